Source: an optimization exercise on an open RTL-to-GDS flow (aim: small area). Production flows keep margins and buffers that such runs may drop. In this exercise RTL edits were held to simulation tests only and were not proved equivalent to the original. Order is by start time. A run may have started before the one above it ended, and the first run may already hold edits. The series may have gaps, and a smaller design here may also do less where the tests do not look. Power figures rest on the tool's default switching activity, not on a simulated workload.

### config.mk
export PLATFORM = sky130hd
export DESIGN_NAME = commit_trace_top
export DESIGN_NICKNAME = commit_trace_top
export VERILOG_FILES = /design/flow/design.v
export SDC_FILE = /design/flow/constraint.sdc
export NUM_CORES = 4
export LEC_CHECK = 0
export CAP_MARGIN = 20
export CORE_MARGIN = 2
export CORE_UTILIZATION = 40
export SLEW_MARGIN = 20
### constraint.sdc
create_clock -name core_clock -period 7.0 [get_ports {clk}]
set_input_delay 1.4000 -clock core_clock [delete_from_list [all_inputs] [get_ports {clk}]]
set_output_delay 1.4000 -clock core_clock [all_outputs]
set_load 0.01 [all_outputs]
### design.v
`timescale 1ns/1ps
`default_nettype none
package commit_trace_pkg;
   localparam int DATA_W = 32;                   
   localparam int REG_AW = 5;                    
   localparam int PC_W   = 30;                   
   localparam int SEQ_W  = 16;                   
   typedef struct packed
   {
      logic              valid;                  
      logic              rd_we;                  
      logic [REG_AW-1:0] rd_addr;                
      logic [DATA_W-1:0] dout;                   
      logic [PC_W-1:0]   pc;                     
   } wb_slot_t;
   typedef struct packed
   {
      logic [SEQ_W-1:0]  seq;                    
      logic [PC_W-1:0]   pc;                     
      logic [REG_AW-1:0] rd_addr;                
      logic [DATA_W-1:0] dout;                   
   } trace_rec_t;
endpackage
`default_nettype wire
`timescale 1ns/1ps
`default_nettype none
import commit_trace_pkg::*;
module arch_regfile
(
   input  logic              clk,
   input  logic              rst_n,
   input  logic              we1,                
   input  logic [REG_AW-1:0] waddr1,
   input  logic [DATA_W-1:0] wdata1,
   input  logic              we2,                
   input  logic [REG_AW-1:0] waddr2,
   input  logic [DATA_W-1:0] wdata2,
   input  logic [REG_AW-1:0] rf_raddr,           
   output logic [DATA_W-1:0] rf_rdata            
);
   localparam int NREG = 1 << REG_AW;            
   logic [DATA_W-1:0] regs [1:NREG-1];
   always_ff @(posedge clk or negedge rst_n)
   begin
      if (!rst_n)
      begin
         for (int i = 1; i < NREG; i++)
            regs[i] <= '0;                       
      end
      else
      begin
         for (int i = 1; i < NREG; i++)
         begin
            if (we2 && (waddr2 == REG_AW'(i)))
               regs[i] <= wdata2;
            else if (we1 && (waddr1 == REG_AW'(i)))
               regs[i] <= wdata1;
         end
      end
   end
   logic [DATA_W-1:0] rd_view [NREG];
   always_comb
   begin
      rd_view[0] = '0;                           
      for (int i = 1; i < NREG; i++)
         rd_view[i] = regs[i];
   end
   assign rf_rdata = rd_view[rf_raddr];
endmodule
`default_nettype wire
`timescale 1ns/1ps
`default_nettype none
import commit_trace_pkg::*;
module commit_merge
(
   input  logic              clk,
   input  logic              rst_n,
   input  logic              take,               
   input  commit_trace_pkg::wb_slot_t          wb_slot_1,          
   input  commit_trace_pkg::wb_slot_t          wb_slot_2,          
   output logic              we1,
   output logic [REG_AW-1:0] waddr1,
   output logic [DATA_W-1:0] wdata1,
   output logic              we2,
   output logic [REG_AW-1:0] waddr2,
   output logic [DATA_W-1:0] wdata2,
   output logic              push_a,             
   output logic              push_b,             
   output commit_trace_pkg::trace_rec_t        rec_a,              
   output commit_trace_pkg::trace_rec_t        rec_b               
);
   logic             q1;                         
   logic             q2;                         
   logic [SEQ_W-1:0] seq_cnt;                    
   logic [1:0]       n_push;                     
   assign q1 = take & wb_slot_1.valid & wb_slot_1.rd_we;
   assign q2 = take & wb_slot_2.valid & wb_slot_2.rd_we;
   assign we1    = q1;
   assign waddr1 = wb_slot_1.rd_addr;
   assign wdata1 = wb_slot_1.dout;
   assign we2    = q2;
   assign waddr2 = wb_slot_2.rd_addr;
   assign wdata2 = wb_slot_2.dout;
   assign push_a = q1 | q2;
   assign push_b = q1 & q2;
   assign rec_a  = q1 ? {seq_cnt, wb_slot_1.pc, wb_slot_1.rd_addr, wb_slot_1.dout} : {seq_cnt, wb_slot_2.pc, wb_slot_2.rd_addr, wb_slot_2.dout};
   assign rec_b  = {seq_cnt + SEQ_W'(1), wb_slot_2.pc, wb_slot_2.rd_addr, wb_slot_2.dout};  
   assign n_push = {1'b0, push_a} + {1'b0, push_b};
   always_ff @(posedge clk or negedge rst_n)
   begin
      if (!rst_n)
         seq_cnt <= '0;
      else
         seq_cnt <= seq_cnt + SEQ_W'(n_push);    
   end
endmodule
`default_nettype wire
`timescale 1ns/1ps
`default_nettype none
import commit_trace_pkg::*;
module trace_fifo
#(
   parameter int FIFO_DEPTH = 8                  
)
(
   input  logic                       clk,
   input  logic                       rst_n,
   input  logic                       push_a,    
   input  logic                       push_b,    
   input  commit_trace_pkg::trace_rec_t                 rec_a,
   input  commit_trace_pkg::trace_rec_t                 rec_b,
   input  logic                       pop,       
   output commit_trace_pkg::trace_rec_t                 head,      
   output logic [$clog2(FIFO_DEPTH):0] count     
);
   localparam int AW = $clog2(FIFO_DEPTH);       
   localparam int CW = AW + 1;                   
   logic [SEQ_W+PC_W+REG_AW+DATA_W-1:0] mem [FIFO_DEPTH];  
   logic [AW-1:0]  wr_ptr;
   logic [AW-1:0]  rd_ptr;
   logic [AW-1:0]  wr_ptr_b;                     
   logic [1:0]     n_push;
   assign wr_ptr_b = wr_ptr + AW'(1);            
   assign n_push   = {1'b0, push_a} + {1'b0, push_b};
   always_ff @(posedge clk)
   begin
      if (push_a)
         mem[wr_ptr] <= rec_a;
      if (push_b)
         mem[wr_ptr_b] <= rec_b;
   end
   always_ff @(posedge clk or negedge rst_n)
   begin
      if (!rst_n)
      begin
         wr_ptr <= '0;
         rd_ptr <= '0;
         count  <= '0;
      end
      else
      begin
         wr_ptr <= wr_ptr + AW'(n_push);
         rd_ptr <= rd_ptr + AW'(pop);
         count  <= count + CW'(n_push) - CW'(pop);  
      end
   end
   assign head = mem[rd_ptr];                    
endmodule
`default_nettype wire
`timescale 1ns/1ps
`default_nettype none
module trace_ctrl
#(
   parameter int FIFO_DEPTH  = 8,                
   parameter int CREDIT_INIT = 4                 
)
(
   input  logic                       clk,
   input  logic                       rst_n,
   input  logic [$clog2(FIFO_DEPTH):0] count,    
   input  logic                       credit_return,  
   output logic                       take,      
   output logic                       wb_stall,  
   output logic                       pop,       
   output logic                       trace_valid  
);
   localparam int CW  = $clog2(FIFO_DEPTH) + 1;  
   localparam int CRW = $clog2(CREDIT_INIT + 1);  
   logic [CRW-1:0] credits;                      
   logic           non_empty;
   logic           have_credit;
   assign wb_stall = (count > CW'(FIFO_DEPTH - 2));
   assign take     = ~wb_stall;
   assign non_empty   = (count != '0);
   assign have_credit = (credits != '0);
   assign trace_valid = non_empty & have_credit;
   assign pop         = trace_valid;
   always_ff @(posedge clk or negedge rst_n)
   begin
      if (!rst_n)
         credits <= CRW'(CREDIT_INIT);
      else
      begin
         case ({trace_valid, credit_return})
            2'b10:   credits <= credits - CRW'(1);  
            2'b01:   credits <= credits + CRW'(1);  
            default: credits <= credits;         
         endcase
      end
   end
endmodule
`default_nettype wire
`timescale 1ns/1ps
`default_nettype none
import commit_trace_pkg::*;
module commit_trace_top
#(
   parameter int FIFO_DEPTH  = 8,                
   parameter int CREDIT_INIT = 4                 
)
(
   input  logic              clk,
   input  logic              rst_n,
   input  logic [68:0]       wb_slot_1,          
   input  logic [68:0]       wb_slot_2,          
   output logic              wb_stall,
   output logic              trace_valid,
   output logic [82:0]       trace_rec,          
   input  logic              credit_return,
   input  logic [REG_AW-1:0] rf_raddr,
   output logic [DATA_W-1:0] rf_rdata
);
   localparam int CW = $clog2(FIFO_DEPTH) + 1;   
   commit_trace_pkg::wb_slot_t slot_1;
   commit_trace_pkg::wb_slot_t slot_2;
   logic              take;
   logic              pop;
   logic [CW-1:0]     count;
   logic              we1;
   logic              we2;
   logic [REG_AW-1:0] waddr1;
   logic [REG_AW-1:0] waddr2;
   logic [DATA_W-1:0] wdata1;
   logic [DATA_W-1:0] wdata2;
   logic              push_a;
   logic              push_b;
   commit_trace_pkg::trace_rec_t        rec_a;
   commit_trace_pkg::trace_rec_t        rec_b;
   assign slot_1 = wb_slot_1;
   assign slot_2 = wb_slot_2;
   trace_ctrl #(.FIFO_DEPTH(FIFO_DEPTH), .CREDIT_INIT(CREDIT_INIT)) u_ctrl
   (
      .clk(clk), .rst_n(rst_n), .count(count), .credit_return(credit_return),
      .take(take), .wb_stall(wb_stall), .pop(pop), .trace_valid(trace_valid)
   );
   commit_merge u_merge
   (
      .clk(clk), .rst_n(rst_n), .take(take),
      .wb_slot_1(slot_1), .wb_slot_2(slot_2),
      .we1(we1), .waddr1(waddr1), .wdata1(wdata1),
      .we2(we2), .waddr2(waddr2), .wdata2(wdata2),
      .push_a(push_a), .push_b(push_b), .rec_a(rec_a), .rec_b(rec_b)
   );
   arch_regfile u_rf
   (
      .clk(clk), .rst_n(rst_n),
      .we1(we1), .waddr1(waddr1), .wdata1(wdata1),
      .we2(we2), .waddr2(waddr2), .wdata2(wdata2),
      .rf_raddr(rf_raddr), .rf_rdata(rf_rdata)
   );
   trace_fifo #(.FIFO_DEPTH(FIFO_DEPTH)) u_fifo
   (
      .clk(clk), .rst_n(rst_n),
      .push_a(push_a), .push_b(push_b), .rec_a(rec_a), .rec_b(rec_b),
      .pop(pop), .head(trace_rec), .count(count)  
   );
endmodule
`default_nettype wire
### run.sh
#!/bin/bash
# synth_recipe.tcl (not shown) runs the flow's synth.tcl, then flattens the netlist and writes it again
# the make line also repeats each setting of config.mk as NAME=value (left out here)
make -C /OpenROAD-flow-scripts/flow DESIGN_CONFIG=/design/flow/config.mk WORK_HOME=/design/flow/orfs CLKGATE_MAP_FILE= SYNTH_SCRIPT=/design/flow/synth_recipe.tcl finish
==> flow_summary.yaml, run 1 <==
outcome:
  outcome: "timing/DRC/antenna clean"
sta:
  rsz0062_at_grt: "false"
  max_freq_mhz: 151
  drv_slew: 0
  fin_crit_ps: 6600
  tightest_slew_ps: 1200
  final-setup-viol-count: 0
  finalHoldViolCount: 0
  timing.slew.headroom: 0.198
  timing.final.crit_share: 0.943
  setup_slack_ps: 396
  skew_ps: 33.9
clocking:
  htree_levels: 4
  numCtsBuffers: 183
  cts_buffer_depth: 3
  cts_tree: "done"
  cts-hold-fix-buffers: 0
  clock_latency_ps: 870
  postCtsSetupRepairBufs: 0
  cts-resized-gates: 0
  cts_root_buffer: "clkbuf_16"
  clk_pin_slew_ps: 60
  clock-sinks: 1685
pwr:
  pwr-share-clk: 0.286
  switching_share: 0.318
  power_frac_seq: 0.436
  p_per_area_nw_per_um2: 351
  p_leak_uw: 0.0445
  pwr-share-comb: 0.278
  power_uw: 35100
  peakVddDrop_mv: 0.282
  p_int_uw: 24000
  p_sw_uw: 11200
synthesis:
  yosys.area_share.simple: 0.0838
  synth-edff-count: 664
  yosysTopAreaCellShare: 0.287
  avgSynthCellArea_um2: 11.1
  syn_area_um2: 88900
  synth-compound-area-share: 0.121
  synth_xor_area_frac: 0.0133
  synthesis.nets: 8191
  yosysWarningCount: 6
  synth_most_common_cell: "nor2_1"
  yosys.area.top_type: "dfrtp_1"
  synthArstFlopShare: 0.606
  synth_cells: 8024
  yosysUniqueCellTypes: 78
  synth_fa_ha_area_frac: 0.00329
  synth.area.top_cells: "dfrtp_1 29%, edfxtp_1 22%, mux2i_1 10%"
  synth-seq-cells: 1685
  synthTopCellsByCount: "1091 x nor2_1, 1057 x a21oi_1, 1020 x dfrtp_1, 893 x mux2i_1, 664 x edfxtp_1"
  seq_area_frac_synth: 0.512
  synth_comb_area_leader: "multiplexers"
  synthFlopType: "dfrtp_1"
  muxShareOfSynthArea: 0.223
setup_path:
  cp_slowest_cell: "a2111oi_1"
  crit_chain: "clkdlybuf4s50_1, buf_4, nor2b_1, nand2_1, buf_12, o2bb2ai_1, a2111oi_1, nand4_1, clkdlybuf4s50_1"
  critPathTopFamily: "buffers and inverters"
  reg2reg_slack_ps: 2080
  ff2ff_path_depth: 12
  worstSetupPathType: "input pin to output port"
  required_ps: 5600
  r2r_end: "u_fifo.mem[5][70]$_DFFE_PP_"
  crit_top_cell: "clkdlybuf4s50_1"
  startpoint: "rf_raddr[2]"
  end_kind: "output port"
  arrival_ps: 5200
  path_buf_inv: 4
  crit_end: "rf_rdata[28]"
  cpPeakStageDelay_ps: 1010
  crit_path_max_fanout: 40
  rr_startpoint: "u_fifo.count[2]$_DFF_PN0_"
  start_kind: "input pin"
  cp_num_cells: 9
placement:
  place_area_um2: 94000
  gp_congestion: 0.907
  place_ws_ps: 507
  dp_hpwl_mm: 184
  port_buffers: 262
  placed_cells: 10600
die:
  chipWidth_um: 475
  core_area_um2: 222000
  fp-row-count: 173
  chipHeight_um: 475
  start_util: 0.401
  dieArea_um2: 226000
  top_level_ports: 263
grt:
  grt_usage: 0.272
  grt_overflow: 0
  grt_max_degree: 184
  antenna_found_initial: 16
  grt_pass1_wl_mm: 455
  grt_pass1_vias: 65300
layout:
  area_growth_pct: 12.8
  nNetsFinal: 8001
  seq_area_um2: 45500
  fillerInstances: 20400
  stdcell_area_um2: 100000
  multiInputGateArea_um2: 40000
  drive_gt1_frac: 0.177
  finalNonFillerCells: 11000
routing:
  vias_per_cell: 6.04
  drt_pre_antenna_iters: 8
  antenna_left: 0
  routedWlPerCell_um: 28.6
  remaining_drc_errors: 0
  drtIter0Drc: 7833
  vias: 66300
  drt-total-wl_mm: 314
min_path:
  hold_path_class: "flop to flop"
flow_run:
  maxCapViolCount: 0
[per-stage QoR]
stage               setup TNS, ps   util  hold slack, ps
floorplan                 -679700      -             442
global placement                0  0.424             462
detailed placement              0  0.424             472
CTS                             0  0.452             485
global route                    0  0.452             495
finish                          0  0.452             483
[logic make-up (layout without fill, tap and decap cells)]
group	Yosys count	count (layout)
fa+ha+maj	21	21
other cells	0	11
mux	1669	1669
simple gates	1755	1755
compound gates	1851	1851
buf+inv	908	875
xor+xnor	135	135
flops	1685	1685
[tightest hold or removal path, stage by stage (launching register included)]
cell     delay [ps]
dfrtp_1         340
nand2_1          40
o21ai_0          60
[how the worst min path moves through the flow]
stage / depth (start not counted) / end / startpoint
3_3_place_gp: 2 / u_rf.regs[27][26]$_DFFE_PN0P_ / u_rf.regs[27][26]$_DFFE_PN0P_
4_1_cts: 2 / u_rf.regs[27][28]$_DFFE_PN0P_ / u_rf.regs[27][28]$_DFFE_PN0P_
3_5_place_dp: 2 / u_rf.regs[27][25]$_DFFE_PN0P_ / u_rf.regs[27][25]$_DFFE_PN0P_
5_1_grt: 2 / u_rf.regs[27][1]$_DFFE_PN0P_ / u_rf.regs[27][1]$_DFFE_PN0P_
2_1_floorplan: 2 / u_rf.regs[27][30]$_DFFE_PN0P_ / u_rf.regs[27][30]$_DFFE_PN0P_
6_report: 2 / u_rf.regs[27][28]$_DFFE_PN0P_ / u_rf.regs[27][28]$_DFFE_PN0P_
[state kept, by name, indices dropped and copies added, names as in the netlist]
name / cells
u_fifo.mem: 664
u_merge.seq_cnt: 16
u_rf.regs: 992
u_ctrl.credits: 3
u_fifo.rd_ptr: 3
u_fifo.wr_ptr: 3
u_fifo.count: 4
[cell usage in the layout, fill, tap and decap left out, types with 12 or more instances in the layout]
| master | n |
|---|---|
| edfxtp_1 | 664 |
| a221oi_1 | 21 |
| a222oi_1 | 17 |
| o21ai_4 | 12 |
| a221o_1 | 19 |
| a21oi_1 | 1057 |
| clkbuf_1 | 44 |
| clkinv_2 | 27 |
| mux2_2 | 539 |
| and3_1 | 14 |
| clkinv_1 | 22 |
| inv_1 | 19 |
| nand4_1 | 48 |
| dfrtp_1 | 1017 |
| mux4_2 | 177 |
| clkdlybuf4s50_1 | 234 |
| xnor2_1 | 78 |
| a22o_1 | 130 |
| mux2_1 | 30 |
| nand3_1 | 58 |
| nor4_1 | 24 |
| clkbuf_8 | 30 |
| a32oi_1 | 17 |
| buf_12 | 28 |
| o22ai_1 | 56 |
| o21ai_0 | 319 |
| buf_4 | 221 |
| bufinv_16 | 14 |
| xor2_1 | 56 |
| mux2_4 | 30 |
| nand2_1 | 365 |
| nor3_1 | 26 |
| buf_2 | 26 |
| a32o_1 | 23 |
| clkbuf_16 | 188 |
| nor2_1 | 1083 |
| mux2i_1 | 893 |
| ha_1 | 17 |
| a22oi_1 | 125 |
[power groups by stage]
| stage | logic (µW) | registers, µW | clock network (µW) |
|---|---|---|---|
| 4_1_cts | 9830 | 15200 | 10200 |
| 3_3_place_gp | 9570 | 15300 | 0 |
| 5_1_grt | 10600 | 15600 | 10600 |
| 2_1_floorplan | 6550 | 14700 | 0 |
| 3_5_place_dp | 9800 | 15400 | 0 |
| 6_report | 9790 | 15300 | 10000 |
[metal layers]
metal  track usage  vias to the layer above  share of wire
li1              -                    28700              -
met1         0.346                    33400           0.39
met2         0.442                     3380           0.47
met3        0.0513                      799          0.082
met4         0.144                        4          0.057
met5             0                        -       0.000080
[final cells by class]
class | count | area share
inverters | 21 | 0.000811
diodes | 11 | 0.000275
clock buffers | 262 | 0.0527
multi-input cells | 5431 | 0.399
clock inverters | 80 | 0.00900
flip-flops and latches | 1685 | 0.454
repair buffers | 512 | 0.0473
well taps | 2975 | 0.0371
==> run 2: changes to the inputs <==
==> design.v (replaced) <==
`timescale 1ns/1ps
`default_nettype none
package commit_trace_pkg;
   localparam int DATA_W = 32;                   
   localparam int REG_AW = 5;                    
   localparam int PC_W   = 30;                   
   localparam int SEQ_W  = 16;                   
   typedef struct packed
   {
      logic              valid;                  
      logic              rd_we;                  
      logic [REG_AW-1:0] rd_addr;                
      logic [DATA_W-1:0] dout;                   
      logic [PC_W-1:0]   pc;                     
   } wb_slot_t;
   typedef struct packed
   {
      logic [SEQ_W-1:0]  seq;                    
      logic [PC_W-1:0]   pc;                     
      logic [REG_AW-1:0] rd_addr;                
      logic [DATA_W-1:0] dout;                   
   } trace_rec_t;
endpackage
`default_nettype wire
`timescale 1ns/1ps
`default_nettype none
module ct_bit
(
   input  logic s1, w1,                          
   input  logic s2, w2,                          
   input  logic we,                              
   input  logic q,                               
   output logic d
);
   assign d = ~((we | q) & ~((s1 & w1) | (s2 & w2)));
endmodule
module ct_ao8
(
   input  logic [7:0] s,
   input  logic [7:0] d,
   output logic       y
);
   assign y = |(s & d);
endmodule
module ct_ao6
(
   input  logic [5:0] s,
   input  logic [5:0] d,
   output logic       y
);
   assign y = |(s & d);
endmodule
module ct_xor2
(
   input  logic a, b,
   output logic y
);
   assign y = a ^ b;
endmodule
module ct_rd31
(
   input  logic [30:0] s,                        
   input  logic [30:0] d,
   input  logic        p,
   output logic        y
);
   logic [3:0] g;
   for (genvar k = 0; k < 3; k++)
   begin : grp
      ct_ao8 u_g (.s(s[8*k +: 8]), .d(d[8*k +: 8]), .y(g[k]));
   end
   ct_ao6 u_g3 (.s(s[29:24]), .d(d[29:24]), .y(g[3]));
   assign y = ((|g) | (s[30] & d[30])) ^ p;
endmodule
module ct_rd8
(
   input  logic [7:0] s,
   input  logic [7:0] d,
   input  logic       p,
   output logic       y
);
   logic o;
   ct_ao8  u_o (.s(s), .d(d), .y(o));
   ct_xor2 u_x (.a(o), .b(p), .y(y));
endmodule
`default_nettype wire
`timescale 1ns/1ps
`default_nettype none
import commit_trace_pkg::*;
module ct_sel
#(
   parameter int PW = 67
)
(
   input  logic              q1,                 
   input  logic              q2,                 
   input  logic [REG_AW-1:0] a1,                 
   input  logic [REG_AW-1:0] a2,                 
   input  logic [2:0]        wr_ptr,             
   input  logic [2:0]        rd_ptr,             
   input  logic [31:1]       vld,                
   input  logic [REG_AW-1:0] rf_raddr,
   input  logic              pol,                
   input  logic [PW-1:0]     p1,                 
   input  logic [PW-1:0]     p2,                 
   output logic [PW-1:0]     p1x,                
   output logic [PW-1:0]     p2x,
   output logic [31:1]       rf_s1,              
   output logic [31:1]       rf_s2,              
   output logic [31:1]       rf_we,              
   output logic [7:0]        fb_s1,              
   output logic [7:0]        fb_s2,              
   output logic [7:0]        fb_we,              
   output logic [7:0]        fb_rd,              
   output logic [31:1]       rf_rd               
);
   assign p1x = p1 ^ {PW{~pol}};
   assign p2x = p2 ^ {PW{~pol}};
   logic [2:0] wr_ptr_b;
   assign wr_ptr_b = wr_ptr + 3'(q1);            
   always_comb
   begin
      for (int i = 1; i < 32; i++)
      begin
         logic w1, w2;
         w1 = q1 & (a1 == 5'(i));
         w2 = q2 & (a2 == 5'(i));
         rf_s2[i] = w2;                          
         rf_s1[i] = w1 & ~w2;
         rf_we[i] = w1 | w2;
         rf_rd[i] = vld[i] & (rf_raddr == 5'(i));
      end
      for (int j = 0; j < 8; j++)
      begin
         fb_s1[j] = q1 & (wr_ptr == 3'(j));
         fb_s2[j] = q2 & (wr_ptr_b == 3'(j));
         fb_we[j] = fb_s1[j] | fb_s2[j];
         fb_rd[j] = (rd_ptr == 3'(j));
      end
   end
endmodule
`default_nettype wire
`timescale 1ns/1ps
`default_nettype none
import commit_trace_pkg::*;
module commit_trace_top
(
   input  logic              clk,
   input  logic              rst_n,
   input  logic [68:0]       wb_slot_1,          
   input  logic [68:0]       wb_slot_2,          
   output logic              wb_stall,
   output logic              trace_valid,
   output logic [82:0]       trace_rec,          
   input  logic              credit_return,
   input  logic [REG_AW-1:0] rf_raddr,
   output logic [DATA_W-1:0] rf_rdata
);
   localparam int PW = PC_W + REG_AW + DATA_W;   
   commit_trace_pkg::wb_slot_t s1;
   commit_trace_pkg::wb_slot_t s2;
   assign s1 = wb_slot_1;
   assign s2 = wb_slot_2;
   logic [3:0]       count;                      
   logic [2:0]       credits;                    
   logic [2:0]       rd_ptr;
   logic [2:0]       wr_ptr;
   logic [SEQ_W-1:0] head_seq;                   
   logic             pol;                        
   logic             take, pop, q1, q2;
   assign wb_stall    = (count >= 4'd7);
   assign take        = ~wb_stall;
   assign trace_valid = (count != 4'd0) & (credits != 3'd0);
   assign pop         = trace_valid;
   assign q1          = take & s1.valid & s1.rd_we;
   assign q2          = take & s2.valid & s2.rd_we;
   always_ff @(posedge clk or negedge rst_n)
   begin
      if (!rst_n)
      begin
         count    <= '0;
         credits  <= 3'd4;
         rd_ptr   <= '0;
         wr_ptr   <= '0;
         head_seq <= '0;
         pol      <= 1'b0;
      end
      else
      begin
         count    <= count + 4'(q1) + 4'(q2) - 4'(pop);
         credits  <= credits - 3'(pop) + 3'(credit_return);
         rd_ptr   <= rd_ptr + 3'(pop);
         wr_ptr   <= wr_ptr + 3'(q1) + 3'(q2);
         head_seq <= head_seq + SEQ_W'(pop);
         pol      <= ~pol;
      end
   end
   logic [31:1]   vld;                           
   logic [31:1]   rf_s1, rf_s2, rf_we, rf_rd;
   logic [7:0]    fb_s1, fb_s2, fb_we, fb_rd;
   logic [PW-1:0] p1x, p2x;
   ct_sel #(.PW(PW)) u_sel
   (
      .q1(q1), .q2(q2), .a1(s1.rd_addr), .a2(s2.rd_addr),
      .wr_ptr(wr_ptr), .rd_ptr(rd_ptr), .vld(vld), .rf_raddr(rf_raddr),
      .pol(pol), .p1({s1.pc, s1.rd_addr, s1.dout}), .p2({s2.pc, s2.rd_addr, s2.dout}),
      .p1x(p1x), .p2x(p2x),
      .rf_s1(rf_s1), .rf_s2(rf_s2), .rf_we(rf_we),
      .fb_s1(fb_s1), .fb_s2(fb_s2), .fb_we(fb_we), .fb_rd(fb_rd), .rf_rd(rf_rd)
   );
   logic [PW-1:0] mem [8];
   logic [PW-1:0] fb_d [8];
   for (genvar j = 0; j < 8; j++)
   begin : fb_bit
      for (genvar b = 0; b < PW; b++)
      begin : b_
         ct_bit u_bit (.s1(fb_s1[j]), .w1(p1x[b]), .s2(fb_s2[j]), .w2(p2x[b]), .we(fb_we[j]),
                       .q(mem[j][b]), .d(fb_d[j][b]));
      end
   end
   always_ff @(posedge clk)
   begin
      for (int j = 0; j < 8; j++)
         mem[j] <= fb_d[j];
   end
   for (genvar b = 0; b < PW; b++)
   begin : rd_fb
      logic [7:0] col;
      for (genvar j = 0; j < 8; j++)
      begin : e
         assign col[j] = mem[j][b];
      end
      ct_rd8 u_rd (.s(fb_rd), .d(col), .p(pol), .y(trace_rec[b]));
   end
   assign trace_rec[82:PW] = head_seq;
   logic [DATA_W-1:0] regs [1:31];
   always_ff @(posedge clk or negedge rst_n)
   begin
      if (!rst_n)
         vld <= '0;
      else
         vld <= vld | rf_s1 | rf_s2;
   end
   logic [DATA_W-1:0] rf_d [1:31];
   for (genvar i = 1; i < 32; i++)
   begin : rf_bit
      for (genvar b = 0; b < DATA_W; b++)
      begin : b_
         ct_bit u_bit (.s1(rf_s1[i]), .w1(p1x[b]), .s2(rf_s2[i]), .w2(p2x[b]), .we(rf_we[i]),
                       .q(regs[i][b]), .d(rf_d[i][b]));
      end
   end
   always_ff @(posedge clk)
   begin
      for (int i = 1; i < 32; i++)
         regs[i] <= rf_d[i];
   end
   logic rd_pol;
   assign rd_pol = pol & (|rf_rd);
   for (genvar b = 0; b < DATA_W; b++)
   begin : rd_rf
      logic [30:0] col;
      for (genvar i = 1; i < 32; i++)
      begin : r
         assign col[i-1] = regs[i][b];
      end
      ct_rd31 u_rd (.s(rf_rd), .d(col), .p(rd_pol), .y(rf_rdata[b]));
   end
endmodule
`default_nettype wire
==> flow/run.sh (new file) <==
#!/bin/bash
# The standard layout, with plain buffers on the ports instead of the delay
# cells the port buffering would otherwise pick.
set -e
cp standard.sh standard.sh.txt
export BUFFER_PORTS_ARGS="-buffer_cell sky130_fd_sc_hd__buf_1"
bash standard.sh > standard.log 2>&1
==> standard.sh (new file) <==
#!/bin/bash
# synth_recipe.tcl (not shown) runs the flow's synth.tcl, then flattens the netlist and writes it again
# the make line also repeats each setting of config.mk as NAME=value (left out here)
make -C /OpenROAD-flow-scripts/flow DESIGN_CONFIG=/design/flow/config.mk WORK_HOME=/design/flow/orfs CLKGATE_MAP_FILE= SYNTH_SCRIPT=/design/flow/synth_recipe.tcl "${@:-finish}"
--- a/config.mk
+++ b/config.mk
@@ -9,3 +9,9 @@
 export CORE_MARGIN = 2
 export CORE_UTILIZATION = 40
+export CTS_BUF_LIST = sky130_fd_sc_hd__clkbuf_16
+export CTS_CLUSTER_DIAMETER = 80
+export CTS_CLUSTER_SIZE = 20
+export SETUP_SLACK_MARGIN = 0.3
 export SLEW_MARGIN = 20
+export SYNTH_HIERARCHICAL = 1
+export SYNTH_MINIMUM_KEEP_SIZE = 0
removed: run.sh
==> run 2 against run 1 <==
Net effect:
- combinational power down 18%
- clock power down 34%
- largest cell class is now multi-input combinational cells
- sequential cell count down 96
- non-clock buffer count up 26
- worst setup slack better by 390 ps
==> flow_summary.yaml, run 2 <==
outcome:
  outcome: "timing/DRC/antenna clean"
synthesis:
  syn_area_um2: 63100
  synth-edff-count: 0
  synth-seq-cells: 1589
  synthArstFlopShare: 0.0384
  synth-compound-area-share: 0.404
  seq_area_frac_synth: 0.509
  synthTopCellsByCount: "2276 x a22oi_1, 1528 x dfxtp_1, 1528 x o21ai_1, 177 x xnor2_1, 170 x nand4_1"
  synthesis.nets: 6452
  synth_cells: 6288
  synth_xor_area_frac: 0.0354
  synth_most_common_cell: "a22oi_1"
  yosysWarningCount: 14
  yosys.area.top_type: "dfxtp_1"
  yosysUniqueCellTypes: 46
  avgSynthCellArea_um2: 10.0
  synthFlopType: "dfxtp_1"
  yosysTopAreaCellShare: 0.484
  synth_comb_area_leader: "compound AO/OA/AOI/OAI gates"
  muxShareOfSynthArea: 0
  synth_fa_ha_area_frac: 0.00404
  yosys.area_share.simple: 0.0430
  synth.area.top_cells: "dfxtp_1 48%, a22oi_1 27%, o21ai_1 12%"
routing:
  drt_pre_antenna_iters: 10
  vias_per_cell: 7.34
  antenna_left: 0
  drtIter0Drc: 11200
  drt-total-wl_mm: 315
  remaining_drc_errors: 0
  routedWlPerCell_um: 34.9
  vias: 66100
grt:
  antenna_found_initial: 37
  grt_pass1_wl_mm: 450
  grt_pass1_vias: 62200
  grt_overflow: 0
  grt_max_degree: 82
  grt_usage: 0.371
sta:
  rsz0062_at_grt: "false"
  timing.final.crit_share: 0.888
  tightest_slew_ps: 1280
  tns_ps: 0
  drv_slew: 0
  timing.slew.headroom: 0.147
  skew_ps: 43.8
  final-setup-viol-count: 0
  finalHoldViolCount: 0
  fin_crit_ps: 6210
  max_freq_mhz: 161
setup_path:
  start_kind: "input pin"
  arrival_ps: 4810
  rr_startpoint: "count[3]$_DFF_PN0_"
  worstSetupPathType: "input pin to output port"
  ff2ff_path_depth: 12
  r2r_end: "mem[4][21]$_DFF_P_"
  crit_end: "rf_rdata[12]"
  crit_path_max_fanout: 12
  startpoint: "rf_raddr[4]"
  reg2reg_slack_ps: 2400
  end_kind: "output port"
  required_ps: 5600
clocking:
  cts_buffer_depth: 3
  cts-resized-gates: 0
  cts_root_buffer: "clkbuf_16"
  numCtsBuffers: 100
  cts-hold-fix-buffers: 0
  htree_levels: 3
  postCtsSetupRepairBufs: 0
  clk_pin_slew_ps: 80
  cts_tree: "done"
  clock-sinks: 1589
  clock_latency_ps: 770
layout:
  nNetsFinal: 7041
  final_common_cell: "a22oi_1"
  drive_gt1_frac: 0.0946
  area_growth_pct: 16.8
  largest_reg_flops: 992
  top_register: "regs"
  final_cell_mix: "2276 x a22oi_1, 1528 x o21ai_1, 1528 x dfxtp_1, 262 x buf_4, 261 x buf_1"
  fillerInstances: 14700
  largestRegisters: "regs x992, mem x536, vld x31"
pwr:
  power_uw: 30900
  p_leak_uw: 0.0236
  peakVddDrop_mv: 0.312
  p_per_area_nw_per_um2: 419
die:
  top_level_ports: 263
  dieArea_um2: 161000
  chipHeight_um: 401
  start_util: 0.403
  core_area_um2: 157000
  fp-row-count: 145
  chipWidth_um: 401
placement:
  gp_congestion: 1.04
  dp_hpwl_mm: 182
  port_buffers: 262
min_path:
  hold_path_class: "flop to flop"
  whs_path_depth: 1
flow_run:
  maxCapViolCount: 0
run 2: final cells by class:
type                    instances  area [µm²]  area share
multi-input cells            4628       32400       0.440
clock inverters                56         712     0.00965
well taps                    2058        2570      0.0349
inverters                      20        75.1     0.00102
clock buffers                 101        2530      0.0343
flip-flops and latches       1589       32100       0.436
repair buffers                538        3230      0.0438
diodes                         22        55.1    0.000747
run 2: power by group:
group | total [µW] | switching [µW] | internal [µW]
combinational | 8060 | 4960 | 3100
sequential | 16300 | 2890 | 13400
clock | 6560 | 3480 | 3080
total | 30900 | 11300 | 19500
run 2: metal layers:
layer	track usage	vias to the layer above	share of wire
li1	-	27100	-
met1	0.488	32300	0.38
met2	0.512	5543	0.40
met3	0.136	1095	0.15
met4	0.225	42	0.069
met5	0	-	0.00087
run 2: worst max-delay path, cell delays in order:
cell     delay, ps
buf_1          330
and3b_1        290
and3_1         530
buf_4          350
a22oi_1        170
nand4_1        440
or4_1          710
a21oi_2        210
xnor2_1        170
buf_1          190
run 2: cell families after synthesis:
kind of cell,Yosys count
fa+ha+maj,18
simple gates,445
xor+xnor,255
compound gates,3910
flops,1589
buf+inv,71
run 2: worst min-delay path by stage:
stage / startpoint / end / slack (ps)
floorplan: mem[0][0]$_DFF_P_ / mem[0][0]$_DFF_P_ / 420
CTS: mem[3][24]$_DFF_P_ / mem[3][24]$_DFF_P_ / 440
finish: mem[6][51]$_DFF_P_ / mem[6][51]$_DFF_P_ / 440
global placement: mem[0][4]$_DFF_P_ / mem[0][4]$_DFF_P_ / 430
detailed placement: regs[12][29]$_DFF_P_ / regs[12][29]$_DFF_P_ / 430
global route: mem[7][64]$_DFF_P_ / mem[7][64]$_DFF_P_ / 450
run 2: stage by stage:
stage / cell area (µm²) / utilization / setup slack, ps / instances / hold WS [ps]
2_1_floorplan: 63100 / - / 302 / 6288 / 416
4_1_cts: 73600 / 0.470 / 877 / 8987 / 443
5_1_grt: 73700 / 0.471 / 822 / 9000 / 449
3_3_place_gp: 70400 / 0.449 / 931 / 8829 / 427
3_5_place_dp: 70400 / 0.450 / 881 / 8830 / 431
6_report: 73700 / 0.471 / 787 / 9012 / 442
run 2: modules after synthesis (local to each module, per instance), a selection:
module / area (µm²) / flip-flops and latches / times used
ct_ao6: 27.5 / 0 / 32
ct_rd31: 25.0 / 0 / 32
ct_xor2: 8.76 / 0 / 67
ct_ao8: 36.3 / 0 / 163
commit_trace_top: 33000 / 1589 / 1
ct_bit: 12.5 / 0 / 1528
==> run 3: changes to the inputs <==
==> run.sh (new file) <==
#!/bin/bash
# synth_recipe.tcl (not shown) runs the flow's synth.tcl, then flattens the netlist and writes it again
# the make line also repeats each setting of config.mk as NAME=value (left out here)
make -C /OpenROAD-flow-scripts/flow DESIGN_CONFIG=/design/flow/config.mk WORK_HOME=/design/flow/orfs CLKGATE_MAP_FILE= SYNTH_SCRIPT=/design/flow/synth_recipe.tcl finish
removed: flow/run.sh
removed: standard.sh
==> run 3 against run 2 <==
Net effect:
- critical path depth unchanged
- first-iteration DRC count down 13%
- core utilization grew 0.86 points
- worst setup slack got worse by 520 ps
- still clean
- final area up 1.8%
- sequential cell count did not move
- synthesized cell count did not move
- non-clock buffer count is 14 lower
- critical endpoint is now rf_rdata[27]
==> flow_summary.yaml, run 3 <==
setup_path:
  startpoint: "rf_raddr[3]"
  crit_top_cell: "clkdlybuf4s50_1"
  crit_path_max_fanout: 32
  start_kind: "input pin"
  crit_chain: "clkdlybuf4s50_1, and3b_1, and3_1, buf_4, a22oi_1, nand4_1, or4_1, a21oi_2, xnor2_1, clkdlybuf4s50_1"
  worstSetupPathType: "input pin to output port"
  cpPeakStageDelay_ps: 650
  path_buf_inv: 3
  required_ps: 5600
  cp_num_cells: 10
  ff2ff_path_depth: 8
  end_kind: "output port"
  critPathTopFamily: "simple AND/OR/NAND/NOR gates"
  arrival_ps: 5330
  rr_startpoint: "count[2]$_DFF_PN0_"
  cp_slowest_cell: "or4_1"
routing:
  drt-total-wl_mm: 306
  drtIter0Drc: 9834
  routedWlPerCell_um: 34.1
  antenna_left: 0
  vias_per_cell: 7.23
  drt_pre_antenna_iters: 10
  remaining_drc_errors: 0
  vias: 64900
clocking:
  cts-resized-gates: 0
  cts_tree: "done"
  postCtsSetupRepairBufs: 0
  cts_buffer_depth: 3
  cts_root_buffer: "clkbuf_16"
  cts-hold-fix-buffers: 0
  clock_latency_ps: 780
  clk_pin_slew_ps: 80
  numCtsBuffers: 99
  clock-sinks: 1589
  htree_levels: 3
layout:
  largestRegisters: "regs x992, mem x536, vld x31"
  drive_gt1_frac: 0.0921
  final_common_cell: "a22oi_1"
  multiInputGateArea_um2: 32400
  area_growth_pct: 18.9
  stdcell_area_um2: 75100
  final_cell_mix: "2276 x a22oi_1, 1528 x o21ai_1, 1528 x dfxtp_1, 261 x clkdlybuf4s50_1, 238 x buf_4"
  finalNonFillerCells: 8978
  top_register: "regs"
  largest_reg_flops: 992
  fillerInstances: 14500
  seq_area_um2: 32100
  nNetsFinal: 7026
grt:
  grt_overflow: 0
  grt_usage: 0.362
  grt_pass1_vias: 63000
  grt_max_degree: 108
  antenna_found_initial: 18
  grt_pass1_wl_mm: 441
sta:
  finalHoldViolCount: 0
  timing.final.crit_share: 0.961
  max_freq_mhz: 149
  tightest_slew_ps: 1310
  skew_ps: 50.9
  final-setup-viol-count: 0
  tns_ps: 0
  setup_slack_ps: 270
  rsz0062_at_grt: "false"
  fin_crit_ps: 6730
  drv_slew: 0
  timing.slew.headroom: 0.127
min_path:
  whs_path_depth: 1
  hold_path_class: "flop to flop"
  holdCritStartpoint: "regs[26][0]$_DFF_P_"
placement:
  placed_cells: 8818
  port_buffers: 262
  place_ws_ps: 571
  place_area_um2: 72100
  gp_congestion: 0.991
  dp_hpwl_mm: 169
synthesis:
  synth_cells: 6288
  synthFlopType: "dfxtp_1"
  yosys.area.top_type: "dfxtp_1"
  yosysTopAreaCellShare: 0.484
  synthArstFlopShare: 0.0384
  syn_area_um2: 63100
  yosysWarningCount: 14
  yosysUniqueCellTypes: 46
  avgSynthCellArea_um2: 10.0
  synth_most_common_cell: "a22oi_1"
  synth.area.top_cells: "dfxtp_1 48%, a22oi_1 27%, o21ai_1 12%"
  synthesis.nets: 6452
  synth-seq-cells: 1589
  seq_area_frac_synth: 0.509
  synthTopCellsByCount: "2276 x a22oi_1, 1528 x dfxtp_1, 1528 x o21ai_1, 177 x xnor2_1, 170 x nand4_1"
  synth-edff-count: 0
outcome:
  outcome: "timing/DRC/antenna clean"
die:
  fp-row-count: 145
  chipHeight_um: 401
  start_util: 0.403
  top_level_ports: 263
  chipWidth_um: 401
  core_area_um2: 157000
  dieArea_um2: 161000
pwr:
  peakVddDrop_mv: 0.305
  p_leak_uw: 0.0241
  power_uw: 30900
  p_per_area_nw_per_um2: 412
flow_run:
  maxCapViolCount: 0
[run 3: changes by cell type in the layout (fill, tap and decap cells not counted), moves of 5 or more]
cell             previous run  this run
buf_1                     261         0
clkinv_1                    9         4
buf_16                      2         8
nor2_4                     25        19
clkdlybuf4s50_1             0       261
clkinv_2                    1         8
diode_2                    22        11
nor2_2                     23        29
buf_4                     262       238
buf_12                     10        17
bufinv_16                  11         0
[run 3: logic make-up after synthesis]
family,count (synthesis),synth area share
fa+ha+maj,18,0.00404
flops,1589,0.509
compound gates,3910,0.404
xor+xnor,255,0.0354
simple gates,445,0.0430
buf+inv,71,0.00474
[run 3: worst register-to-register path, stage by stage, from the launching register on]
cell,delay (ps)
dfrtp_1,390
ha_1,200
a31oi_1,280
nand3_1,280
inv_1,680
nand4bb_1,800
o22ai_4,1180
buf_4,370
o21ai_1,80
[run 3: modules after synthesis (local to each module, per instance), a selection]
module	flip-flops and latches	copies in the design	cells	area, µm²
ct_rd31	0	32	3	25.0
ct_bit	0	1528	2	12.5
ct_xor2	0	67	1	8.76
commit_trace_top	1589	1	1718	33000
ct_ao8	0	163	5	36.3
ct_ao6	0	32	4	27.5
[run 3: stage by stage]
| step | util | hold WS [ps] |
|---|---|---|
| global route | 0.480 | 449 |
| CTS | 0.479 | 442 |
| global placement | 0.459 | 423 |
| detailed placement | 0.461 | 429 |
| finish | 0.480 | 442 |
| floorplan | - | 416 |
[run 3: layer usage]
layer  up-vias  track usage  wire, µm
met5         -     0.000892        88
met4        14        0.222     20500
met3       932        0.117     41000
met2      4946        0.523    127000
met1     31900        0.467    117000
li1      27100            -         -
[run 3: cell type report]
cell class | instances | area share
multi-input combinational | 4628 | 0.432
sequential | 1589 | 0.428
timing repair buffer | 524 | 0.0660
tap | 2058 | 0.0343
clock buffer | 102 | 0.0340
clock inverter | 46 | 0.00497
inverter | 20 | 0.00100
antenna | 11 | 0.000367
[run 3: worst paths after layout]
| kind | endpoint | slack, ps |
|---|---|---|
| min reg2reg | regs[26][0]$_DFF_P_ | 440 |
| max reg2reg | regs[10][3]$_DFF_P_ | 2610 |
| min | regs[26][0]$_DFF_P_ | 440 |
| min in group asynchronous | count[1]$_DFF_PN0_ | 760 |
| max | rf_rdata[27] | 270 |
| max in group asynchronous | pol$_DFF_PN0_ | 5540 |
[run 3: where the power goes]
group	total, µW	switching (µW)	internal [µW]	leakage, µW
logic	8970	5010	3960	0.00863
registers	15900	2520	13400	0.0140
clock network	6090	3400	2680	0.00146
==> run 4: changes to the inputs <==
==> flow/run.sh (new file) <==
#!/bin/bash
# The standard layout, with two changes: plain buffers on the ports instead of
# the delay cells the port buffering would otherwise pick, and a clock tree
# built without dummy balancing loads.
set -e
cp standard.sh standard.sh.txt
export BUFFER_PORTS_ARGS="-buffer_cell sky130_fd_sc_hd__buf_1"
export CTS_ARGS="-sink_clustering_enable -repair_clock_nets -sink_clustering_size 14 -sink_clustering_max_diameter 60 -buf_list sky130_fd_sc_hd__clkbuf_8 -dont_use_dummy_load"
bash standard.sh > standard.log 2>&1
==> standard.sh (new file) <==
#!/bin/bash
# synth_recipe.tcl (not shown) runs the flow's synth.tcl, then flattens the netlist and writes it again
# the make line also repeats each setting of config.mk as NAME=value (left out here)
make -C /OpenROAD-flow-scripts/flow DESIGN_CONFIG=/design/flow/config.mk WORK_HOME=/design/flow/orfs CLKGATE_MAP_FILE= SYNTH_SCRIPT=/design/flow/synth_recipe.tcl "${@:-finish}"
--- a/config.mk
+++ b/config.mk
@@ -9,7 +9,7 @@
 export CORE_MARGIN = 2
 export CORE_UTILIZATION = 40
-export CTS_BUF_LIST = sky130_fd_sc_hd__clkbuf_16
-export CTS_CLUSTER_DIAMETER = 80
-export CTS_CLUSTER_SIZE = 20
+export CTS_BUF_LIST = sky130_fd_sc_hd__clkbuf_8
+export CTS_CLUSTER_DIAMETER = 60
+export CTS_CLUSTER_SIZE = 14
 export SETUP_SLACK_MARGIN = 0.3
 export SLEW_MARGIN = 20
removed: run.sh
==> run 4 against run 3 <==
Net effect:
- clock skew grew 51 ps
- still clean
- clock power shrank 18%
- clock-buffer cell count grew 43
- sequential power is essentially flat
- hold slack lost 1.9 ps
- wire length grew 3.0%
- combinational power shrank about 10%
- register-to-register slack lost 180 ps
- sequential share of layout area grew 1.5 points
- global-route usage grew 0.96 points
- sequential cell count is the same
- worst setup slack gained 510 ps
==> flow_summary.yaml, run 4 <==
routing:
  remaining_drc_errors: 0
  drtIter0Drc: 11200
  vias: 66500
  routedWlPerCell_um: 35.0
  vias_per_cell: 7.39
  antenna_left: 0
  drt-total-wl_mm: 315
  drt_pre_antenna_iters: 9
setup_path:
  critPathTopFamily: "simple AND/OR/NAND/NOR gates"
  worstSetupPathType: "input pin to output port"
  cp_slowest_cell: "or4_1"
  crit_chain: "buf_1, and3b_1, and3_1, buf_4, a22oi_1, nand4_1, or4_1, a21oi_2, xnor2_1, buf_1"
  end_kind: "output port"
  required_ps: 5600
  crit_path_max_fanout: 12
  cpPeakStageDelay_ps: 700
  arrival_ps: 4820
  start_kind: "input pin"
  crit_top_cell: "buf_1"
  path_buf_inv: 3
grt:
  grt_overflow: 0
  grt_pass1_wl_mm: 450
  antenna_found_initial: 40
  grt_util_met3: 0.139
  met1_usage: 0.488
  grt_usage: 0.372
  grt_pass1_vias: 62200
  top_usage_layer: "met2"
  grt_use_met2: 0.513
  grt_max_degree: 82
synthesis:
  avgSynthCellArea_um2: 10.0
  synth_most_common_cell: "a22oi_1"
  yosysUniqueCellTypes: 46
  synthFlopType: "dfxtp_1"
  synthArstFlopShare: 0.0384
  yosys.area.top_type: "dfxtp_1"
  synthTopCellsByCount: "2276 x a22oi_1, 1528 x dfxtp_1, 1528 x o21ai_1, 177 x xnor2_1, 170 x nand4_1"
  synthesis.nets: 6452
  synth_cells: 6288
  seq_area_frac_synth: 0.509
  synth.area.top_cells: "dfxtp_1 48%, a22oi_1 27%, o21ai_1 12%"
  synth-edff-count: 0
  synth-seq-cells: 1589
  yosysWarningCount: 14
  syn_area_um2: 63100
  yosysTopAreaCellShare: 0.484
die:
  top_level_ports: 263
  dieArea_um2: 161000
  chipWidth_um: 401
  core_area_um2: 157000
  fp-row-count: 145
  chipHeight_um: 401
  start_util: 0.403
placement:
  gp_congestion: 1.04
  place_area_um2: 70400
  port_buffers: 262
  place_ws_ps: 881
  dp_hpwl_mm: 182
sta:
  finalHoldViolCount: 0
  tightest_slew_ps: 1350
  timing.slew.headroom: 0.102
  setup_slack_ps: 784
  timing.final.crit_share: 0.888
  fin_crit_ps: 6220
  rsz0062_at_grt: "false"
  tns_ps: 0
  max_freq_mhz: 161
  final-setup-viol-count: 0
  drv_slew: 0
  skew_ps: 102
layout:
  final_cell_mix: "2276 x a22oi_1, 1528 x o21ai_1, 1528 x dfxtp_1, 262 x buf_4, 261 x buf_1"
  largestRegisters: "regs x992, mem x536, vld x31"
  drive_gt1_frac: 0.0957
  final_common_cell: "a22oi_1"
  nNetsFinal: 7086
  largest_reg_flops: 992
  stdcell_area_um2: 72500
  area_growth_pct: 14.8
  top_register: "regs"
outcome:
  outcome: "timing/DRC/antenna clean"
clocking:
  clock_latency_ps: 910
  cts_root_buffer: "clkbuf_8"
  htree_levels: 4
  postCtsSetupRepairBufs: 0
  clk_pin_slew_ps: 70
  cts-hold-fix-buffers: 0
  clock-sinks: 1589
  cts_tree: "done"
  cts-resized-gates: 0
  numCtsBuffers: 145
  cts_buffer_depth: 3
pwr:
  p_per_area_nw_per_um2: 404
  peakVddDrop_mv: 0.314
  p_leak_uw: 0.0230
min_path:
  hold_path_class: "flop to flop"
flow_run:
  maxCapViolCount: 0
run 4: cell counts after synthesis:
Identical to the previous run, type by type.
run 4: logic make-up after synthesis:
family          share of synthesized area
fa+ha+maj                         0.00404
xor+xnor                           0.0354
flops                               0.509
compound gates                      0.404
buf+inv                           0.00474
simple gates                       0.0430
run 4: area by class of cell:
class                   count  area, µm²
fillers                 14900      84100
clock buffers             145       2000
inverters                  20       75.1
flip-flops and latches   1589      32100
diodes                     24       60.1
multi-input cells        4628      32400
repair buffers            538       3240
well taps                2058       2570
run 4: final timing paths:
kind                                    start                   to  slack (ps)  cells past startpoint
max in group asynchronous               rst_n        pol$_DFF_PN0_        5510                      2
hold / removal             mem[6][30]$_DFF_P_   mem[6][30]$_DFF_P_         440                      1
min in group asynchronous               rst_n  rd_ptr[0]$_DFF_PN0_         720                      2
setup reg to reg           count[3]$_DFF_PN0_   regs[4][2]$_DFF_P_        2430                     10
setup / recovery                  rf_raddr[4]         rf_rdata[12]         780                     10
hold reg to reg            mem[6][30]$_DFF_P_   mem[6][30]$_DFF_P_         440                      1
run 4: stage by stage:
| stage | utilization | hold slack (ps) | power, µW | std cells |
|---|---|---|---|---|
| final | 0.463 | 441 | 29300 | 9002 |
| after global routing | 0.463 | 450 | 30400 | 8991 |
| after CTS | 0.462 | 439 | 28900 | 8975 |
| after detailed placement | 0.450 | 431 | 23900 | 8830 |
| after global placement | 0.449 | 427 | 23800 | 8829 |
| after floorplan | - | 416 | 20200 | 6288 |
run 4: per-module statistics from Yosys, one instance, submodules excluded, excerpt:
| module | copies in the design | flops+latches | area (µm²) | cells inside |
|---|---|---|---|---|
| commit_trace_top | 1 | 1589 | 33000 | 1718 |
| ct_ao6 | 32 | 0 | 27.5 | 4 |
| ct_ao8 | 163 | 0 | 36.3 | 5 |
| ct_bit | 1528 | 0 | 12.5 | 2 |
| ct_rd31 | 32 | 0 | 25.0 | 3 |
| ct_xor2 | 67 | 0 | 8.76 | 1 |
run 4: power by group:
part	total (µW)	internal, µW	switching [µW]	leakage (µW)
sequential	16200	13400	2890	0.0140
combinational	8060	3100	4960	0.00794
clock	5010	1850	3170	0.00104
run 4: layer usage:
layer / part of all wire / up-vias
li1: - / 27200
met1: 0.38 / 32500
met2: 0.40 / 5694
met3: 0.15 / 1108
met4: 0.066 / 40
met5: 0.0012 / -
==> run 5: changes to the inputs <==
--- a/config.mk
+++ b/config.mk
@@ -8,8 +8,9 @@
 export CAP_MARGIN = 20
 export CORE_MARGIN = 2
-export CORE_UTILIZATION = 40
+export CORE_UTILIZATION = 55
 export CTS_BUF_LIST = sky130_fd_sc_hd__clkbuf_8
 export CTS_CLUSTER_DIAMETER = 60
 export CTS_CLUSTER_SIZE = 14
+export PLACE_DENSITY = 0.75
 export SETUP_SLACK_MARGIN = 0.3
 export SLEW_MARGIN = 20
==> run 5 against run 4 <==
Net effect:
- still clean
- power is 1.8% lower
- die area is 27% lower
- area after synthesis is the same
- final area is 1.7% lower
- clock skew grew 7.5 ps
- first-iteration DRC count rose by 14%
- clock-buffer cell count fell by 7
- register-to-register slack better by 190 ps
- hold slack about the same
- sequential share of layout area grew 0.76 points
- critical path type unchanged
- largest power group unchanged
==> flow_summary.yaml, run 5 <==
layout:
  top_register: "regs"
  area_growth_pct: 12.9
  nNetsFinal: 7047
  fillerInstances: 9502
  final_cell_mix: "2276 x a22oi_1, 1528 x o21ai_1, 1528 x dfxtp_1, 261 x buf_1, 239 x buf_4"
  largestRegisters: "regs x992, mem x536, vld x31"
  final_common_cell: "a22oi_1"
  final_util: 0.625
  seq_area_um2: 32100
  drive_gt1_frac: 0.0901
  largest_reg_flops: 992
  multiInputGateArea_um2: 32300
synthesis:
  seq_area_frac_synth: 0.509
  avgSynthCellArea_um2: 10.0
  synth_most_common_cell: "a22oi_1"
  synth-edff-count: 0
  yosysTopAreaCellShare: 0.484
  synth-seq-cells: 1589
  synthTopCellsByCount: "2276 x a22oi_1, 1528 x dfxtp_1, 1528 x o21ai_1, 177 x xnor2_1, 170 x nand4_1"
  synthesis.nets: 6452
  synth_cells: 6288
  yosysWarningCount: 14
  syn_area_um2: 63100
  synthFlopType: "dfxtp_1"
  synthArstFlopShare: 0.0384
  yosysUniqueCellTypes: 46
  synth.area.top_cells: "dfxtp_1 48%, a22oi_1 27%, o21ai_1 12%"
  yosys.area.top_type: "dfxtp_1"
sta:
  timing.slew.headroom: 0.149
  timing.final.crit_share: 0.900
  skew_ps: 110
  setup_slack_ps: 703
  finalHoldViolCount: 0
  final-setup-viol-count: 0
  fin_crit_ps: 6300
  drv_slew: 0
  tightest_slew_ps: 1280
  rsz0062_at_grt: "false"
  max_freq_mhz: 159
  tns_ps: 0
  holdWs_ps: 441
min_path:
  hold_path_class: "flop to flop"
setup_path:
  worstSetupPathType: "input pin to output port"
  crit_path_max_fanout: 22
  path_buf_inv: 4
  arrival_ps: 4900
  required_ps: 5600
  critPathTopFamily: "simple AND/OR/NAND/NOR gates"
  cpPeakStageDelay_ps: 580
  crit_chain: "buf_1, and3b_1, and3_1, buf_4, nor3_1, nand4_1, nor2_1, nor2_4, buf_4, xnor2_1, buf_1"
  cp_slowest_cell: "and3_1"
  end_kind: "output port"
  start_kind: "input pin"
grt:
  grt_pass1_vias: 63900
  grt_overflow: 0
  antenna_found_initial: 24
  grt_usage: 0.463
  grt_max_degree: 88
  grt_pass1_wl_mm: 414
routing:
  drt-total-wl_mm: 285
  antenna_left: 0
  drtIter0Drc: 12800
  vias: 66700
  drt_pre_antenna_iters: 13
  routedWlPerCell_um: 33.8
  remaining_drc_errors: 0
  vias_per_cell: 7.93
clocking:
  cts_root_buffer: "clkbuf_8"
  clock_latency_ps: 900
  clk_pin_slew_ps: 70
  cts_tree: "done"
  cts-hold-fix-buffers: 0
  postCtsSetupRepairBufs: 0
  htree_levels: 4
  numCtsBuffers: 138
  clock-sinks: 1589
  cts-resized-gates: 0
  cts_buffer_depth: 3
placement:
  port_buffers: 262
  gp_congestion: 1.01
  dp_hpwl_mm: 154
  place_ws_ps: 933
pwr:
  p_int_uw: 18200
  pwr-share-clk: 0.167
  p_leak_uw: 0.0228
  peakVddDrop_mv: 0.410
  switching_share: 0.368
  power_frac_seq: 0.556
  p_sw_uw: 10600
  pwr-share-comb: 0.278
  p_per_area_nw_per_um2: 404
die:
  chipHeight_um: 343
  dieArea_um2: 118000
  top_level_ports: 263
  start_util: 0.554
  core_area_um2: 114000
  fp-row-count: 124
  chipWidth_um: 343
outcome:
  outcome: "timing/DRC/antenna clean"
flow_run:
  maxCapViolCount: 0
-- run 5: per-layer routing --
layer / vias up / wire (µm) / GRT usage
li1: 27000 / - / -
met4: 16 / 22900 / 0.325
met5: - / 441 / 0.0232
met2: 6440 / 113000 / 0.644
met1: 31700 / 98800 / 0.568
met3: 1492 / 49400 / 0.203
-- run 5: cells by family after synthesis --
group                      Yosys count  share of synthesized area
AOI/OAI and AO/OA                 3910                      0.404
DFF                               1589                      0.509
and+or+nand+nor                    445                     0.0430
xor gates and xnor gates           255                     0.0354
buffers and inverters               71                    0.00474
adders and majority gates           18                    0.00404
-- run 5: final cells by class --
| class | instances | area share |
|---|---|---|
| antenna | 25 | 0.000878 |
| clock buffer | 138 | 0.0266 |
| inverter | 20 | 0.00105 |
| multi-input combinational | 4628 | 0.454 |
| sequential | 1589 | 0.451 |
| tap | 1512 | 0.0265 |
| timing repair buffer | 506 | 0.0408 |
-- run 5: power by group through the flow --
stage | Clock (µW) | Combinational [µW] | Sequential, µW
after floorplan | 0 | 5010 | 15200
after global placement | 0 | 7360 | 15900
after detailed placement | 0 | 7630 | 15900
after CTS | 4740 | 7640 | 15800
after global routing | 5060 | 8430 | 16300
final | 4810 | 7990 | 16000
-- run 5: per-module statistics from Yosys, one instance, submodules excluded, a selection --
module	flops+latches	times used
ct_rd31	0	32
commit_trace_top	1589	1
ct_bit	0	1528
ct_ao6	0	32
ct_ao8	0	163
ct_xor2	0	67
-- run 5: path summary, 6_finish.rpt --
check	from	to	slack, ps	depth (start not counted)
max in group asynchronous	rst_n	pol$_DFF_PN0_	5530	2
min reg2reg	regs[8][21]$_DFF_P_	regs[8][21]$_DFF_P_	440	1
max	rf_raddr[2]	rf_rdata[30]	700	11
max reg2reg	count[3]$_DFF_PN0_	mem[6][62]$_DFF_P_	2620	12
min	regs[8][21]$_DFF_P_	regs[8][21]$_DFF_P_	440	1
min in group asynchronous	rst_n	head_seq[4]$_DFF_PN0_	750	2
-- run 5: per-stage QoR --
step                      power, µW  instances  instance area [µm²]
final                         28800       8418                71300
after global routing          29800       8410                71300
after CTS                     28200       8390                71100
after detailed placement      23500       8252                69200
after global placement        23200       8251                69200
after floorplan               20200       6288                63100
==> run 6: changes to the inputs <==
==> run.sh (new file) <==
#!/bin/bash
# synth_recipe.tcl (not shown) runs the flow's synth.tcl, then flattens the netlist and writes it again
# the make line also repeats each setting of config.mk as NAME=value (left out here)
make -C /OpenROAD-flow-scripts/flow DESIGN_CONFIG=/design/flow/config.mk WORK_HOME=/design/flow/orfs CLKGATE_MAP_FILE= SYNTH_SCRIPT=/design/flow/synth_recipe.tcl finish
removed: flow/run.sh
removed: standard.sh
==> run 6 against run 5 <==
Net effect:
- still clean on timing, DRC and antenna
- area after synthesis stayed put
- clock-buffer cell count is 8 higher
- critical path depth is 1 lower
- synthesized cell count stayed put
- register-to-register slack better by 80 ps
- clock skew is 59 ps lower
- sequential share of layout area is 1.4 points lower
- wire length is 0.52% lower
- sequential cell count stayed put
- sequential power hardly changed
- final area is 3.2% higher
- hold slack worse by 1.7 ps
- critical path type unchanged
- largest power group unchanged
==> flow_summary.yaml, run 6 <==
grt:
  antenna_found_initial: 27
  grt_pass1_vias: 63400
  grt_max_degree: 83
  grt_pass1_wl_mm: 411
  grt_overflow: 0
  grt_usage: 0.460
sta:
  final-setup-viol-count: 0
  timing.slew.headroom: 0.162
  fin_crit_ps: 6760
  drv_slew: 0
  rsz0062_at_grt: "false"
  tightest_slew_ps: 1260
  timing.final.crit_share: 0.966
  skew_ps: 51.0
  tns_ps: 0
  max_freq_mhz: 148
  finalHoldViolCount: 0
min_path:
  hold_path_class: "flop to flop"
  min_to: "mem[4][48]$_DFF_P_"
  whs_path_depth: 1
  holdCritStartpoint: "mem[4][48]$_DFF_P_"
routing:
  antenna_left: 0
  drt_pre_antenna_iters: 9
  vias: 66600
  drt-total-wl_mm: 283
  remaining_drc_errors: 0
  routedWlPerCell_um: 33.4
  drtIter0Drc: 13000
  vias_per_cell: 7.86
layout:
  drive_gt1_frac: 0.0958
  final_cell_mix: "2276 x a22oi_1, 1528 x o21ai_1, 1528 x dfxtp_1, 261 x clkdlybuf4s50_1, 234 x buf_4"
  nNetsFinal: 7059
  finalNonFillerCells: 8470
  area_growth_pct: 16.6
  largest_reg_flops: 992
  largestRegisters: "regs x992, mem x536, vld x31"
  final_common_cell: "a22oi_1"
  top_register: "regs"
  final_util: 0.645
die:
  start_util: 0.554
  core_area_um2: 114000
  top_level_ports: 263
  chipWidth_um: 343
  chipHeight_um: 343
  dieArea_um2: 118000
  fp-row-count: 124
synthesis:
  synth_most_common_cell: "a22oi_1"
  synth-edff-count: 0
  yosys.area.top_type: "dfxtp_1"
  yosysWarningCount: 14
  synthArstFlopShare: 0.0384
  yosysTopAreaCellShare: 0.484
  synthTopCellsByCount: "2276 x a22oi_1, 1528 x dfxtp_1, 1528 x o21ai_1, 177 x xnor2_1, 170 x nand4_1"
  synth.area.top_cells: "dfxtp_1 48%, a22oi_1 27%, o21ai_1 12%"
  synth_cells: 6288
  synthesis.nets: 6452
  avgSynthCellArea_um2: 10.0
  seq_area_frac_synth: 0.509
  synth-seq-cells: 1589
  synthFlopType: "dfxtp_1"
  syn_area_um2: 63100
  yosysUniqueCellTypes: 46
pwr:
  peakVddDrop_mv: 0.399
  pwr-share-comb: 0.297
  p_per_area_nw_per_um2: 407
  p_sw_uw: 10700
  pwr-share-clk: 0.173
  power_uw: 30000
  p_leak_uw: 0.0239
  p_int_uw: 19300
  power_frac_seq: 0.529
  switching_share: 0.357
setup_path:
  required_ps: 5600
  arrival_ps: 5360
  start_kind: "input pin"
  rr_startpoint: "count[3]$_DFF_PN0_"
  end_kind: "output port"
  ff2ff_path_depth: 12
  worstSetupPathType: "input pin to output port"
  r2r_end: "mem[5][9]$_DFF_P_"
  crit_path_max_fanout: 12
  reg2reg_slack_ps: 2700
clocking:
  cts_root_buffer: "clkbuf_8"
  numCtsBuffers: 138
  htree_levels: 4
  clk_pin_slew_ps: 80
  cts_buffer_depth: 3
  cts_tree: "done"
  clock-sinks: 1589
  clock_latency_ps: 930
placement:
  gp_congestion: 1.00
  port_buffers: 262
  placed_cells: 8264
  dp_hpwl_mm: 156
outcome:
  outcome: "timing/DRC/antenna clean"
flow_run:
  maxCapViolCount: 0
run 6: metrics by stage:
stage | setup WS (ps) | hold slack, ps | instance area (µm²)
2_1_floorplan | 302 | 416 | 63100
4_1_cts | 457 | 443 | 73500
6_report | 237 | 439 | 73600
5_1_grt | 368 | 450 | 73600
3_5_place_dp | 457 | 430 | 71200
3_3_place_gp | 486 | 427 | 71100
run 6: critical path: stages:
cell,delay [ps]
clkdlybuf4s50_1,620
and3b_1,260
and3_1,490
buf_4,350
a22oi_1,200
nand4_1,500
or4_1,730
a21oi_2,140
xnor2_1,120
clkdlybuf4s50_1,550
run 6: routing by layer:
metal	vias to the layer above	global-route usage	share of wire
met2	6395	0.641	0.40
met3	1338	0.199	0.18
met5	-	0	0.0012
met4	20	0.300	0.075
met1	31700	0.577	0.35
li1	27100	-	-
run 6: power groups by stage:
stage | logic (µW) | clock network (µW) | registers [µW]
final | 8920 | 5200 | 15900
after global routing | 9380 | 5480 | 16200
after CTS | 8590 | 5160 | 15700
after detailed placement | 8570 | 0 | 15800
after global placement | 8300 | 0 | 15700
after floorplan | 5010 | 0 | 15200
run 6: worst max path at each step:
| stage | from | to | slack, ps | cells after the start |
|---|---|---|---|---|
| 6_report | rf_raddr[4] | rf_rdata[10] | 240 | 10 |
| 4_1_cts | rf_raddr[3] | rf_rdata[19] | 460 | 12 |
| 3_5_place_dp | rf_raddr[3] | rf_rdata[19] | 460 | 12 |
| 2_1_floorplan | rf_raddr[4] | rf_rdata[0] | 300 | 7 |
| 3_3_place_gp | rf_raddr[3] | rf_rdata[3] | 490 | 12 |
| 5_1_grt | rf_raddr[4] | rf_rdata[20] | 370 | 10 |
run 6: logic make-up (layout without fill, tap and decap cells):
kind of cell             count (synthesis)  count (layout)  share of synthesized area
adder cells (fa/ha/maj)                 18              18                    0.00404
buffers and inverters                   71             723                    0.00474
XOR/XNOR                               255             255                     0.0354
flip-flops                            1589            1589                      0.509
AND/OR/NAND/NOR                        445             445                     0.0430
AO/OA/AOI/OAI                         3910            3910                      0.404
other                                    0              18                          0
run 6: timing repair:
action	CTS	global route
hold buffers	0	0
endpoints found under the setup margin	0	13
setup buffers	0	0
hold endpoints to repair	0	0
gates resized for setup	0	1
run 6: layout make-up:
| type | instances | area (µm²) |
|---|---|---|
| antenna | 18 | 45.0 |
| multi-input combinational | 4628 | 32300 |
| fill | 9389 | 40400 |
| timing repair buffer | 518 | 4850 |
| clock inverter | 39 | 294 |
| inverter | 20 | 75.1 |
| clock buffer | 146 | 2010 |
| sequential | 1589 | 32100 |
| tap | 1512 | 1890 |
run 6: per-module statistics from Yosys, one instance, submodules excluded, excerpt:
module,times used,area (µm²),flops+latches
commit_trace_top,1,33000,1589
ct_ao8,163,36.3,0
ct_ao6,32,27.5,0
ct_rd31,32,25.0,0
ct_bit,1528,12.5,0
ct_xor2,67,8.76,0
==> run 7: changes to the inputs <==
--- a/design.v
+++ b/design.v
@@ -165,5 +165,5 @@
    logic [2:0]       credits;                    
    logic [2:0]       rd_ptr;
-   logic [2:0]       wr_ptr;
+   logic [2:0]       wr_ptr;                     
    logic [SEQ_W-1:0] head_seq;                   
    logic             pol;                        
@@ -175,4 +175,5 @@
    assign q1          = take & s1.valid & s1.rd_we;
    assign q2          = take & s2.valid & s2.rd_we;
+   assign wr_ptr      = rd_ptr + count[2:0];     
    always_ff @(posedge clk or negedge rst_n)
    begin
@@ -182,5 +183,4 @@
          credits  <= 3'd4;
          rd_ptr   <= '0;
-         wr_ptr   <= '0;
          head_seq <= '0;
          pol      <= 1'b0;
@@ -191,5 +191,4 @@
          credits  <= credits - 3'(pop) + 3'(credit_return);
          rd_ptr   <= rd_ptr + 3'(pop);
-         wr_ptr   <= wr_ptr + 3'(q1) + 3'(q2);
          head_seq <= head_seq + SEQ_W'(pop);
          pol      <= ~pol;
==> flow/run.sh (new file) <==
#!/bin/bash
# The standard layout, with two changes: plain buffers on the ports instead of
# the delay cells the port buffering would otherwise pick, and a clock tree
# built without dummy balancing loads.
set -e
cp standard.sh standard.sh.txt
export BUFFER_PORTS_ARGS="-buffer_cell sky130_fd_sc_hd__buf_1"
export CTS_ARGS="-sink_clustering_enable -repair_clock_nets -sink_clustering_size 16 -sink_clustering_max_diameter 60 -buf_list sky130_fd_sc_hd__clkbuf_8 -dont_use_dummy_load"
bash standard.sh > standard.log 2>&1
==> standard.sh (new file) <==
#!/bin/bash
# synth_recipe.tcl (not shown) runs the flow's synth.tcl, then flattens the netlist and writes it again
# the make line also repeats each setting of config.mk as NAME=value (left out here)
make -C /OpenROAD-flow-scripts/flow DESIGN_CONFIG=/design/flow/config.mk WORK_HOME=/design/flow/orfs CLKGATE_MAP_FILE= SYNTH_SCRIPT=/design/flow/synth_recipe.tcl "${@:-finish}"
--- a/config.mk
+++ b/config.mk
@@ -11,5 +11,5 @@
 export CTS_BUF_LIST = sky130_fd_sc_hd__clkbuf_8
 export CTS_CLUSTER_DIAMETER = 60
-export CTS_CLUSTER_SIZE = 14
+export CTS_CLUSTER_SIZE = 16
 export PLACE_DENSITY = 0.75
 export SETUP_SLACK_MARGIN = 0.3
removed: run.sh
==> run 7 against run 6 <==
Net effect:
- clock power fell by 13%
- via count is 1.4% higher
- critical path type unchanged
- register-to-register slack got worse by 230 ps
- still clean
- critical path depth unchanged
- non-clock buffer count is 6 higher
- hold slack improved by 2.2 ps
- die area barely moved
- largest power group unchanged
- core utilization is 2.1 points lower
- sequential cell count fell by 3
- power decreased by 0.38%
- area after synthesis barely moved
==> flow_summary.yaml, run 7 <==
layout:
  largestRegisters: "regs x992, mem x536, vld x31"
  top_register: "regs"
  fillerInstances: 9680
  largest_reg_flops: 992
  area_growth_pct: 12.8
  final_common_cell: "a22oi_1"
  final_util: 0.624
  final_cell_mix: "2276 x a22oi_1, 1528 x o21ai_1, 1528 x dfxtp_1, 261 x buf_1, 254 x buf_4"
  drive_gt1_frac: 0.0909
  nNetsFinal: 7044
  stdcell_area_um2: 71200
setup_path:
  required_ps: 5600
  start_kind: "input pin"
  path_buf_inv: 3
  critPathTopFamily: "simple AND/OR/NAND/NOR gates"
  cp_slowest_cell: "and3_1"
  end_kind: "output port"
  arrival_ps: 4860
  cp_num_cells: 10
  worstSetupPathType: "input pin to output port"
  ff2ff_path_depth: 11
  cpPeakStageDelay_ps: 900
  crit_path_max_fanout: 15
  crit_top_cell: "buf_1"
  crit_chain: "buf_1, nor3b_1, and3_1, nor4_1, nand4_1, nor2_1, nor2_4, buf_4, xnor2_1, buf_1"
grt:
  grt_overflow: 0
  antenna_found_initial: 21
  grt_pass1_vias: 63400
  grt_usage: 0.469
  grt_pass1_wl_mm: 419
  grt_max_degree: 103
pwr:
  pwr-share-comb: 0.312
  switching_share: 0.384
  power_uw: 29900
  p_sw_uw: 11500
  pwr-share-clk: 0.152
  p_per_area_nw_per_um2: 420
  p_leak_uw: 0.0228
  peakVddDrop_mv: 0.338
  p_int_uw: 18400
  power_frac_seq: 0.536
synthesis:
  synthTopCellsByCount: "2276 x a22oi_1, 1528 x dfxtp_1, 1528 x o21ai_1, 180 x xnor2_1, 168 x nand4_1"
  syn_area_um2: 63100
  yosysTopAreaCellShare: 0.485
  synth.area.top_cells: "dfxtp_1 48%, a22oi_1 27%, o21ai_1 12%"
  seq_area_frac_synth: 0.508
  synthFlopType: "dfxtp_1"
  synth_most_common_cell: "a22oi_1"
  synth-seq-cells: 1586
  synth-edff-count: 0
  yosysUniqueCellTypes: 50
  yosysWarningCount: 14
  yosys.area.top_type: "dfxtp_1"
  avgSynthCellArea_um2: 10.0
  synthesis.nets: 6448
  synth_cells: 6284
  synthArstFlopShare: 0.0366
sta:
  final-setup-viol-count: 0
  setup_slack_ps: 741
  skew_ps: 72.9
  timing.slew.headroom: 0.138
  rsz0062_at_grt: "false"
  fin_crit_ps: 6260
  finalHoldViolCount: 0
  tightest_slew_ps: 1290
  drv_slew: 0
  max_freq_mhz: 160
  tns_ps: 0
  timing.final.crit_share: 0.894
routing:
  met1Wirelength_mm: 100
  remaining_drc_errors: 0
  drt_pre_antenna_iters: 12
  antenna_left: 0
  routedWlPerCell_um: 34.5
  vias: 67500
  vias_per_cell: 8.03
  drtIter0Drc: 14000
  drt-total-wl_mm: 290
  wl_met3_mm: 52.9
  highest-signal-layer: "met5"
  wl_met2_mm: 115
clocking:
  postCtsSetupRepairBufs: 0
  cts_buffer_depth: 3
  cts_root_buffer: "clkbuf_8"
  clock-sinks: 1586
  clk_pin_slew_ps: 50
  cts-resized-gates: 0
  cts_tree: "done"
  htree_levels: 3
  clock_latency_ps: 910
  cts-hold-fix-buffers: 0
  numCtsBuffers: 121
die:
  start_util: 0.553
  chipWidth_um: 343
  core_area_um2: 114000
  fp-row-count: 124
  chipHeight_um: 343
  dieArea_um2: 117000
  top_level_ports: 263
placement:
  place_ws_ps: 1090
  port_buffers: 262
  dp_hpwl_mm: 160
  gp_congestion: 1.00
  place_area_um2: 69400
flow_run:
  maxCapViolCount: 0
min_path:
  whs_path_depth: 1
  hold_path_class: "flop to flop"
outcome:
  outcome: "timing/DRC/antenna clean"
-- run 7: changes by cell type in the layout (fill, tap and decap cells not counted), moves of 4 or more --
cell,change
buf_12,-14
clkdlybuf4s50_1,-261
buf_1,+261
o22ai_4,+7
clkbuf_8,-25
clkinvlp_4,-9
o22ai_2,-7
buf_4,+20
inv_1,-16
diode_2,-5
inv_6,-4
-- run 7: path summary, 6_finish.rpt --
check,start,to,slack (ps)
worst min register to register,mem[2][14]$_DFF_P_,mem[2][14]$_DFF_P_,440
max in group asynchronous,rst_n,pol$_DFF_PN0_,5610
worst max-delay path,rf_raddr[4],rf_rdata[11],740
worst min-delay path,mem[2][14]$_DFF_P_,mem[2][14]$_DFF_P_,440
worst max register to register,count[2]$_DFF_PN0_,mem[4][16]$_DFF_P_,2470
min in group asynchronous,rst_n,head_seq[0]$_DFF_PN0_,670
-- run 7: power by group through the flow --
stage               clock, µW  combinational (µW)  sequential (µW)
global placement            0                8580            15900
detailed placement          0                8890            15900
finish                   4530                9320            16000
global route             4770                9780            16300
floorplan                   0                5750            15200
CTS                      4460                8890            15800
-- run 7: final cells by class --
type	instances	area [µm²]	share of cell area
inverter	20	75.1	0.00105
antenna	13	32.5	0.000457
sequential	1586	32000	0.450
timing repair buffer	524	3080	0.0433
tap	1512	1890	0.0266
multi-input combinational	4627	32400	0.455
clock buffer	121	1670	0.0234
-- run 7: cell families (layout without fill, tap and decap cells) --
kind of cell | Yosys count | count (layout) | synth area share
compound gates | 3910 | 3910 | 0.405
xor+xnor | 256 | 256 | 0.0357
fa+ha+maj | 18 | 18 | 0.00405
buf+inv | 71 | 665 | 0.00474
flops | 1586 | 1586 | 0.508
other cells | 0 | 13 | 0
simple gates | 443 | 443 | 0.0432
-- run 7: metrics by stage --
step / cells / hold slack, ps
2_1_floorplan: 6284 / 416
3_3_place_gp: 8263 / 426
3_5_place_dp: 8267 / 428
4_1_cts: 8388 / 441
5_1_grt: 8392 / 449
6_report: 8403 / 441
-- run 7: modules after synthesis (local to each module, per instance), a selection --
module | flops+latches | times used | cells
commit_trace_top | 1586 | 1 | 1714
ct_ao8 | 0 | 163 | 5
ct_ao6 | 0 | 32 | 4
ct_rd31 | 0 | 32 | 3
ct_bit | 0 | 1528 | 2
ct_xor2 | 0 | 67 | 1
-- run 7: per-layer routing --
layer / vias to the layer above / track usage
li1: 27000 / -
met1: 32100 / 0.596
met2: 6904 / 0.640
met3: 1465 / 0.213
met4: 20 / 0.300
met5: - / 0.00601

[what the ideal ports hide]
How much do the figures lean on ideal ports? The routed layouts below were timed once more, with nothing changed but the port constraints. Step 1 sets driving cells, clkbuf_16 on the clock port and buf_2 on the other inputs (assumed; they add their load-dependent delay and slew). Step 2 moves the port delays by t, midway between the first and last clock arrival at a register: inputs arrive t later, outputs are due t later. That takes back most of the time a late clock gives input paths. Slacks: ideal / step 1 / step 2; pairs: ideal / step 1.
| run | shift t [ns] | slack for setup (ns) | pins driven straight from the clock port |
|---|---|---|---|
| run 1 | 0.940 | 0.396 / 0.370 / 0.370 | 1 |
| run 2 | 0.842 | 0.787 / 0.702 / 0.702 | 1 |
| run 3 | 0.835 | 0.270 / 0.134 / 0.134 | 1 |
| run 4 | 0.969 | 0.784 / 0.685 / 0.685 | 1 |
| run 5 | 0.924 | 0.703 / 0.583 / 0.583 | 1 |
| run 6 | 0.965 | 0.237 / 0.067 / 0.067 | 1 |
| run 7 | 0.945 | 0.741 / 0.649 / 0.649 | 1 |
After both steps setup and hold are still met in every run listed. The setup slack of run 6, which loses most, moves by -0.170 ns with the drivers and by -0.170 ns with both steps.
